From an optimization exercise on the open Yosys and OpenROAD flow, aimed at small area and few clock cycles; shortcuts taken in it are not production practice.
At most, simulation tests tie the RTL to the original design; equivalence was not proved.
The runs stand in the order in which they began. Some may have run side by side, so a run need not build on the results above it, and the first need not be the original design.
The series may have gaps, and a smaller design here may also do less where the tests do not look.
Function not checked in runs 1 to 7: the RTL went through the layout flow alone.
The clock port is modelled as an ideal driver; clocking choices that lean on that would not hold on a real chip.
Power is estimated from default activity; no workload was simulated.

==> flow/design.v <==
package ihsp_pkg;
   localparam int unsigned PositionBitsDef = 16;
   localparam int unsigned LeadLen = 24;
   localparam int unsigned HdrLen = 12;
   localparam logic [7:0] MarkerPrefix = 8'hFF;
   localparam logic [7:0] SoiCode = 8'hD8;
   localparam logic [7:0] SofLoA = 8'hC0;
   localparam logic [7:0] SofHiA = 8'hC3;
   localparam logic [7:0] SofLoB = 8'hC9;
   localparam logic [7:0] SofHiB = 8'hCB;
   typedef enum logic [1:0] {
      PHASE_SCAN = 2'd0,
      PHASE_SOF  = 2'd1,
      PHASE_STOP = 2'd2
   } phase_type;
   typedef enum logic [1:0] {
      FMT_NONE = 2'd0,
      FMT_JPEG = 2'd1,
      FMT_GIF  = 2'd2,
      FMT_PNG  = 2'd3
   } format_type;
   typedef logic [LeadLen-1:0][7:0] lead_type;
   typedef struct packed {
      phase_type   phase;
      logic [15:0] height;
      logic [15:0] width;
   } jpeg_info_type;
   function automatic logic is_sof(logic [7:0] m);
      is_sof = ((m >= SofLoA) && (m <= SofHiA)) || ((m >= SofLoB) && (m <= SofHiB));
   endfunction
endpackage
module image_header_size_probe #(
   parameter int unsigned POSITION_BITS = ihsp_pkg::PositionBitsDef
) (
   input  logic        clock,
   input  logic        reset,
   input  logic        req_tvalid,
   output logic        req_tready,
   input  logic [7:0]  req_tdata,    
   input  logic        req_tlast,
   output logic        rsp_tvalid,
   input  logic        rsp_tready,
   output logic [63:0] rsp_tdata,    
   output logic [7:0]  rsp_tuser     
);
   localparam int unsigned LeadIdxBits = $clog2(ihsp_pkg::LeadLen);
   logic                     s1_valid_ff, s1_last_ff;
   logic [7:0]               s1_byte_ff;
   logic                     out_free, s1_fire, result_load;
   logic [POSITION_BITS-1:0] pos_ff, pos_in, pos_upd;
   logic                     pos_active, long_enough;
   logic [ihsp_pkg::LeadLen-1:0][7:0] lead_ff, lead_in;
   ihsp_pkg::jpeg_info_type  jpeg_info;
   assign out_free    = !rsp_tvalid || rsp_tready;
   assign s1_fire     = s1_valid_ff && (!s1_last_ff || out_free);
   assign req_tready  = !s1_valid_ff || s1_fire;
   assign result_load = s1_fire && s1_last_ff;
   always_comb begin
      pos_active  = (pos_ff != '1);
      pos_upd     = pos_active ? (pos_ff + POSITION_BITS'(1)) : pos_ff;
      pos_in      = s1_last_ff ? '0 : pos_upd;
      long_enough = (pos_upd >= POSITION_BITS'(ihsp_pkg::LeadLen));
      lead_in     = lead_ff;
      if (pos_active && (pos_ff < POSITION_BITS'(ihsp_pkg::LeadLen))) begin
         lead_in[pos_ff[LeadIdxBits-1:0]] = s1_byte_ff;
      end
   end
   always_ff @(posedge clock) begin
      if (reset) begin
         s1_valid_ff <= 1'b0;
         pos_ff      <= '0;
      end else begin
         if (req_tready) begin
            s1_valid_ff <= req_tvalid;
         end
         if (s1_fire) begin
            pos_ff <= pos_in;
         end
      end
      if (req_tvalid && req_tready) begin
         s1_byte_ff <= req_tdata;
         s1_last_ff <= req_tlast;
      end
      if (s1_fire) begin
         lead_ff <= lead_in;
      end
   end
   ihsp_jpeg_scan #(
      .POSITION_BITS(POSITION_BITS)
   ) u_scan (
      .clock      (clock),
      .reset      (reset),
      .fire       (s1_fire),
      .clear      (s1_last_ff),
      .pos_active (pos_active),
      .position   (pos_ff),
      .data_byte  (s1_byte_ff),
      .info       (jpeg_info)
   );
   ihsp_result_reg u_result (
      .clock       (clock),
      .reset       (reset),
      .load        (result_load),
      .long_enough (long_enough),
      .lead        (lead_in),
      .jpeg        (jpeg_info),
      .rsp_tvalid  (rsp_tvalid),
      .rsp_tready  (rsp_tready),
      .rsp_tdata   (rsp_tdata),
      .rsp_tuser   (rsp_tuser)
   );
endmodule
module ihsp_jpeg_scan #(
   parameter int unsigned POSITION_BITS = ihsp_pkg::PositionBitsDef
) (
   input  logic                      clock,
   input  logic                      reset,
   input  logic                      fire,
   input  logic                      clear,
   input  logic                      pos_active,
   input  logic [POSITION_BITS-1:0]  position,
   input  logic [7:0]                data_byte,
   output ihsp_pkg::jpeg_info_type   info
);
   localparam logic [POSITION_BITS-1:0] StartReset = POSITION_BITS'(2);
   logic [POSITION_BITS-1:0]             start_ff, start_in, start_upd;
   logic [ihsp_pkg::HdrLen-1:0][7:0]     hdr_ff, hdr_in, hdr_wr;
   ihsp_pkg::phase_type                  phase_ff, phase_in, phase_upd;
   logic [POSITION_BITS:0]               diff, sum;
   logic [16:0]                          hop;
   logic                                 in_window;
   logic [3:0]                           off, shift;
   logic [4:0]                           src;
   always_comb begin
      diff      = {1'b0, position} - {1'b0, start_ff};
      in_window = pos_active && (phase_ff == ihsp_pkg::PHASE_SCAN) &&
                  !diff[POSITION_BITS] &&
                  (diff[POSITION_BITS-1:0] < POSITION_BITS'(ihsp_pkg::HdrLen));
      off       = diff[3:0];
      hdr_wr    = hdr_ff;
      if (in_window) begin
         hdr_wr[off] = data_byte;
      end
      hop       = 17'd2 + {1'b0, hdr_wr[2], hdr_wr[3]};
      sum       = {1'b0, start_ff} + (POSITION_BITS+1)'(hop);
      shift     = hop[3:0];
      src       = 5'd0;
      phase_upd = phase_ff;
      start_upd = start_ff;
      hdr_in    = hdr_wr;
      if (in_window && (off == 4'(ihsp_pkg::HdrLen - 1))) begin
         if (hdr_wr[0] != ihsp_pkg::MarkerPrefix) begin
            phase_upd = ihsp_pkg::PHASE_STOP;
         end else if (ihsp_pkg::is_sof(hdr_wr[1])) begin
            phase_upd = ihsp_pkg::PHASE_SOF;
         end else begin
            start_upd = sum[POSITION_BITS] ? '1 : sum[POSITION_BITS-1:0];
            if (!sum[POSITION_BITS] && (hop < 17'(ihsp_pkg::HdrLen))) begin
               for (int i = 0; i < ihsp_pkg::HdrLen; i++) begin
                  src = 5'(i) + {1'b0, shift};
                  if (src < 5'(ihsp_pkg::HdrLen)) begin
                     hdr_in[i] = hdr_wr[src[3:0]];
                  end
               end
            end
         end
      end
      phase_in = clear ? ihsp_pkg::PHASE_SCAN : phase_upd;
      start_in = clear ? StartReset : start_upd;
   end
   always_ff @(posedge clock) begin
      if (reset) begin
         phase_ff <= ihsp_pkg::PHASE_SCAN;
         start_ff <= StartReset;
      end else if (fire) begin
         phase_ff <= phase_in;
         start_ff <= start_in;
      end
      if (fire) begin
         hdr_ff <= hdr_in;
      end
   end
   assign info.phase  = phase_upd;
   assign info.height = {hdr_wr[5], hdr_wr[6]};
   assign info.width  = {hdr_wr[7], hdr_wr[8]};
endmodule
module ihsp_result_reg (
   input  logic                    clock,
   input  logic                    reset,
   input  logic                    load,
   input  logic                    long_enough,
   input  logic [ihsp_pkg::LeadLen-1:0][7:0] lead,
   input  ihsp_pkg::jpeg_info_type jpeg,
   output logic                    rsp_tvalid,
   input  logic                    rsp_tready,
   output logic [63:0]             rsp_tdata,    
   output logic [7:0]              rsp_tuser     
);
   logic                 found_in, found_ff, valid_ff;
   ihsp_pkg::format_type fmt_in, fmt_ff;
   logic [31:0]          width_in, height_in, width_ff, height_ff;
   logic                 is_gif, is_png;
   always_comb begin
      is_gif = (lead[0] == 8'h47) && (lead[1] == 8'h49) && (lead[2] == 8'h46);
      is_png = (lead[0] == 8'h89) && (lead[1] == 8'h50) && (lead[2] == 8'h4E) &&
               (lead[3] == 8'h47) && (lead[4] == 8'h0D) && (lead[5] == 8'h0A) &&
               (lead[6] == 8'h1A) && (lead[7] == 8'h0A) && (lead[12] == 8'h49) &&
               (lead[13] == 8'h48) && (lead[14] == 8'h44) && (lead[15] == 8'h52);
      found_in  = 1'b0;
      fmt_in    = ihsp_pkg::FMT_NONE;
      width_in  = '0;
      height_in = '0;
      if (long_enough) begin
         if (lead[2] == ihsp_pkg::MarkerPrefix) begin
            if ((lead[0] == ihsp_pkg::MarkerPrefix) && (lead[1] == ihsp_pkg::SoiCode) &&
                (jpeg.phase == ihsp_pkg::PHASE_SOF)) begin
               found_in  = 1'b1;
               fmt_in    = ihsp_pkg::FMT_JPEG;
               width_in  = {16'd0, jpeg.width};
               height_in = {16'd0, jpeg.height};
            end
         end else if (is_gif) begin
            found_in  = 1'b1;
            fmt_in    = ihsp_pkg::FMT_GIF;
            width_in  = {16'd0, lead[7], lead[6]};
            height_in = {16'd0, lead[9], lead[8]};
         end else if (is_png) begin
            found_in  = 1'b1;
            fmt_in    = ihsp_pkg::FMT_PNG;
            width_in  = {lead[16], lead[17], lead[18], lead[19]};
            height_in = {lead[20], lead[21], lead[22], lead[23]};
         end
      end
   end
   always_ff @(posedge clock) begin
      if (reset) begin
         valid_ff <= 1'b0;
      end else if (load) begin
         valid_ff <= 1'b1;
      end else if (rsp_tready) begin
         valid_ff <= 1'b0;
      end
      if (load) begin
         found_ff  <= found_in;
         fmt_ff    <= fmt_in;
         width_ff  <= width_in;
         height_ff <= height_in;
      end
   end
   assign rsp_tvalid = valid_ff;
   assign rsp_tdata  = {height_ff, width_ff};
   assign rsp_tuser  = {5'd0, fmt_ff, found_ff};
endmodule
==> flow/run.sh <==
#!/bin/bash
# synth_recipe.tcl (not shown) runs the flow's synth.tcl, then flattens the netlist and writes it again
# the make line also repeats each setting of config.mk as NAME=value (left out here)
make -C /OpenROAD-flow-scripts/flow DESIGN_CONFIG=/design/flow/config.mk WORK_HOME=/design/flow/orfs CLKGATE_MAP_FILE= SYNTH_SCRIPT=/design/flow/synth_recipe.tcl finish
==> flow/config.mk <==
export PLATFORM = sky130hd
export DESIGN_NAME = image_header_size_probe
export DESIGN_NICKNAME = image_header_size_probe
export VERILOG_FILES = /design/flow/design.v
export SDC_FILE = /design/flow/constraint.sdc
export NUM_CORES = 4
export LEC_CHECK = 0
export CAP_MARGIN = 20
export CORE_MARGIN = 2
export CORE_UTILIZATION = 40
export SLEW_MARGIN = 20
==> flow/constraint.sdc <==
create_clock -name core_clock -period 12.0 [get_ports {clock}]
set_input_delay 2.4000 -clock core_clock [delete_from_list [all_inputs] [get_ports {clock}]]
set_output_delay 2.4000 -clock core_clock [all_outputs]
set_load 0.01 [all_outputs]
==> summary.txt, run 1 <==
outcome=no timing/DRC/antenna violations; clk latency of the worst-skew pair=620 ps; number of flip-flops and latches in the synthesized netlist=384; static leakage=11.3 nW; initial core utilization=40.3%; CTS Root Cell=sky130_fd_sc_hd__clkbuf_16; die footprint=68100 sq um; clock transition at the registers of the reported paths=60 ps; accumulated negative setup slack=0 ps; final count of hold timing violations=0; number of max-slew violations in the final report=0; power density relative to cell area=114 nW/um^2; worst max-slew margin expressed relative to the limit=15.1%; maximum number of pins on one net before global-route repair=135; unrepaired setup endpoints after global routing=false; top cell type by total area after synthesis=sky130_fd_sc_hd__edfxtp_1; worst-path maximum fanout=15; post-layout util=45.0%; CTS H-Tree Depth=2; Least-Margin Pin Slew=1240 ps; min cycle time layout=10220 ps; peak supply drop=0.000110 V; async set or reset register ratio after synthesis=0%; max_cap viols=0; Post-CTS Setup Repair Bufs=0; startpoint of the worst-slack reg-to-reg timing path=pos_ff[0]; number of buffers added by the clock tree synthesis step=47; DR iter-0 viols=2763; clock tree from TritonCTS=done; Achievable Freq=97.9 MHz; detailed placement HPWL=66.3 mm; Boundary Pins=87; Min-Delay Path Class=flop to flop; first-pass GRT wire length=138 mm; cells after synthesis=2649; worst endpoint required time=12320 ps; final count of negative-setup-slack endpoints=0; average footprint of a synthesized cell=9.98 sq um; Post-synth EDFFs=348; clock buffer depth=3; period utilization=85.1%; cell with the largest stage delay on the worst path=sky130_fd_sc_hd__nor2_1; Syn. warnings=3; via count normalized by instance count=6.25; final antenna diode count=0; global-route congestion overflow total=0; die extent in x=261 um; number of antenna violations at the first check in global routing=4; number of iterations in the first detailed-routing pass=6; Routed Antenna Nets=0; share of synthesized area occupied by flip-flops and latches=42.3%; placement row count=94; total clock sinks=384; vias in the first global route=20806; standard cell core area=65600 sq um; routed wire length per instance=26.8 um; fraction of layout instances using a drive strength above 1=11.1%; Max stage delay on crit path=880 ps; post-synthesis instance area=26400 sq um; Fin Clk Skew=47.5 ps; worst setup path category=flop to flop; post-placement cell area=28000 sq um; data arrival time of the critical path=10540 ps; count of cell types in the netlist=88; overall die height=261 um; count of buffers from port buffering=81; via count of the routed design=22057; CTS Hold Buffers Added=0; Post-synth top flop=sky130_fd_sc_hd__edfxtp_1; type of element capturing the critical path=flop; routed wire length=94.5 mm; type of origin of the critical path=flop; final layout net count=2701; RePlAce Congestion=1.03; DRC Markers=0; Area growth syn-to-layout=11.7%; startpoint of the worst setup timing path=pos_ff[0]; share of Yosys cell area claimed by the top area cell type=39.5%; Resized cells post-CTS=0; area of all placed cells without fillers=29500 sq um; Hold Crit Start=lead_ff[146]; largest cells by area after synthesis=sky130_fd_sc_hd__edfxtp_1, sky130_fd_sc_hd__mux2i_1, sky130_fd_sc_hd__mux2_2; Overall Global Routing Usage=27.2%
## final timing paths
check | endpoint | slack (ps) | cells after the start
worst max-delay path | u_scan.hdr_ff[61] | 1780 | 32
worst min-delay path | lead_ff[146] | 540 | 2
worst max register to register | u_scan.hdr_ff[61] | 1780 | 32
worst min register to register | lead_ff[146] | 540 | 2
## placed cells by master (no fill, tap or decap), drive strengths merged, types with 37 or more instances in the layout
master / synthesis / routed
o21ai: 155 / 155
mux2i: 359 / 359
nor2: 155 / 155
a21oi: 194 / 194
nand3: 48 / 48
a22oi: 54 / 54
inv: 122 / 123
buf: 44 / 51
mux2: 111 / 111
a31oi: 47 / 47
o22ai: 37 / 37
nor4: 42 / 42
clkdlybuf4s50: 0 / 81
clkbuf: 157 / 56
nor3: 59 / 59
nor2b: 56 / 56
edfxtp: 348 / 348
ha: 53 / 53
nand2: 218 / 218
## kinds of logic (layout without fill, tap and decap cells)
kind of cell	after synthesis	after routing	share of synthesized area (%)
DFF	384	384	42.3
AOI/OAI and AO/OA	624	624	14.6
xor gates and xnor gates	47	47	1.59
and+or+nand+nor	729	729	14.5
buffers and inverters	325	339	4.85
adders and majority gates	55	55	2.66
muxes	484	484	19.5
other	1	5	0.0142
## critical path: cells and delay by family, from the launching register on
kind	cells	cell delay (ps)
xor gates and xnor gates	1	340
muxes	1	200
DFF	1	490
AOI/OAI and AO/OA	10	2410
buffers and inverters	4	740
adders and majority gates	5	1590
and+or+nand+nor	11	4180
## Yosys cell counts, drive strengths merged (35+ instances only)
cell / instances
a21oi: 194
a22oi: 54
a2bb2oi: 35
a31oi: 47
buf: 44
clkbuf: 157
dfxtp: 36
edfxtp: 348
ha: 53
inv: 122
mux2: 111
mux2i: 359
nand2: 218
nand3: 48
nor2: 155
nor2b: 56
nor3: 59
nor4: 42
o21ai: 155
o22ai: 37
## layout make-up
cell class,instances,area (sq um)
Fill cell,6215,36100
Multi-Input combinational cell,1944,14100
Sequential cell,384,11200
Timing Repair Buffer,132,1210
Clock buffer,56,1210
Tap cell,864,1080
Inverter,124,473
Clock inverter,27,265
## registers in the layout, summed over array words and instances (netlist names)
register / cells
s1_last_ff: 1
u_result.width_ff: 32
u_result.fmt_ff: 2
s1_valid_ff: 1
pos_ff: 16
u_scan.start_ff: 16
u_scan.phase_ff: 2
u_result.found_ff: 1
u_result.height_ff: 32
s1_byte_ff: 8
u_result.valid_ff: 1
lead_ff: 176
u_scan.hdr_ff: 96
## per-layer routing
metal	track usage (%)	up-vias	part of all wire, %
met5	0	-	0.049
met4	12.0	6	4.9
met3	5.48	236	8.9
met2	42.2	1075	44
met1	36.9	10835	42
li1	-	9905	-
## report_power, final
group / internal (mW) / switching (mW) / total (mW)
clock network: 0.787 / 0.602 / 1.39
logic: 0.141 / 0.320 / 0.461
registers: 1.51 / 0.0198 / 1.53
## metrics by stage
stage | hold slack [ps] | std cells | setup slack, ps | total power, mW
after global routing | 561 | 3531 | 1140 | 3.47
after CTS | 544 | 3530 | 1960 | 3.38
after detailed placement | 529 | 3447 | 1990 | 2.00
final | 542 | 3531 | 1780 | 3.38
after floorplan | 489 | 2653 | 2190 | 1.84
after global placement | 519 | 3447 | 2330 | 1.99
==> run 2: changes to the inputs <==
==> flow/design.v (replaced) <==
package ihsp_pkg;
   localparam int unsigned PositionBitsDef = 16;
   localparam int unsigned LeadLen = 24;
   localparam int unsigned HdrLen = 12;
   localparam logic [7:0] MarkerPrefix = 8'hFF;
   localparam logic [7:0] SoiCode = 8'hD8;
   localparam logic [7:0] SofLoA = 8'hC0;
   localparam logic [7:0] SofHiA = 8'hC3;
   localparam logic [7:0] SofLoB = 8'hC9;
   localparam logic [7:0] SofHiB = 8'hCB;
   typedef enum logic [1:0] {
      PHASE_SCAN = 2'd0,
      PHASE_SOF  = 2'd1,
      PHASE_STOP = 2'd2
   } phase_type;
   typedef enum logic [1:0] {
      FMT_NONE = 2'd0,
      FMT_JPEG = 2'd1,
      FMT_GIF  = 2'd2,
      FMT_PNG  = 2'd3
   } format_type;
   typedef logic [LeadLen-1:0][7:0] lead_type;
   typedef struct packed {
      phase_type   phase;
      logic [15:0] height;
      logic [15:0] width;
   } jpeg_info_type;
   function automatic logic is_sof(logic [7:0] m);
      is_sof = ((m >= SofLoA) && (m <= SofHiA)) || ((m >= SofLoB) && (m <= SofHiB));
   endfunction
endpackage
module image_header_size_probe #(
   parameter int unsigned POSITION_BITS = 16
) (
   input  logic        clock,
   input  logic        reset,
   input  logic        req_tvalid,
   output logic        req_tready,
   input  logic [7:0]  req_tdata,    
   input  logic        req_tlast,
   output logic        rsp_tvalid,
   input  logic        rsp_tready,
   output logic [63:0] rsp_tdata,    
   output logic [7:0]  rsp_tuser     
);
   localparam logic [3:0] ST_NONE = 4'd0;
   localparam logic [3:0] ST_GIF  = 4'd1;
   localparam logic [3:0] ST_PNG  = 4'd2;
   localparam logic [3:0] ST_JCNT = 4'd3;    
   localparam logic [3:0] ST_JH1  = 4'd4;    
   localparam logic [3:0] ST_JH2  = 4'd5;    
   localparam logic [3:0] ST_JH3  = 4'd6;    
   localparam logic [3:0] ST_JSOF = 4'd7;    
   localparam logic [3:0] ST_JFND = 4'd8;    
   logic [POSITION_BITS-1:0] pos_ff;
   logic [3:0]               st_ff, st_nx;
   logic [15:0]              cnt_ff, cnt_nx;
   logic [7:0][7:0]          col_ff;         
   logic [7:0]               col_we;
   logic [63:0]              out_ff;
   logic [1:0]               ofmt_ff;
   logic                     valid_ff;
   logic [7:0]  b;
   logic        xfer, load, act, lo, long_enough, cnt_is2, sof;
   logic [4:0]  p;
   logic [7:0]  exp_b;
   logic        chk;
   logic [1:0]  fmt_res;
   logic [63:0] col_fin;
   assign b          = req_tdata;
   assign req_tready = !req_tlast || !valid_ff || rsp_tready;
   assign xfer       = req_tvalid && req_tready;
   assign load       = xfer && req_tlast;
   assign act        = !(&pos_ff);
   assign lo         = (pos_ff[POSITION_BITS-1:5] == '0);
   assign p          = pos_ff[4:0];
   assign long_enough = !lo || (p >= 5'd23);
   assign cnt_is2    = (cnt_ff == 16'd2);
   assign sof        = ((b >= 8'hC0) && (b <= 8'hC3)) || ((b >= 8'hC9) && (b <= 8'hCB));
   always_comb begin
      chk   = 1'b0;
      exp_b = 8'h00;
      if (lo && !p[4]) begin
         if (st_ff == ST_GIF) begin
            case (p[3:0])
               4'd1: begin chk = 1'b1; exp_b = 8'h49; end
               4'd2: begin chk = 1'b1; exp_b = 8'h46; end
               default: ;
            endcase
         end else if (st_ff == ST_PNG) begin
            case (p[3:0])
               4'd1:  begin chk = 1'b1; exp_b = 8'h50; end
               4'd2:  begin chk = 1'b1; exp_b = 8'h4E; end
               4'd3:  begin chk = 1'b1; exp_b = 8'h47; end
               4'd4:  begin chk = 1'b1; exp_b = 8'h0D; end
               4'd5:  begin chk = 1'b1; exp_b = 8'h0A; end
               4'd6:  begin chk = 1'b1; exp_b = 8'h1A; end
               4'd7:  begin chk = 1'b1; exp_b = 8'h0A; end
               4'd12: begin chk = 1'b1; exp_b = 8'h49; end
               4'd13: begin chk = 1'b1; exp_b = 8'h48; end
               4'd14: begin chk = 1'b1; exp_b = 8'h44; end
               4'd15: begin chk = 1'b1; exp_b = 8'h52; end
               default: ;
            endcase
         end else if (st_ff == ST_JCNT) begin
            if (p[3:0] == 4'd1) begin chk = 1'b1; exp_b = 8'hD8; end
         end
      end
   end
   always_comb begin
      st_nx  = st_ff;
      cnt_nx = cnt_ff - 16'd1;
      if (lo && (p == 5'd0)) begin
         cnt_nx = 16'd3;
         if (b == 8'hFF)      st_nx = ST_JCNT;
         else if (b == 8'h47) st_nx = ST_GIF;
         else if (b == 8'h89) st_nx = ST_PNG;
         else                 st_nx = ST_NONE;
      end else if (chk && (b != exp_b)) begin
         st_nx = ST_NONE;
      end else begin
         case (st_ff)
            ST_JCNT: if (cnt_is2) st_nx = (b == 8'hFF) ? ST_JH1 : ST_NONE;
            ST_JH1: begin
               if (sof) begin
                  st_nx  = ST_JSOF;
                  cnt_nx = 16'd11;
               end else begin
                  st_nx  = ST_JH2;
               end
            end
            ST_JH2: begin
               st_nx  = ST_JH3;
               cnt_nx = {b, cnt_ff[7:0]};
            end
            ST_JH3: begin
               st_nx  = ST_JCNT;
               cnt_nx = {cnt_ff[15:8], b};
            end
            ST_JSOF: if (cnt_is2) st_nx = ST_JFND;
            default: ;
         endcase
      end
   end
   always_comb begin
      col_we = '0;
      if (lo) begin
         if (st_ff == ST_GIF) begin
            col_we[0] = (p == 5'd6);
            col_we[1] = (p == 5'd7);
            col_we[4] = (p == 5'd8);
            col_we[5] = (p == 5'd9);
         end
         if (st_ff == ST_PNG) begin
            col_we[1] = (p == 5'd18);
            col_we[0] = (p == 5'd19);
            col_we[5] = (p == 5'd22);
            col_we[4] = (p == 5'd23);
         end
         col_we[3] = (p == 5'd16);
         col_we[2] = (p == 5'd17);
         col_we[7] = (p == 5'd20);
         col_we[6] = (p == 5'd21);
      end
      if (st_ff == ST_JSOF) begin
         col_we[5] = (cnt_ff[3:0] == 4'd8);
         col_we[4] = (cnt_ff[3:0] == 4'd7);
         col_we[1] = (cnt_ff[3:0] == 4'd6);
         col_we[0] = (cnt_ff[3:0] == 4'd5);
      end
   end
   always_comb begin
      fmt_res = 2'd0;
      if (long_enough) begin
         if (st_ff == ST_GIF)      fmt_res = 2'd2;
         else if (st_ff == ST_PNG) fmt_res = 2'd3;
         else if ((st_ff == ST_JFND) || ((st_ff == ST_JSOF) && cnt_is2 && act))
            fmt_res = 2'd1;
      end
      col_fin = col_ff;
      if (col_we[4]) col_fin[39:32] = b;
   end
   always_ff @(posedge clock) begin
      if (reset) begin
         pos_ff   <= '0;
         valid_ff <= 1'b0;
      end else begin
         if (xfer) begin
            if (req_tlast)  pos_ff <= '0;
            else if (act)   pos_ff <= pos_ff + POSITION_BITS'(1);
         end
         if (load)            valid_ff <= 1'b1;
         else if (rsp_tready) valid_ff <= 1'b0;
      end
      if (xfer && act) begin
         st_ff  <= st_nx;
         cnt_ff <= cnt_nx;
         for (int i = 0; i < 8; i++) begin
            if (col_we[i]) col_ff[i] <= (i == 2 || i == 3 || i == 6 || i == 7) ?
                                        (b & {8{st_ff == ST_PNG}}) : b;
         end
      end
      ofmt_ff <= ({2{load}} & fmt_res) | ({2{!load}} & ofmt_ff);
      out_ff  <= ({64{load && (fmt_res != 2'd0)}} & col_fin) | ({64{!load}} & out_ff);
   end
   assign rsp_tvalid = valid_ff;
   assign rsp_tdata  = out_ff;
   assign rsp_tuser  = {5'd0, ofmt_ff, (ofmt_ff != 2'd0)};
endmodule
==> flow/flow/run.sh (new file) <==
#!/bin/bash
# Standard layout, with the smallest buffer on each port and a clock tree
# without dummy loads. Each tool's output goes to its own log.
bash standard.sh \
  "BUFFER_PORTS_ARGS=-buffer_cell sky130_fd_sc_hd__buf_1" \
  "CTS_ARGS=-sink_clustering_enable -repair_clock_nets -dont_use_dummy_load -buf_list sky130_fd_sc_hd__clkbuf_8" \
  finish > standard.log 2>&1
==> flow/standard.sh (new file) <==
#!/bin/bash
# synth_recipe.tcl (not shown) runs the flow's synth.tcl, then flattens the netlist and writes it again
# the make line also repeats each setting of config.mk as NAME=value (left out here)
make -C /OpenROAD-flow-scripts/flow DESIGN_CONFIG=/design/flow/config.mk WORK_HOME=/design/flow/orfs CLKGATE_MAP_FILE= SYNTH_SCRIPT=/design/flow/synth_recipe.tcl "${@:-finish}"
removed: flow/run.sh
==> summary.txt, run 2 <==
outcome=no timing/DRC/antenna violations; sequence of cells on the critical path=buf_1 -> nand3b_1 -> buf_1; number of flip-flops and latches in the synthesized netlist=174 (-55%); startpoint of the worst-slack reg-to-reg timing path=st_ff[1]; final antenna diode count=0 (unchanged); worst-path maximum fanout=5 (-10); largest cells by area after synthesis=sky130_fd_sc_hd__edfxtp_1, sky130_fd_sc_hd__dfxtp_1, sky130_fd_sc_hd__a22o_1; Boundary Pins=87 (unchanged); dominant cell by count in the synthesized netlist=sky130_fd_sc_hd__dfxtp_1; Routed Antenna Nets=0 (unchanged); biggest regs=col_ff (64), out_ff (64); standard cell core area=18000 sq um (-73%); Fin Clk Skew=27.6 ps (-19.9 ps); Area growth syn-to-layout=8.41%; fraction of layout instances using a drive strength above 1=6.75% (-4.4 points); cells after synthesis=615 (-77%); count of buffers from port buffering=81 (unchanged); final count of hold timing violations=0 (unchanged); vias in the first global route=4937 (-76%); clk latency of the worst-skew pair=450 ps (-170 ps); detailed placement HPWL=11.1 mm (-83%); peak supply drop=0.0000773 V (-30%); worst endpoint required time=9600 ps (-2720 ps); Resized cells post-CTS=0 (unchanged); first-pass GRT wire length=26.0 mm (-81%); power density relative to cell area=126 nW/um^2 (+10%); synth cell count leaders=sky130_fd_sc_hd__dfxtp_1, sky130_fd_sc_hd__edfxtp_1, sky130_fd_sc_hd__a22o_1; die extent in x=139 um (-47%); min cycle time layout=5280 ps (-4940 ps); Post-CTS Setup Repair Bufs=0 (unchanged); async set or reset register ratio after synthesis=0% (unchanged); Max stage delay on crit path=180 ps (-700 ps); WP buf/inv=2 (-2); area of all placed cells without fillers=7930 sq um (-73%); DR iter-0 viols=329 (-88%); share of Yosys cell area claimed by the top area cell type=35.3% (-4.2 points); Min-Delay Path Class=flop to flop; global-route congestion overflow total=0 (unchanged); Least-Margin Pin Slew=949 ps (-290 ps); overall die height=139 um (-47%); Place WS=6730 ps (+4740 ps); number of buffers added by the clock tree synthesis step=17 (-64%); die footprint=19400 sq um (-72%); share of synthesized area occupied by flip-flops and latches=59.4% (+17 points); Worst Hold Slack=443 ps (-99.2 ps); reg-to-reg setup timing slack=8820 ps (+7040 ps); terminus of the critical flop-to-flop path=st_ff[0]; post-layout util=44.2% (-0.81 points); Crit. path cell count=3 (-91%); placement row count=49 (-48%); type of element capturing the critical path=output pin; Achievable Freq=189 MHz (+94%); clock buffer depth=2 (-1); most common cell after layout, fill and taps aside=sky130_fd_sc_hd__dfxtp_1; number of antenna violations at the first check in global routing=0 (-4); routed wire length per instance=17.8 um (-33%); via count of the routed design=5031 (-77%); commonest cells after routing, fill and taps aside=sky130_fd_sc_hd__dfxtp_1, sky130_fd_sc_hd__edfxtp_1, sky130_fd_sc_hd__buf_1; Post-synth top flop=sky130_fd_sc_hd__dfxtp_1; DRC Markers=0 (unchanged); top cell type by total area after synthesis=sky130_fd_sc_hd__edfxtp_1; worst setup path category=input pin to output pin; Syn. warnings=1 (-2); via count normalized by instance count=5.53 (-11%); static leakage=2.78 nW (-75%); total clock sinks=174 (-55%); clock transition at the registers of the reported paths=80 ps (+20 ps); cell family with most CP delay=buffers and inverters; type of origin of the critical path=input pin; Setup WS post-layout=6720 ps (+4940 ps); crit-path most repeated cell=sky130_fd_sc_hd__buf_1; Seq. cell area=4340 sq um (-61%); RePlAce Congestion=0.856 (-17%); final layout net count=705 (-74%); clock tree from TritonCTS=done; number of fillers in the final layout=1664 (-73%); number of iterations in the first detailed-routing pass=5 (-1); count of cell types in the netlist=65 (-26%); cell with the largest stage delay on the worst path=sky130_fd_sc_hd__buf_1; area used by multi-input combinational logic=2680 sq um (-81%); number of max-slew violations in the final report=0 (unchanged); period utilization=44.0% (-41 points); maximum number of pins on one net before global-route repair=68 (-50%); worst max-slew margin expressed relative to the limit=36.5% (+21 points); Post-synth EDFFs=86 (-75%); accumulated negative setup slack=0 ps (unchanged); CTS H-Tree Depth=4 (+2); data arrival time of the critical path=2880 ps (-7660 ps); initial core utilization=40.7% (+0.46 points); final count of negative-setup-slack endpoints=0 (unchanged); post-placement cell area=7700 sq um (-72%); unrepaired setup endpoints after global routing=false; average footprint of a synthesized cell=11.9 sq um (+19%); CTS Hold Buffers Added=0 (unchanged); worst setup path end=req_tready; Register-to-Register Path Depth=7 (-78%); max_cap viols=0 (unchanged); Overall Global Routing Usage=16.8% (-10 points); post-synthesis instance area=7320 sq um (-72%); CTS Root Cell=sky130_fd_sc_hd__clkbuf_8; startpoint of the worst setup timing path=req_tlast; routed wire length=16.2 mm (-83%)
## run 2: cell count changes after synthesis, sizes merged, moves of 52 or more
cell	delta
a21oi	-174
a22o	+58
clkbuf	-131
dfxtp	+52
edfxtp	-262
inv	-112
mux2	-103
mux2i	-356
nand2	-186
nor2	-94
o21ai	-145
## run 2: kinds of logic (layout without fill, tap and decap cells)
group	count (synthesis)	count (layout)	share of synthesized area (%)
AOI/OAI and AO/OA	142	142	15.1
other	1	5	0.0513
adders and majority gates	9	9	1.54
DFF	174	174	59.4
buffers and inverters	52	114	4.26
muxes	11	11	1.64
xor gates and xnor gates	31	31	3.71
and+or+nand+nor	195	195	14.3
## run 2: per-stage QoR
step	total power, mW	cells
CTS	1.01	910
finish	0.998	910
global route	1.03	910
detailed placement	0.712	893
global placement	0.710	893
floorplan	0.694	619
## run 2: layout make-up
class                           instances  share of cell area [%]
Multi-Input combinational cell        393                    33.8
Sequential cell                       174                    54.8
Tap cell                              229                    3.61
Timing Repair Buffer                   87                    4.40
Inverter                               10                   0.473
Clock buffer                           17                    2.95
## run 2: how the worst min path moves through the flow
| stage | endpoint | from | cells past startpoint |
|---|---|---|---|
| 4_1_cts | out_ff[56] | col_ff[56] | 1 |
| 2_1_floorplan | out_ff[0] | col_ff[0] | 1 |
| 5_1_grt | out_ff[59] | col_ff[59] | 1 |
| 6_report | out_ff[60] | col_ff[60] | 1 |
| 3_5_place_dp | out_ff[29] | col_ff[29] | 1 |
| 3_3_place_gp | out_ff[8] | col_ff[8] | 1 |
## run 2: metal layers
layer / vias to the layer above / part of all wire, % / routed length, um / global-route usage (%)
li1: 2397 / - / - / -
met1: 2430 / 45 / 7270 / 21.5
met2: 174 / 48 / 7830 / 27.6
met3: 30 / 4.8 / 773 / 4.09
met4: 0 / 2.2 / 360 / 6.49
met5: - / 0 / 0 / 0
## run 2: report_power, final
part | total [mW] | switching [mW] | internal, mW
registers | 0.640 | 0.00945 | 0.630
logic | 0.0594 | 0.0404 | 0.0190
clock network | 0.299 | 0.174 | 0.125
## run 2: worst register-to-register path, stage by stage (launching register included)
cell,delay (ps)
sky130_fd_sc_hd__edfxtp_1,790
sky130_fd_sc_hd__nor4b_4,720
sky130_fd_sc_hd__a32oi_1,250
sky130_fd_sc_hd__xor2_1,210
sky130_fd_sc_hd__a31oi_1,190
sky130_fd_sc_hd__o21ai_1,80
sky130_fd_sc_hd__a31o_2,250
sky130_fd_sc_hd__a21oi_1,360
==> run 3: changes to the inputs <==
--- a/flow/design.v
+++ b/flow/design.v
@@ -56,4 +56,5 @@
    logic [3:0]               st_ff, st_nx;
-   logic [15:0]              cnt_ff, cnt_nx;
+   logic [15:0]              cnt_ff, cnt_nx;    
    logic [7:0][7:0]          col_ff;         
+   logic [7:0][7:0]          col_nx;
    logic [7:0]               col_we;
@@ -77,33 +78,26 @@
    assign long_enough = !lo || (p >= 5'd23);
+   assign cnt_ff     = {col_ff[3], col_ff[2]};
    assign cnt_is2    = (cnt_ff == 16'd2);
    assign sof        = ((b >= 8'hC0) && (b <= 8'hC3)) || ((b >= 8'hC9) && (b <= 8'hCB));
-   always_comb begin
-      chk   = 1'b0;
+   logic is_gif, is_png;
+   assign is_gif = (st_ff == ST_GIF);
+   assign is_png = (st_ff == ST_PNG);
+   always_comb begin
       exp_b = 8'h00;
-      if (lo && !p[4]) begin
-         if (st_ff == ST_GIF) begin
-            case (p[3:0])
-               4'd1: begin chk = 1'b1; exp_b = 8'h49; end
-               4'd2: begin chk = 1'b1; exp_b = 8'h46; end
-               default: ;
-            endcase
-         end else if (st_ff == ST_PNG) begin
-            case (p[3:0])
-               4'd1:  begin chk = 1'b1; exp_b = 8'h50; end
-               4'd2:  begin chk = 1'b1; exp_b = 8'h4E; end
-               4'd3:  begin chk = 1'b1; exp_b = 8'h47; end
-               4'd4:  begin chk = 1'b1; exp_b = 8'h0D; end
-               4'd5:  begin chk = 1'b1; exp_b = 8'h0A; end
-               4'd6:  begin chk = 1'b1; exp_b = 8'h1A; end
-               4'd7:  begin chk = 1'b1; exp_b = 8'h0A; end
-               4'd12: begin chk = 1'b1; exp_b = 8'h49; end
-               4'd13: begin chk = 1'b1; exp_b = 8'h48; end
-               4'd14: begin chk = 1'b1; exp_b = 8'h44; end
-               4'd15: begin chk = 1'b1; exp_b = 8'h52; end
-               default: ;
-            endcase
-         end else if (st_ff == ST_JCNT) begin
-            if (p[3:0] == 4'd1) begin chk = 1'b1; exp_b = 8'hD8; end
-         end
-      end
+      case (p[3:0])
+         4'd1:  exp_b = is_gif ? 8'h49 : (is_png ? 8'h50 : 8'hD8);
+         4'd2:  exp_b = is_gif ? 8'h46 : (is_png ? 8'h4E : 8'hFF);
+         4'd3:  exp_b = 8'h47;
+         4'd4:  exp_b = 8'h0D;
+         4'd5:  exp_b = 8'h0A;
+         4'd6:  exp_b = 8'h1A;
+         4'd7:  exp_b = 8'h0A;
+         4'd12: exp_b = 8'h49;
+         4'd13: exp_b = 8'h48;
+         4'd14: exp_b = 8'h44;
+         4'd15: exp_b = 8'h52;
+         default: ;
+      endcase
+      chk = lo && !p[4] && ((p[3:1] == 3'd0) ? p[0] :
+                            ((p[3:0] == 4'd2) || (is_png && (p[3:2] != 2'b10))));
    end
@@ -124,8 +118,3 @@
             ST_JH1: begin
-               if (sof) begin
-                  st_nx  = ST_JSOF;
-                  cnt_nx = 16'd11;
-               end else begin
-                  st_nx  = ST_JH2;
-               end
+               st_nx = sof ? ST_JSOF : ST_JH2;
             end
@@ -139,3 +128,3 @@
             end
-            ST_JSOF: if (cnt_is2) st_nx = ST_JFND;
+            ST_JSOF: if (cnt_ff[3:0] == 4'd7) st_nx = ST_JFND;
             default: ;
@@ -159,12 +148,14 @@
          end
-         col_we[3] = (p == 5'd16);
-         col_we[2] = (p == 5'd17);
-         col_we[7] = (p == 5'd20);
-         col_we[6] = (p == 5'd21);
+         if (st_ff == ST_PNG) begin
+            col_we[3] = (p == 5'd16);
+            col_we[2] = (p == 5'd17);
+            col_we[7] = (p == 5'd20);
+            col_we[6] = (p == 5'd21);
+         end
       end
       if (st_ff == ST_JSOF) begin
-         col_we[5] = (cnt_ff[3:0] == 4'd8);
-         col_we[4] = (cnt_ff[3:0] == 4'd7);
-         col_we[1] = (cnt_ff[3:0] == 4'd6);
-         col_we[0] = (cnt_ff[3:0] == 4'd5);
+         col_we[5] = (cnt_ff[3:0] == 4'hD);
+         col_we[4] = (cnt_ff[3:0] == 4'hC);
+         col_we[1] = (cnt_ff[3:0] == 4'hB);
+         col_we[0] = (cnt_ff[3:0] == 4'hA);
       end
@@ -176,3 +167,3 @@
          else if (st_ff == ST_PNG) fmt_res = 2'd3;
-         else if ((st_ff == ST_JFND) || ((st_ff == ST_JSOF) && cnt_is2 && act))
+         else if ((st_ff == ST_JFND) || ((st_ff == ST_JSOF) && (cnt_ff[3:0] == 4'd7) && act))
             fmt_res = 2'd1;
@@ -181,2 +172,12 @@
       if (col_we[4]) col_fin[39:32] = b;
+   end
+   always_comb begin
+      col_nx = col_ff;
+      if (st_ff != ST_PNG || (lo && p == 5'd0)) begin
+         col_nx[3] = cnt_nx[15:8];
+         col_nx[2] = cnt_nx[7:0];
+      end
+      for (int i = 0; i < 8; i++) begin
+         if (col_we[i]) col_nx[i] = b;
+      end
    end
@@ -196,10 +197,10 @@
          st_ff  <= st_nx;
-         cnt_ff <= cnt_nx;
-         for (int i = 0; i < 8; i++) begin
-            if (col_we[i]) col_ff[i] <= (i == 2 || i == 3 || i == 6 || i == 7) ?
-                                        (b & {8{st_ff == ST_PNG}}) : b;
-         end
+         col_ff <= col_nx;
       end
       ofmt_ff <= ({2{load}} & fmt_res) | ({2{!load}} & ofmt_ff);
-      out_ff  <= ({64{load && (fmt_res != 2'd0)}} & col_fin) | ({64{!load}} & out_ff);
+      for (int i = 0; i < 8; i++) begin
+         out_ff[8*i +: 8] <= ({8{load && ((i == 2 || i == 3 || i == 6 || i == 7) ?
+                                          (fmt_res == 2'd3) : (fmt_res != 2'd0))}} & col_fin[8*i +: 8]) |
+                             ({8{!load}} & out_ff[8*i +: 8]);
+      end
    end
==> summary.txt, run 3 <==
final layout net count=647 (-8.2%); Achievable Freq=183 MHz (-3.5%); Setup WS post-layout=6530 ps (-194 ps); share of Yosys cell area claimed by the top area cell type=32.3% (-3.0 points); hold depth=1 (unchanged); sequential fraction of design power=61.7% (-2.4 points); final count of negative-setup-slack endpoints=0 (unchanged); Hold Crit Start=col_ff[58]; data arrival time of the critical path=3070 ps (+190 ps); global-route congestion overflow total=0 (unchanged); part of the power in combinational logic=7.3% (+1.4 points); reg-to-reg setup timing slack=8360 ps (-460 ps); switching part of the total power=23.3% (+0.91 points); number of buffers added by the clock tree synthesis step=17 (unchanged); Worst Hold Slack=438 ps (-4.72 ps); max_cap viols=0 (unchanged); PnR Total Power=0.907 mW (-9.2%); share of synthesized area occupied by flip-flops and latches=57.2% (-2.2 points); largest cells by area after synthesis=sky130_fd_sc_hd__edfxtp_1, sky130_fd_sc_hd__dfxtp_1, sky130_fd_sc_hd__a22o_1; cells after synthesis=560 (-8.9%); power density relative to cell area=126 nW/um^2 (about the same); Area growth syn-to-layout=10.7%; biggest regs=col_ff (64), out_ff (64), pos_ff (16); post-placement cell area=6950 sq um (-9.7%); min cycle time layout=5470 ps (+194 ps); final antenna diode count=0 (unchanged); DR iter-0 viols=304 (-7.6%); total clock sinks=151 (-13%); worst max-slew margin expressed relative to the limit=33.3% (-3.2 points); die footprint=17300 sq um (-11%); Routed Antenna Nets=0 (unchanged); post-synthesis instance area=6510 sq um (-11%); Overall Global Routing Usage=17.4% (+0.57 points); number of max-slew violations in the final report=0 (unchanged); type of element capturing the critical path=output pin; peak supply drop=0.0000581 V (-25%); Least-Margin Pin Slew=986 ps (+37.5 ps); average footprint of a synthesized cell=11.6 sq um (-2.3%); count of cell types in the netlist=64 (-1.5%); via count normalized by instance count=5.56 (+0.65%); static leakage=2.48 nW (-11%); Min-Delay Path Class=flop to flop; clock network power share=31.0% (+1.1 points); terminus of the critical flop-to-flop path=col_ff[26]; Fin Clk Skew=31.0 ps (+3.48 ps); fraction of layout instances using a drive strength above 1=8.49% (+1.7 points); Place WS=6470 ps (-257 ps); Post-synth top flop=sky130_fd_sc_hd__dfxtp_1; worst setup path category=input pin to output pin; number of iterations in the first detailed-routing pass=5 (unchanged); clock buffer depth=2 (unchanged); area used by multi-input combinational logic=2580 sq um (-3.9%); startpoint of the worst setup timing path=req_tlast; Post-CTS Setup Repair Bufs=0 (unchanged); worst endpoint required time=9600 ps (about the same); commonest cells after routing, fill and taps aside=sky130_fd_sc_hd__buf_1, sky130_fd_sc_hd__dfxtp_1, sky130_fd_sc_hd__edfxtp_1; startpoint of the worst-slack reg-to-reg timing path=st_ff[1]; detailed placement HPWL=10.0 mm (-9.4%); clock tree from TritonCTS=done; Syn. warnings=1 (unchanged); Register-to-Register Path Depth=5 (-2); count of buffers from port buffering=81 (unchanged); via count of the routed design=4674 (-7.1%); Post-synth EDFFs=70 (-19%); number of placed instances, taps included=823 (-7.8%); routed wire length per instance=17.7 um (-0.93%); area of all placed cells without fillers=7210 sq um (-9.2%); switching power total=0.211 mW (-5.5%); overall die height=132 um (-5.5%); final cell count without fillers=840 (-7.7%); Seq. cell area=3720 sq um (-14%); vias in the first global route=4510 (-8.6%); outcome=no timing/DRC/antenna violations; clock transition at the registers of the reported paths=80 ps (about the same); die extent in x=132 um (-5.5%); worst-path maximum fanout=3 (-2); period utilization=45.6% (+1.6 points); CTS H-Tree Depth=4 (unchanged); number of fillers in the final layout=1537 (-7.6%); first-pass GRT wire length=24.1 mm (-7.2%); top cell type by total area after synthesis=sky130_fd_sc_hd__edfxtp_1; DRC Markers=0 (unchanged); clk latency of the worst-skew pair=440 ps (about the same); RePlAce Congestion=0.870 (+1.7%); standard cell core area=15900 sq um (-12%); Boundary Pins=87 (unchanged); internal power=0.695 mW (-10%); accumulated negative setup slack=0 ps (unchanged); dominant cell by count in the synthesized netlist=sky130_fd_sc_hd__dfxtp_1; async set or reset register ratio after synthesis=0% (unchanged); number of flip-flops and latches in the synthesized netlist=151 (-13%); Resized cells post-CTS=0 (unchanged); final count of hold timing violations=0 (unchanged); CTS Hold Buffers Added=0 (unchanged); post-layout util=45.4% (+1.2 points); number of antenna violations at the first check in global routing=0 (unchanged); maximum number of pins on one net before global-route repair=68 (unchanged); initial core utilization=41.0% (+0.26 points); synth cell count leaders=sky130_fd_sc_hd__dfxtp_1, sky130_fd_sc_hd__edfxtp_1, sky130_fd_sc_hd__a22o_1; type of origin of the critical path=input pin; end point of the most critical hold path=out_ff[58]; CTS Root Cell=sky130_fd_sc_hd__clkbuf_8; placement row count=46 (-6.1%); unrepaired setup endpoints after global routing=false; routed wire length=14.9 mm (-8.6%)
==> run 3: cell types whose count changed after synthesis, moves of 8 or more <==
cell / change
sky130_fd_sc_hd__a22oi_1: -16
sky130_fd_sc_hd__and2_1: -10
sky130_fd_sc_hd__clkbuf_1: +9
sky130_fd_sc_hd__edfxtp_1: -16
sky130_fd_sc_hd__nand2_1: -8
sky130_fd_sc_hd__nor2_1: -22
sky130_fd_sc_hd__o2bb2ai_1: +8
sky130_fd_sc_hd__xnor2_1: +10
sky130_fd_sc_hd__xor2_1: -8
==> run 3: final cells by class <==
type | count | share of cell area, %
flip-flops and latches | 151 | 51.7
clock buffers | 17 | 3.25
repair buffers | 88 | 4.95
multi-input cells | 356 | 35.8
well taps | 216 | 3.75
inverters | 12 | 0.625
==> run 3: how the worst max path moves through the flow <==
stage / end / slack (ps) / cells past startpoint
floorplan: req_tready / 6770 / 2
global placement: req_tready / 6580 / 4
detailed placement: col_ff[22] / 6470 / 8
CTS: req_tready / 6560 / 4
global route: req_tready / 6500 / 4
finish: req_tready / 6530 / 4
==> run 3: cell families (layout without fill, tap and decap cells) <==
kind of cell	count (synthesis)	count (layout)	synth area share, %
simple gates	157	157	13.0
flops	151	151	57.2
compound gates	144	144	18.3
buf+inv	57	117	3.90
xor+xnor	33	33	4.44
mux	9	9	1.56
fa+ha+maj	8	8	1.54
other cells	1	5	0.0576
==> run 3: power groups by stage <==
stage | sequential, mW | clock [mW] | combinational, mW
detailed placement | 0.571 | 0 | 0.0658
global route | 0.561 | 0.310 | 0.0728
CTS | 0.559 | 0.291 | 0.0659
finish | 0.560 | 0.281 | 0.0662
global placement | 0.571 | 0 | 0.0652
floorplan | 0.564 | 0 | 0.0532
==> run 3: critical path: stages <==
cell and delay [ps]:
sky130_fd_sc_hd__buf_1 150, sky130_fd_sc_hd__inv_1 90, sky130_fd_sc_hd__or2_2 300, sky130_fd_sc_hd__buf_1 130
==> run 3: routing by layer <==
| metal | share of wire, % | track usage (%) |
|---|---|---|
| met4 | 1.4 | 6.04 |
| met2 | 48 | 28.0 |
| met3 | 5.3 | 4.05 |
| met5 | 0 | 0 |
| met1 | 45 | 23.0 |
==> run 4: changes to the inputs <==
--- a/flow/design.v
+++ b/flow/design.v
@@ -56,5 +56,5 @@
    logic [3:0]               st_ff, st_nx;
-   logic [15:0]              cnt_ff, cnt_nx;    
-   logic [7:0][7:0]          col_ff;         
-   logic [7:0][7:0]          col_nx;
+   logic [15:0]              cnt_ff, cnt_dec;    
+   logic [7:0][7:0]          col_ff, col_nx;     
+   logic [63:0]              col_flat;
    logic [7:0]               col_we;
@@ -63,4 +63,7 @@
    logic                     valid_ff;
+   logic                     ld_pend_n_ff;       
+   logic                     ld_lo_ff, ld_hi_ff;  
    logic [7:0]  b;
-   logic        xfer, load, act, lo, long_enough, cnt_is2, sof;
+   logic        xfer, load, act, lo, pos0, long_enough, cnt_is2, sof;
+   logic        is_gif, is_png, sig_bad;
    logic [4:0]  p;
@@ -69,17 +72,18 @@
    logic [1:0]  fmt_res;
-   logic [63:0] col_fin;
-   assign b          = req_tdata;
-   assign req_tready = !req_tlast || !valid_ff || rsp_tready;
-   assign xfer       = req_tvalid && req_tready;
-   assign load       = xfer && req_tlast;
-   assign act        = !(&pos_ff);
-   assign lo         = (pos_ff[POSITION_BITS-1:5] == '0);
-   assign p          = pos_ff[4:0];
+   assign b           = req_tdata;
+   assign req_tready  = !req_tlast || (ld_pend_n_ff && (!valid_ff || rsp_tready));
+   assign xfer        = req_tvalid && req_tready;
+   assign load        = xfer && req_tlast;
+   assign act         = !(&pos_ff);
+   assign lo          = (pos_ff[POSITION_BITS-1:5] == '0);
+   assign p           = pos_ff[4:0];
+   assign pos0        = lo && (p == 5'd0);
    assign long_enough = !lo || (p >= 5'd23);
-   assign cnt_ff     = {col_ff[3], col_ff[2]};
-   assign cnt_is2    = (cnt_ff == 16'd2);
-   assign sof        = ((b >= 8'hC0) && (b <= 8'hC3)) || ((b >= 8'hC9) && (b <= 8'hCB));
-   logic is_gif, is_png;
-   assign is_gif = (st_ff == ST_GIF);
-   assign is_png = (st_ff == ST_PNG);
+   assign is_gif      = (st_ff == ST_GIF);
+   assign is_png      = (st_ff == ST_PNG);
+   assign col_flat    = col_ff;
+   assign cnt_ff      = {col_ff[3], col_ff[2]};
+   assign cnt_dec     = cnt_ff - 16'd1;
+   assign cnt_is2     = (cnt_ff == 16'd2);
+   assign sof         = ((b >= 8'hC0) && (b <= 8'hC3)) || ((b >= 8'hC9) && (b <= 8'hCB));
    always_comb begin
@@ -102,8 +106,7 @@
                             ((p[3:0] == 4'd2) || (is_png && (p[3:2] != 2'b10))));
-   end
-   always_comb begin
-      st_nx  = st_ff;
-      cnt_nx = cnt_ff - 16'd1;
-      if (lo && (p == 5'd0)) begin
-         cnt_nx = 16'd3;
+      sig_bad = chk && (b != exp_b);
+   end
+   always_comb begin
+      st_nx = st_ff;
+      if (pos0) begin
          if (b == 8'hFF)      st_nx = ST_JCNT;
@@ -112,3 +115,3 @@
          else                 st_nx = ST_NONE;
-      end else if (chk && (b != exp_b)) begin
+      end else if (sig_bad) begin
          st_nx = ST_NONE;
@@ -117,13 +120,5 @@
             ST_JCNT: if (cnt_is2) st_nx = (b == 8'hFF) ? ST_JH1 : ST_NONE;
-            ST_JH1: begin
-               st_nx = sof ? ST_JSOF : ST_JH2;
-            end
-            ST_JH2: begin
-               st_nx  = ST_JH3;
-               cnt_nx = {b, cnt_ff[7:0]};
-            end
-            ST_JH3: begin
-               st_nx  = ST_JCNT;
-               cnt_nx = {cnt_ff[15:8], b};
-            end
+            ST_JH1:  st_nx = sof ? ST_JSOF : ST_JH2;
+            ST_JH2:  st_nx = ST_JH3;
+            ST_JH3:  st_nx = ST_JCNT;
             ST_JSOF: if (cnt_ff[3:0] == 4'd7) st_nx = ST_JFND;
@@ -135,21 +130,17 @@
       col_we = '0;
-      if (lo) begin
-         if (st_ff == ST_GIF) begin
-            col_we[0] = (p == 5'd6);
-            col_we[1] = (p == 5'd7);
-            col_we[4] = (p == 5'd8);
-            col_we[5] = (p == 5'd9);
-         end
-         if (st_ff == ST_PNG) begin
-            col_we[1] = (p == 5'd18);
-            col_we[0] = (p == 5'd19);
-            col_we[5] = (p == 5'd22);
-            col_we[4] = (p == 5'd23);
-         end
-         if (st_ff == ST_PNG) begin
-            col_we[3] = (p == 5'd16);
-            col_we[2] = (p == 5'd17);
-            col_we[7] = (p == 5'd20);
-            col_we[6] = (p == 5'd21);
-         end
+      if (lo && is_gif) begin
+         col_we[0] = (p == 5'd6);
+         col_we[1] = (p == 5'd7);
+         col_we[4] = (p == 5'd8);
+         col_we[5] = (p == 5'd9);
+      end
+      if (lo && is_png) begin
+         col_we[3] = (p == 5'd16);
+         col_we[2] = (p == 5'd17);
+         col_we[1] = (p == 5'd18);
+         col_we[0] = (p == 5'd19);
+         col_we[7] = (p == 5'd20);
+         col_we[6] = (p == 5'd21);
+         col_we[5] = (p == 5'd22);
+         col_we[4] = (p == 5'd23);
       end
@@ -161,2 +152,18 @@
       end
+      if (st_ff == ST_JH2) col_we[3] = 1'b1;    
+      if (st_ff == ST_JH3) col_we[2] = 1'b1;    
+   end
+   always_comb begin
+      col_nx = col_ff;
+      if (!is_png) begin
+         col_nx[3] = cnt_dec[15:8];
+         col_nx[2] = cnt_dec[7:0];
+      end
+      for (int i = 0; i < 8; i++) begin
+         if (col_we[i]) col_nx[i] = b;
+      end
+      if (pos0) begin
+         col_nx[3] = 8'd0;
+         col_nx[2] = 8'd3;
+      end
    end
@@ -165,4 +172,4 @@
       if (long_enough) begin
-         if (st_ff == ST_GIF)      fmt_res = 2'd2;
-         else if (st_ff == ST_PNG) fmt_res = 2'd3;
+         if (is_gif)      fmt_res = 2'd2;
+         else if (is_png) fmt_res = 2'd3;
          else if ((st_ff == ST_JFND) || ((st_ff == ST_JSOF) && (cnt_ff[3:0] == 4'd7) && act))
@@ -170,14 +177,2 @@
       end
-      col_fin = col_ff;
-      if (col_we[4]) col_fin[39:32] = b;
-   end
-   always_comb begin
-      col_nx = col_ff;
-      if (st_ff != ST_PNG || (lo && p == 5'd0)) begin
-         col_nx[3] = cnt_nx[15:8];
-         col_nx[2] = cnt_nx[7:0];
-      end
-      for (int i = 0; i < 8; i++) begin
-         if (col_we[i]) col_nx[i] = b;
-      end
    end
@@ -185,4 +180,5 @@
       if (reset) begin
-         pos_ff   <= '0;
-         valid_ff <= 1'b0;
+         pos_ff       <= '0;
+         valid_ff     <= 1'b0;
+         ld_pend_n_ff <= 1'b1;
       end else begin
@@ -192,3 +188,4 @@
          end
-         if (load)            valid_ff <= 1'b1;
+         ld_pend_n_ff <= !load;
+         if (!ld_pend_n_ff)   valid_ff <= 1'b1;
          else if (rsp_tready) valid_ff <= 1'b0;
@@ -199,7 +196,9 @@
       end
-      ofmt_ff <= ({2{load}} & fmt_res) | ({2{!load}} & ofmt_ff);
+      if (load) ofmt_ff <= fmt_res;
+      ld_lo_ff <= load && (fmt_res != 2'd0);
+      ld_hi_ff <= load && (fmt_res == 2'd3);
       for (int i = 0; i < 8; i++) begin
-         out_ff[8*i +: 8] <= ({8{load && ((i == 2 || i == 3 || i == 6 || i == 7) ?
-                                          (fmt_res == 2'd3) : (fmt_res != 2'd0))}} & col_fin[8*i +: 8]) |
-                             ({8{!load}} & out_ff[8*i +: 8]);
+         out_ff[8*i +: 8] <= ({8{(i == 2 || i == 3 || i == 6 || i == 7) ? ld_hi_ff : ld_lo_ff}} &
+                              col_flat[8*i +: 8]) |
+                             ({8{ld_pend_n_ff}} & out_ff[8*i +: 8]);
       end
==> flow/flow/run.sh (replaced) <==
#!/bin/bash
# Layout flow: the standard layout (standard.sh) with three changes.
#  - Synthesis is the standard flow's script, except that ABC maps the logic with an
#    area-oriented script (flow/abc_area.script). Flip-flops are mapped before
#    ABC runs, so the registers are the standard synthesis's, by name and cell.
#  - Each port gets the smallest buffer (buf_1) instead of clkdlybuf4s50_1.
#  - Clock tree synthesis uses clkbuf_8 and inserts no dummy loads.
# Every tool writes its full log under orfs/logs/; make's output goes to standard.log.
set -euo pipefail
HERE=$(pwd)
sed "s#log_cmd abc {\*}\$abc_args#set abc_args [lreplace \$abc_args 1 1 $HERE/flow/abc_area.script]\n  log_cmd abc {*}\$abc_args#" \
  "$FLOW_HOME/scripts/synth.tcl" > "$HERE/area_synth.tcl"
grep -q "abc_area.script" "$HERE/area_synth.tcl"
sed "s#source \$::env(SCRIPTS_DIR)/synth.tcl#source $HERE/area_synth.tcl#" \
  "$HERE/synth_recipe.tcl" > "$HERE/area_synth_recipe.tcl"
grep -q "area_synth.tcl" "$HERE/area_synth_recipe.tcl"
bash standard.sh \
  "SYNTH_SCRIPT=$HERE/area_synth_recipe.tcl" \
  "BUFFER_PORTS_ARGS=-buffer_cell sky130_fd_sc_hd__buf_1" \
  "CTS_ARGS=-sink_clustering_enable -repair_clock_nets -dont_use_dummy_load -buf_list sky130_fd_sc_hd__clkbuf_8" \
  finish > standard.log 2>&1
==> flow/flow/abc_area.script (new file) <==
&get -n
&st
&dch -f
&nf -a -p -R 1000
&st
&dch -f
&nf -a -p -R 1000
&st
&dch -f
&nf -a -p -R 1000
&put
topo
==> summary.txt, run 4 <==
unrepaired setup endpoints after global routing=false; top cell type by total area after synthesis=sky130_fd_sc_hd__edfxtp_1; DRC Markers=0 (unchanged); clk latency of the worst-skew pair=450 ps (about the same); crit-path most repeated cell=sky130_fd_sc_hd__buf_1; die footprint=16000 sq um (-7.4%); cells after synthesis=508 (-9.3%); share of Yosys cell area claimed by the top area cell type=34.9% (+2.7 points); Place WS=6560 ps (+88.2 ps); part of the power in combinational logic=5.7% (-1.6 points); initial core utilization=41.2% (+0.25 points); RePlAce Congestion=0.851 (-2.2%); via count of the routed design=4469 (-4.4%); worst-path maximum fanout=3 (unchanged); maximum number of pins on one net before global-route repair=65 (-4.4%); data arrival time of the critical path=3020 ps (-50 ps); Overall Global Routing Usage=17.8% (+0.43 points); Resized cells post-CTS=0 (unchanged); worst setup path category=input pin to output pin; commonest cells after routing, fill and taps aside=sky130_fd_sc_hd__dfxtp_1, sky130_fd_sc_hd__buf_1, sky130_fd_sc_hd__edfxtp_1; Achievable Freq=185 MHz (+1.0%); internal power=0.696 mW (about the same); Post-synth top flop=sky130_fd_sc_hd__dfxtp_1; DR iter-0 viols=399 (+31%); biggest regs=col_ff (64), out_ff (64), pos_ff (16); placement row count=44 (-4.3%); CTS Root Cell=sky130_fd_sc_hd__clkbuf_8; final count of negative-setup-slack endpoints=0 (unchanged); worst endpoint required time=9600 ps (about the same); Fin Clk Skew=31.1 ps (+0.0931 ps); Setup WS post-layout=6580 ps (+56.4 ps); total clock sinks=154 (+2.0%); clock buffer depth=2 (unchanged); switching part of the total power=22.7% (-0.61 points); routed wire length=13.9 mm (-6.6%); dominant cell by count in the synthesized netlist=sky130_fd_sc_hd__dfxtp_1; accumulated negative setup slack=0 ps (unchanged); sequential fraction of design power=62.7% (+1.0 points); share of synthesized area occupied by flip-flops and latches=62.9% (+5.7 points); Area growth syn-to-layout=13.7%; Min-Delay Path Class=flop to flop; most common cell after layout, fill and taps aside=sky130_fd_sc_hd__dfxtp_1; switching power total=0.204 mW (-3.3%); area used by multi-input combinational logic=2190 sq um (-15%); number of antenna violations at the first check in global routing=0 (unchanged); sequence of cells on the critical path=buf_1 -> o21ai_0 -> nand2_1 -> buf_1; Boundary Pins=87 (unchanged); overall die height=127 um (-3.8%); clock network power share=31.6% (+0.6 points); number of fillers in the final layout=1328 (-14%); power density relative to cell area=132 nW/um^2 (+4.5%); Post-CTS Setup Repair Bufs=0 (unchanged); count of cell types in the netlist=41 (-36%); clock transition at the registers of the reported paths=80 ps (about the same); routed wire length per instance=17.4 um (-1.7%); min cycle time layout=5420 ps (-56.4 ps); Seq. cell area=3790 sq um (+1.7%); first-pass GRT wire length=22.5 mm (-6.8%); async set or reset register ratio after synthesis=0% (unchanged); CTS H-Tree Depth=4 (unchanged); global-route congestion overflow total=0 (unchanged); worst max-slew margin expressed relative to the limit=28.0% (-5.4 points); final count of hold timing violations=0 (unchanged); cell with the largest stage delay on the worst path=sky130_fd_sc_hd__o21ai_0; number of flip-flops and latches in the synthesized netlist=154 (+2.0%); Post-synth EDFFs=70 (unchanged); period utilization=45.1% (-0.47 points); clock tree from TritonCTS=done; Max stage delay on crit path=250 ps (-50 ps); fraction of layout instances using a drive strength above 1=4.89% (-3.6 points); count of buffers from port buffering=81 (unchanged); static leakage=2.35 nW (-5.1%); final antenna diode count=0 (unchanged); Syn. warnings=1 (unchanged); largest cells by area after synthesis=sky130_fd_sc_hd__edfxtp_1, sky130_fd_sc_hd__dfxtp_1, sky130_fd_sc_hd__a22o_1; cell family with most CP delay=compound AO/OA/AOI/OAI gates; die extent in x=127 um (-3.8%); post-synthesis instance area=6020 sq um (-7.6%); type of element capturing the critical path=output pin; number of iterations in the first detailed-routing pass=5 (unchanged); number of buffers added by the clock tree synthesis step=17 (unchanged); peak supply drop=0.0000594 V (+2.3%); standard cell core area=14600 sq um (-8.2%); type of origin of the critical path=input pin; Routed Antenna Nets=0 (unchanged); vias in the first global route=4238 (-6.0%); final layout net count=638 (-1.4%); detailed placement HPWL=9.34 mm (-7.0%); post-layout util=46.9% (+1.5 points); outcome=no timing/DRC/antenna violations; number of max-slew violations in the final report=0 (unchanged); CTS Hold Buffers Added=0 (unchanged); WP buf/inv=2 (-1); max_cap viols=0 (unchanged); synth cell count leaders=sky130_fd_sc_hd__dfxtp_1, sky130_fd_sc_hd__edfxtp_1, sky130_fd_sc_hd__a22o_1; average footprint of a synthesized cell=11.8 sq um (+1.8%); via count normalized by instance count=5.60 (+0.65%); Least-Margin Pin Slew=1080 ps (+92.9 ps)
==> run 4: cell count changes in the layout (fill, tap and decap cells not counted), moves of 6 or more <==
cell                        delta
sky130_fd_sc_hd__mux2_2        -9
sky130_fd_sc_hd__a31oi_1       +6
sky130_fd_sc_hd__and3_1        +8
sky130_fd_sc_hd__o21ai_0      +15
sky130_fd_sc_hd__a21oi_1      +11
sky130_fd_sc_hd__nand2_1      +10
sky130_fd_sc_hd__inv_1        -12
sky130_fd_sc_hd__clkinv_1      +8
sky130_fd_sc_hd__o2bb2ai_1     -9
sky130_fd_sc_hd__xnor2_1      -14
sky130_fd_sc_hd__a211oi_1      +7
==> run 4: routing by layer <==
layer / wire (um) / GRT usage [%] / vias up
met2: 6430 / 27.8 / 125
met5: 0 / 0 / -
met4: 182 / 5.24 / 0
met1: 6510 / 24.2 / 2165
met3: 754 / 5.06 / 18
li1: - / - / 2161
==> run 4: path summary, 6_finish.rpt <==
check | slack (ps) | cells after the start | start | to
max reg2reg | 8390 | 13 | st_ff[2] | st_ff[2]
max | 6580 | 4 | rsp_tready | req_tready
min | 450 | 1 | col_ff[1] | out_ff[1]
min reg2reg | 450 | 1 | col_ff[1] | out_ff[1]
==> run 4: kinds of logic after synthesis <==
kind of cell	Yosys count	synth area share, %
other cells	1	0.0623
fa+ha+maj	9	1.87
flops	154	62.9
simple gates	165	13.7
compound gates	151	18.1
xor+xnor	15	2.18
buf+inv	13	1.12
==> run 4: cell type report <==
cell class | instances | share of cell area (%)
timing repair buffer | 90 | 5.40
sequential | 154 | 55.4
clock buffer | 17 | 3.42
inverter | 8 | 0.439
multi-input combinational | 345 | 32.0
tap | 184 | 3.37
==> run 4: worst reg2reg max path: stages, from the launching register on <==
cell                        delay, ps
sky130_fd_sc_hd__edfxtp_1         430
sky130_fd_sc_hd__nor2_1           250
sky130_fd_sc_hd__nand2_1          100
sky130_fd_sc_hd__nor2_1           520
sky130_fd_sc_hd__a21oi_1          180
sky130_fd_sc_hd__nand2_1          190
sky130_fd_sc_hd__o2111ai_1        160
sky130_fd_sc_hd__xor2_1           180
sky130_fd_sc_hd__a2111oi_0        380
sky130_fd_sc_hd__o2111ai_1        160
sky130_fd_sc_hd__a211oi_1         240
sky130_fd_sc_hd__o21ai_0          280
sky130_fd_sc_hd__nor2_1           180
sky130_fd_sc_hd__nor2_1           110
==> run 4: power by group through the flow <==
stage          Clock [mW]  Sequential (mW)  Combinational (mW)
5_1_grt             0.313            0.565              0.0569
6_report            0.284            0.565              0.0510
4_1_cts             0.292            0.564              0.0511
3_3_place_gp            0            0.576              0.0499
2_1_floorplan           0            0.575              0.0300
3_5_place_dp            0            0.576              0.0508
==> run 4: stage by stage <==
stage               power, mW  instances  hold WS (ps)  area (sq um)
floorplan               0.605        512           442          6030
global placement        0.626        780           449          6590
detailed placement      0.627        781           454          6600
CTS                     0.907        798           455          6830
global route            0.936        798           471          6840
finish                  0.900        798           447          6840
==> run 5: changes to the inputs <==
--- a/flow/design.v
+++ b/flow/design.v
@@ -64,3 +64,3 @@
    logic                     ld_pend_n_ff;       
-   logic                     ld_lo_ff, ld_hi_ff;  
+   logic                     ld_lo, ld_hi;       
    logic [7:0]  b;
@@ -197,6 +197,4 @@
       if (load) ofmt_ff <= fmt_res;
-      ld_lo_ff <= load && (fmt_res != 2'd0);
-      ld_hi_ff <= load && (fmt_res == 2'd3);
       for (int i = 0; i < 8; i++) begin
-         out_ff[8*i +: 8] <= ({8{(i == 2 || i == 3 || i == 6 || i == 7) ? ld_hi_ff : ld_lo_ff}} &
+         out_ff[8*i +: 8] <= ({8{(i == 2 || i == 3 || i == 6 || i == 7) ? ld_hi : ld_lo}} &
                               col_flat[8*i +: 8]) |
@@ -205,2 +203,4 @@
    end
+   assign ld_lo = !ld_pend_n_ff && (ofmt_ff != 2'd0);
+   assign ld_hi = !ld_pend_n_ff && (ofmt_ff == 2'd3);
    assign rsp_tvalid = valid_ff;
--- a/flow/flow/run.sh
+++ b/flow/flow/run.sh
@@ -6,3 +6,5 @@
 #  - Each port gets the smallest buffer (buf_1) instead of clkdlybuf4s50_1.
-#  - Clock tree synthesis uses clkbuf_8 and inserts no dummy loads.
+#  - Clock tree synthesis uses clkbuf_8 and inserts no dummy loads; then each
+#    clock buffer is sized down as far as the clock pins' slew allows
+#    (flow/clk_size.tcl, run as ORFS's POST_CTS_TCL hook).
 # Every tool writes its full log under orfs/logs/; make's output goes to standard.log.
@@ -20,2 +22,3 @@
   "CTS_ARGS=-sink_clustering_enable -repair_clock_nets -dont_use_dummy_load -buf_list sky130_fd_sc_hd__clkbuf_8" \
+  "POST_CTS_TCL=$HERE/flow/clk_size.tcl" \
   finish > standard.log 2>&1
==> flow/flow/clk_size.tcl (new file) <==
# POST_CTS hook: size each clock buffer to the smallest clkbuf that keeps every
# flip-flop clock pin's estimated slew under a margin (leaves first, then the
# buffers driving them), then legalize the placement again.
set clk_slew_limit 0.095
set clk_sizes {sky130_fd_sc_hd__clkbuf_2 sky130_fd_sc_hd__clkbuf_4 sky130_fd_sc_hd__clkbuf_8 sky130_fd_sc_hd__clkbuf_16}

proc clk_ff_worst_slew { } {
  set worst 0.0
  foreach p [get_pins -hierarchical */CLK] {
    set s [get_property $p slew_max]
    if { $s > $worst } { set worst $s }
  }
  return $worst
}

proc clk_sink_worst_slew { inst } {
  set worst 0.0
  foreach opin [get_pins -of_objects $inst -filter "direction == output"] {
    foreach p [get_pins -of_objects [get_nets -of_objects $opin] -filter "direction == input"] {
      set s [get_property $p slew_max]
      if { $s > $worst } { set worst $s }
    }
  }
  return $worst
}

estimate_parasitics -placement
set leaves {}
set roots {}
foreach inst [get_cells *] {
  if { ![string match "sky130_fd_sc_hd__clkbuf_*" [get_property $inst ref_name]] } { continue }
  set drives_ff 0
  foreach opin [get_pins -of_objects $inst -filter "direction == output"] {
    foreach p [get_pins -of_objects [get_nets -of_objects $opin] -filter "direction == input"] {
      if { [get_property $p name] == "CLK" } { set drives_ff 1 }
    }
  }
  if { $drives_ff } { lappend leaves $inst } else { lappend roots $inst }
}
puts "clock sizing: [llength $leaves] leaf and [llength $roots] other clock buffers, before: worst clock pin slew [format %.1f [expr [clk_ff_worst_slew] * 1000]] ps"
foreach inst $leaves {
  foreach m $clk_sizes {
    replace_cell $inst $m
    if { [clk_sink_worst_slew $inst] < $clk_slew_limit } { break }
  }
}
foreach inst $roots {
  foreach m $clk_sizes {
    replace_cell $inst $m
    if { [clk_ff_worst_slew] < $clk_slew_limit && [clk_sink_worst_slew $inst] < 0.2 } { break }
  }
}
# any clock pin still over the margin: upsize its leaf buffer
foreach inst $leaves {
  set i [lsearch $clk_sizes [get_property $inst ref_name]]
  while { [clk_sink_worst_slew $inst] >= $clk_slew_limit && $i < [llength $clk_sizes] - 1 } {
    incr i
    replace_cell $inst [lindex $clk_sizes $i]
  }
}
foreach inst [concat $roots $leaves] {
  puts "clock buffer [get_full_name $inst]: [get_property $inst ref_name], sink slew [format %.1f [expr [clk_sink_worst_slew $inst] * 1000]] ps"
}
puts "clock sizing: after: worst clock pin slew [format %.1f [expr [clk_ff_worst_slew] * 1000]] ps"
detailed_placement
check_placement -verbose
==> summary.txt, run 5 <==
RePlAce Congestion=0.891 (+4.6%); DRC Markers=0 (unchanged); post-synthesis instance area=5970 sq um (-0.79%); via count of the routed design=4442 (-0.60%); accumulated negative setup slack=0 ps (unchanged); internal power=0.708 mW (+1.8%); sequential fraction of design power=63.1% (+0.4 points); die extent in x=126 um (-0.38%); final count of negative-setup-slack endpoints=0 (unchanged); data arrival time of the critical path=2850 ps (-170 ps); Post-synth EDFFs=70 (unchanged); type of element capturing the critical path=output pin; worst endpoint required time=9600 ps (about the same); worst-path maximum fanout=2 (-1); share of synthesized area occupied by flip-flops and latches=62.7% (-0.17 points); initial core utilization=41.1% (-0.17 points); maximum number of pins on one net before global-route repair=67 (+3.1%); vias in the first global route=4323 (+2.0%); fraction of layout instances using a drive strength above 1=4.95% (+0.065 points); dominant cell by count in the synthesized netlist=sky130_fd_sc_hd__dfxtp_1; total clock sinks=152 (-1.3%); peak supply drop=0.0000524 V (-12%); Area growth syn-to-layout=12.9%; worst setup path category=input pin to output pin; die footprint=15900 sq um (-0.76%); Fin Clk Skew=31.8 ps (+0.661 ps); final layout net count=630 (-1.3%); first-pass GRT wire length=22.0 mm (-2.2%); period utilization=43.8% (-1.3 points); Setup WS post-layout=6750 ps (+161 ps); number of iterations in the first detailed-routing pass=4 (-1); final count of hold timing violations=0 (unchanged); global-route congestion overflow total=0 (unchanged); average footprint of a synthesized cell=11.9 sq um (+0.60%); standard cell core area=14500 sq um (-0.38%); number of max-slew violations in the final report=0 (unchanged); detailed placement HPWL=9.15 mm (-2.0%); async set or reset register ratio after synthesis=0% (unchanged); number of flip-flops and latches in the synthesized netlist=152 (-1.3%); routed wire length=13.5 mm (-2.6%); type of origin of the critical path=input pin; part of the power in combinational logic=10.6% (+4.9 points); number of fillers in the final layout=1372 (+3.3%); Achievable Freq=190 MHz (+3.1%); Syn. warnings=1 (unchanged); switching part of the total power=24.7% (+2.0 points); number of antenna violations at the first check in global routing=0 (unchanged); number of placed instances, taps included=773 (-1.0%); DR iter-0 viols=285 (-29%); cells after synthesis=501 (-1.4%); share of Yosys cell area claimed by the top area cell type=35.2% (+0.28 points); top cell type by total area after synthesis=sky130_fd_sc_hd__edfxtp_1; clk latency of the worst-skew pair=560 ps (+110 ps); count of cell types in the netlist=43 (+4.9%); static leakage=2.31 nW (-1.6%); Least-Margin Pin Slew=977 ps (-102 ps); synth cell count leaders=sky130_fd_sc_hd__dfxtp_1, sky130_fd_sc_hd__edfxtp_1, sky130_fd_sc_hd__a22o_1; min cycle time layout=5250 ps (-161 ps); Post-synth top flop=sky130_fd_sc_hd__dfxtp_1; largest cells by area after synthesis=sky130_fd_sc_hd__edfxtp_1, sky130_fd_sc_hd__dfxtp_1, sky130_fd_sc_hd__a22o_1; routed wire length per instance=17.1 um (-1.6%); final cell count without fillers=790 (-1.0%); post-placement cell area=6550 sq um (-0.82%); power density relative to cell area=140 nW/um^2 (+6.1%); Place WS=6740 ps (+183 ps); clock transition at the registers of the reported paths=80 ps (about the same); worst max-slew margin expressed relative to the limit=34.6% (+6.6 points); via count normalized by instance count=5.62 (+0.40%); overall die height=126 um (-0.38%); Boundary Pins=87 (unchanged); biggest regs=col_ff (64), out_ff (64), pos_ff (16); outcome=no timing/DRC/antenna violations; max_cap viols=0 (unchanged); placement row count=44 (unchanged); final antenna diode count=0 (unchanged); Min-Delay Path Class=flop to flop; unrepaired setup endpoints after global routing=false; Routed Antenna Nets=0 (unchanged); switching power total=0.232 mW (+14%); count of buffers from port buffering=81 (unchanged); clock network power share=26.3% (-5.3 points); clock tree from TritonCTS=done; Overall Global Routing Usage=17.4% (-0.38 points); commonest cells after routing, fill and taps aside=sky130_fd_sc_hd__buf_1, sky130_fd_sc_hd__dfxtp_1, sky130_fd_sc_hd__edfxtp_1; area of all placed cells without fillers=6740 sq um (-1.5%)
-- run 5: cell types whose count changed in the layout (fill, tap and decap cells not counted), moves of 4 or more --
cell / previous run / this run
sky130_fd_sc_hd__clkbuf_8: 17 / 9
sky130_fd_sc_hd__clkbuf_4: 0 / 8
sky130_fd_sc_hd__nor2_1: 34 / 38
sky130_fd_sc_hd__nor2b_1: 11 / 6
sky130_fd_sc_hd__and3_1: 13 / 9
sky130_fd_sc_hd__nand3_1: 21 / 16
-- run 5: logic make-up after synthesis --
group           Yosys count  share of synthesized area, %
simple gates            160                          13.4
flops                   152                          62.7
buf+inv                  12                          1.07
xor+xnor                 18                          2.64
fa+ha+maj                 9                          1.89
other cells               1                        0.0628
compound gates          149                          18.3
-- run 5: area by class of cell --
class	instances	area (sq um)	share of cell area, %
tap	184	230	3.42
timing repair buffer	89	364	5.40
multi-input combinational	341	2190	32.5
clock buffer	17	184	2.73
inverter	7	26.3	0.390
sequential	152	3740	55.6
-- run 5: through the flow --
step	util [%]	power [mW]	hold slack (ps)
after global placement	45.0	0.703	437
after detailed placement	45.0	0.706	441
final	46.4	0.940	436
after floorplan	-	0.663	436
after global routing	46.4	0.985	444
-- run 5: power groups by stage --
| stage | registers [mW] | logic, mW | clock network, mW |
|---|---|---|---|
| floorplan | 0.613 | 0.0504 | 0 |
| global placement | 0.604 | 0.0986 | 0 |
| detailed placement | 0.606 | 0.0999 | 0 |
| global route | 0.598 | 0.110 | 0.278 |
| finish | 0.593 | 0.0997 | 0.247 |
-- run 5: worst max-delay path, stage by stage --
cell and delay (ps):
sky130_fd_sc_hd__buf_1 60, sky130_fd_sc_hd__o21ai_0 170, sky130_fd_sc_hd__nand2_1 90, sky130_fd_sc_hd__buf_1 130
-- run 5: worst paths after layout --
check        startpoint  slack (ps)  depth (start not counted)         end
min          col_ff[33]         440                          1  out_ff[33]
min reg2reg  col_ff[33]         440                          1  out_ff[33]
max          rsp_tready        6750                          4  req_tready
max reg2reg    st_ff[0]        8100                         12    st_ff[3]
-- run 5: per-layer routing --
metal  global-route usage, %  share of wire [%]  up-vias
met1                    22.2                 46     2156
met5                       0                  0        -
met4                    6.14                1.5        0
met2                    28.5                 48      126
li1                        -                  -     2141
met3                    5.01                4.6       19
==> run 6: changes to the inputs <==
--- a/flow/design.v
+++ b/flow/design.v
@@ -54,3 +54,5 @@
    localparam logic [3:0] ST_JFND = 4'd8;    
-   logic [POSITION_BITS-1:0] pos_ff;
+   logic [4:0]               p_ff;               
+   logic                     lo_ff;              
+   logic [10:0]              hi_ff, hi_inc;      
    logic [3:0]               st_ff, st_nx;
@@ -69,2 +71,3 @@
    logic [4:0]  p;
+   logic        wrap;
    logic [7:0]  exp_b;
@@ -76,5 +79,8 @@
    assign load        = xfer && req_tlast;
-   assign act         = !(&pos_ff);
-   assign lo          = (pos_ff[POSITION_BITS-1:5] == '0);
-   assign p           = pos_ff[4:0];
+   assign p           = p_ff;
+   assign lo          = lo_ff;
+   assign hi_ff       = {col_ff[7][2:0], col_ff[6]};
+   assign hi_inc      = {hi_ff[9:0], !(hi_ff[10] ^ hi_ff[8])};
+   assign act         = !(!lo_ff && (hi_ff == 11'd0) && (&p_ff));
+   assign wrap        = (&p_ff);
    assign pos0        = lo && (p == 5'd0);
@@ -164,2 +170,3 @@
       end
+      if (wrap && !is_png) {col_nx[7][2:0], col_nx[6]} = hi_inc;
       if (pos0) begin
@@ -167,2 +174,3 @@
          col_nx[2] = 8'd3;
+         {col_nx[7][2:0], col_nx[6]} = 11'd0;
       end
@@ -180,3 +188,4 @@
       if (reset) begin
-         pos_ff       <= '0;
+         p_ff         <= '0;
+         lo_ff        <= 1'b1;
          valid_ff     <= 1'b0;
@@ -185,4 +194,9 @@
          if (xfer) begin
-            if (req_tlast)  pos_ff <= '0;
-            else if (act)   pos_ff <= pos_ff + POSITION_BITS'(1);
+            if (req_tlast) begin
+               p_ff  <= '0;
+               lo_ff <= 1'b1;
+            end else if (act) begin
+               p_ff <= p_ff + 5'd1;
+               if (wrap) lo_ff <= 1'b0;
+            end
          end
==> summary.txt, run 6 <==
Overall Global Routing Usage=19.1% (+1.7 points); DRC Markers=0 (unchanged); reg-to-reg setup timing slack=8350 ps (+250 ps); static leakage=2.22 nW (-3.9%); number of max-slew violations in the final report=0 (unchanged); Seq. cell area=3540 sq um (-5.3%); die footprint=15300 sq um (-4.0%); unrepaired setup endpoints after global routing=false; Min-Delay Path Class=flop to flop; power density relative to cell area=142 nW/um^2 (+2.0%); Post-synth top flop=sky130_fd_sc_hd__dfxtp_1; clk latency of the worst-skew pair=570 ps (about the same); overall die height=124 um (-2.0%); number of antenna violations at the first check in global routing=1 (+1); part of the power in combinational logic=11.6% (+1.0 points); XOR/XNOR Fraction of Synth Area=1.84% (-0.80 points); synth cell count leaders=sky130_fd_sc_hd__dfxtp_1, sky130_fd_sc_hd__edfxtp_1, sky130_fd_sc_hd__a22o_1; outcome=no timing/DRC/antenna violations; worst max-slew margin expressed relative to the limit=39.6% (+5.0 points); accumulated negative setup slack=0 ps (unchanged); final count of negative-setup-slack endpoints=0 (unchanged); Compound-Gate Fraction of Synth Area=19.6% (+1.3 points); commonest cells after routing, fill and taps aside=sky130_fd_sc_hd__buf_1, sky130_fd_sc_hd__dfxtp_1, sky130_fd_sc_hd__edfxtp_1; via count normalized by instance count=5.67 (+0.90%); switching power total=0.237 mW (+2.1%); Least-Margin Pin Slew=903 ps (-74.4 ps); post-synthesis instance area=5720 sq um (-4.2%); multiplexer share of the synthesized area=0% (unchanged); die extent in x=124 um (-2.0%); biggest regs=col_ff (64), out_ff (64), p_ff (5); min cycle time layout=5300 ps (+46.6 ps); via count of the routed design=4397 (-1.0%); internal power=0.686 mW (-3.2%); worst setup path category=input pin to output pin; initial core utilization=41.1% (about the same); count of cell types in the netlist=45 (+4.7%); clock transition at the registers of the reported paths=90 ps (about the same); simple logic cell fraction of the synthesized area=13.2% (-0.12 points); sequential fraction of design power=61.6% (-1.5 points); Routed Antenna Nets=0 (unchanged); number of fillers in the final layout=1307 (-4.7%); peak supply drop=0.0000480 V (-8.3%); vias in the first global route=4135 (-4.3%); clock tree from TritonCTS=done; RePlAce Congestion=0.902 (+1.3%); final layout net count=619 (-1.7%); first-pass GRT wire length=21.9 mm (-0.38%); Area growth syn-to-layout=13.4%; Achievable Freq=189 MHz (-0.88%); share of synthesized cell area in full adder, half adder and majority cells=2.19% (+0.30 points); routed wire length=14.0 mm (+3.8%); Boundary Pins=87 (unchanged); dominant cell by count in the synthesized netlist=sky130_fd_sc_hd__dfxtp_1; maximum number of pins on one net before global-route repair=67 (unchanged); count of buffers from port buffering=81 (unchanged); switching part of the total power=25.7% (+1.0 points); detailed placement HPWL=9.43 mm (+3.1%); number of iterations in the first detailed-routing pass=6 (+2); largest cells by area after synthesis=sky130_fd_sc_hd__edfxtp_1, sky130_fd_sc_hd__dfxtp_1, sky130_fd_sc_hd__a22o_1; average footprint of a synthesized cell=11.7 sq um (-2.0%); period utilization=44.2% (+0.39 points); Post-synth EDFFs=70 (unchanged); number of flip-flops and latches in the synthesized netlist=142 (-6.6%); standard cell core area=13900 sq um (-4.1%); DR iter-0 viols=409 (+44%); dominant combinational cell family by area after synthesis=compound AO/OA/AOI/OAI gates; max_cap viols=0 (unchanged); cells after synthesis=490 (-2.2%); worst-path maximum fanout=3 (+1); type of element capturing the critical path=output pin; share of Yosys cell area claimed by the top area cell type=36.7% (+1.5 points); global-route congestion overflow total=0 (unchanged); data arrival time of the critical path=2900 ps (+50 ps); async set or reset register ratio after synthesis=0% (unchanged); Syn. warnings=1 (unchanged); type of origin of the critical path=input pin; worst endpoint required time=9600 ps (about the same); routed wire length per instance=18.1 um (+5.8%); placement row count=43 (-2.3%); clock network power share=26.8% (+0.5 points); area used by multi-input combinational logic=2140 sq um (-2.5%); Worst Hold Slack=433 ps (-3.74 ps); Fin Clk Skew=30.9 ps (-0.936 ps); fraction of layout instances using a drive strength above 1=4.71% (-0.24 points); final count of hold timing violations=0 (unchanged); total clock sinks=142 (-6.6%); most common cell after layout, fill and taps aside=sky130_fd_sc_hd__buf_1; top cell type by total area after synthesis=sky130_fd_sc_hd__edfxtp_1; share of synthesized area occupied by flip-flops and latches=61.9% (-0.78 points)
[run 6: cell type report]
class,instances,share of cell area [%]
antenna,1,0.0386
sequential,142,54.7
timing repair buffer,88,5.50
inverter,8,0.463
multi-input combinational,339,32.9
tap,180,3.47
clock buffer,17,2.93
[run 6: kinds of logic (layout without fill, tap and decap cells)]
family	after synthesis	count (layout)
adder cells (fa/ha/maj)	10	10
other	1	6
flip-flops	142	142
XOR/XNOR	12	12
AO/OA/AOI/OAI	154	154
buffers and inverters	13	113
AND/OR/NAND/NOR	158	158
[run 6: critical path, cell delays in order]
cell	delay, ps
sky130_fd_sc_hd__buf_1	60
sky130_fd_sc_hd__o21ai_0	190
sky130_fd_sc_hd__nand2_1	110
sky130_fd_sc_hd__buf_1	140
[run 6: metrics by stage]
step           cells  util (%)  setup WS [ps]  power, mW  instance area [sq um]
2_1_floorplan    494         -           6900      0.641                   5740
3_3_place_gp     757      45.1           6730      0.684                   6290
3_5_place_dp     757      45.1           6690      0.687                   6290
5_1_grt          775      46.5           6600      0.969                   6480
6_report         775      46.5           6700      0.923                   6480
[run 6: routing by layer]
metal / GRT usage (%) / vias to the layer above / wire length [um]
met5: 0 / - / 0
met4: 9.09 / 0 / 306
met3: 4.62 / 27 / 909
met2: 28.8 / 191 / 6400
met1: 26.0 / 2079 / 6410
li1: - / 2100 / -
[run 6: path summary, 6_finish.rpt]
kind,from,endpoint,depth (start not counted)
min,col_ff[12],out_ff[12],1
min reg2reg,col_ff[12],out_ff[12],1
max reg2reg,p_ff[0],col_ff[57],10
max,rsp_tready,req_tready,4
[run 6: power by group through the flow]
stage	clock (mW)	combinational [mW]	sequential [mW]
floorplan	0	0.0555	0.585
global placement	0	0.106	0.578
detailed placement	0	0.107	0.579
global route	0.277	0.120	0.573
finish	0.248	0.107	0.568
==> run 7: changes to the inputs <==
--- a/flow/config.mk
+++ b/flow/config.mk
@@ -7,5 +7,5 @@
 export LEC_CHECK = 0
-export CAP_MARGIN = 20
+export CAP_MARGIN = 0
 export CORE_MARGIN = 2
 export CORE_UTILIZATION = 40
-export SLEW_MARGIN = 20
+export SLEW_MARGIN = 0
==> summary.txt, run 7 <==
overall die height=124 um (unchanged); sequential fraction of design power=61.6% (about the same); standard cell core area=13900 sq um (unchanged); maximum number of pins on one net before global-route repair=67 (unchanged); total clock sinks=142 (unchanged); PnR Total Power=0.923 mW (about the same); internal power=0.686 mW (about the same); commonest cells after routing, fill and taps aside=sky130_fd_sc_hd__buf_1, sky130_fd_sc_hd__dfxtp_1, sky130_fd_sc_hd__edfxtp_1; switching part of the total power=25.7% (about the same); clk latency of the worst-skew pair=570 ps (about the same); average footprint of a synthesized cell=11.7 sq um (unchanged); count of buffers from port buffering=81 (unchanged); post-synthesis instance area=5720 sq um (unchanged); worst endpoint required time=9600 ps (about the same); number of antenna violations at the first check in global routing=1 (unchanged); most common cell after layout, fill and taps aside=sky130_fd_sc_hd__buf_1; die footprint=15300 sq um (unchanged); first-pass GRT wire length=21.9 mm (unchanged); number of max-slew violations in the final report=0 (unchanged); period utilization=44.2% (about the same); fraction of layout instances using a drive strength above 1=4.55% (-0.17 points); worst-path maximum fanout=3 (unchanged); global-route congestion overflow total=0 (unchanged); top cell type by total area after synthesis=sky130_fd_sc_hd__edfxtp_1; DR iter-0 viols=387 (-5.4%); worst setup path category=input pin to output pin; vias in the first global route=4135 (unchanged); switching power total=0.237 mW (about the same); final layout net count=619 (unchanged); Post-synth top flop=sky130_fd_sc_hd__dfxtp_1; max_cap viols=0 (unchanged); via count of the routed design=4424 (+0.61%); largest cells by area after synthesis=sky130_fd_sc_hd__edfxtp_1, sky130_fd_sc_hd__dfxtp_1, sky130_fd_sc_hd__a22o_1; placement row count=43 (unchanged); share of Yosys cell area claimed by the top area cell type=36.7% (unchanged); Boundary Pins=87 (unchanged); Area growth syn-to-layout=13.3% (about the same); power density relative to cell area=142 nW/um^2 (about the same); Syn. warnings=1 (unchanged); final count of negative-setup-slack endpoints=0 (unchanged); part of the power in combinational logic=11.6% (about the same); detailed placement HPWL=9.43 mm (unchanged); initial core utilization=41.1% (unchanged); Fin Clk Skew=32.7 ps (+1.81 ps); min cycle time layout=5300 ps (-0.310 ps); post-placement cell area=6290 sq um (unchanged); share of synthesized area occupied by flip-flops and latches=61.9% (unchanged); worst max-slew margin expressed relative to the limit=16.5% (-23 points); accumulated negative setup slack=0 ps (unchanged); number of flip-flops and latches in the synthesized netlist=142 (unchanged); Routed Antenna Nets=0 (unchanged); Register-to-Register Path Depth=10 (unchanged); dominant cell by count in the synthesized netlist=sky130_fd_sc_hd__dfxtp_1; cells after synthesis=490 (unchanged); area of all placed cells without fillers=6480 sq um (about the same); routed wire length per instance=18.1 um (about the same); clock network power share=26.8% (about the same); type of element capturing the critical path=output pin; clock tree from TritonCTS=done; type of origin of the critical path=input pin; worst setup path end=req_tready; terminus of the critical flop-to-flop path=col_ff[57]; data arrival time of the critical path=2900 ps (about the same); startpoint of the worst-slack reg-to-reg timing path=p_ff[0]; clock transition at the registers of the reported paths=90 ps (about the same); die extent in x=124 um (unchanged); final count of hold timing violations=0 (unchanged); unrepaired setup endpoints after global routing=false; Achievable Freq=189 MHz (about the same); async set or reset register ratio after synthesis=0% (unchanged); reg-to-reg setup timing slack=8330 ps (-20 ps); peak supply drop=0.0000480 V (about the same); via count normalized by instance count=5.71 (+0.61%); number of iterations in the first detailed-routing pass=5 (-1); synth cell count leaders=sky130_fd_sc_hd__dfxtp_1, sky130_fd_sc_hd__edfxtp_1, sky130_fd_sc_hd__a22o_1; startpoint of the worst setup timing path=rsp_tready; DRC Markers=0 (unchanged); static leakage=2.22 nW (about the same); biggest regs=col_ff (64), out_ff (64), p_ff (5); Overall Global Routing Usage=19.1% (unchanged); routed wire length=14.0 mm (about the same); RePlAce Congestion=0.902 (unchanged); Least-Margin Pin Slew=1250 ps (+345 ps); count of cell types in the netlist=45 (unchanged); Post-synth EDFFs=70 (unchanged); outcome=no timing/DRC/antenna violations; Min-Delay Path Class=flop to flop
run 7: how the worst min path moves through the flow:
stage                     from    endpoint  slack [ps]  depth (start not counted)
global route        col_ff[13]  out_ff[13]         440                          1
detailed placement  col_ff[35]  out_ff[35]         440                          1
floorplan            col_ff[0]   out_ff[0]         440                          1
global placement    col_ff[34]  out_ff[34]         440                          1
finish              col_ff[12]  out_ff[12]         430                          1
run 7: final cells by class:
type | instances | area (sq um)
Fill cell | 1308 | 7460
Antenna cell | 1 | 2.50
Clock buffer | 17 | 190
Multi-Input combinational cell | 339 | 2130
Tap cell | 180 | 225
Sequential cell | 142 | 3540
Inverter | 8 | 30.0
Timing Repair Buffer | 88 | 357
run 7: per-stage QoR:
step           worst slack (ps)  hold slack (ps)  util [%]  std cells
2_1_floorplan              6900              436         -        494
3_3_place_gp               6730              437      45.1        757
3_5_place_dp               6690              441      45.1        757
5_1_grt                    6600              445      46.5        775
6_report                   6700              432      46.5        775
run 7: cells by family after synthesis:
family / count (synthesis) / synth area share (%)
AOI/OAI and AO/OA: 154 / 19.6
xor gates and xnor gates: 12 / 1.84
adders and majority gates: 10 / 2.19
buffers and inverters: 13 / 1.18
DFF: 142 / 61.9
other: 1 / 0.0656
and+or+nand+nor: 158 / 13.2
run 7: power groups by stage:
| stage | combinational [mW] | sequential, mW | clock (mW) |
|---|---|---|---|
| detailed placement | 0.107 | 0.579 | 0 |
| finish | 0.107 | 0.568 | 0.248 |
| global placement | 0.106 | 0.578 | 0 |
| floorplan | 0.0555 | 0.585 | 0 |
| global route | 0.120 | 0.573 | 0.277 |
run 7: metal layers:
layer  vias up  wire length, um  global-route usage (%)
met1      2131             6520                    26.0
met3        26              749                    4.62
met4         0              318                    9.09
met5         -                0                       0
li1       2094                -                       -
met2       173             6430                    28.8
run 7: critical path, stage by stage:
cell and delay [ps]:
sky130_fd_sc_hd__buf_1 60, sky130_fd_sc_hd__o21ai_0 190, sky130_fd_sc_hd__nand2_1 110, sky130_fd_sc_hd__buf_1 140
==> run 8: changes to the inputs <==
--- a/flow/design.v
+++ b/flow/design.v
@@ -65,14 +65,14 @@
    logic                     valid_ff;
-   logic                     ld_pend_n_ff;       
-   logic                     ld_lo, ld_hi;       
+   logic                     pend_ff;            
    logic [7:0]  b;
-   logic        xfer, load, act, lo, pos0, long_enough, cnt_is2, sof;
+   logic        xfer, load, move, act, lo, pos0, long_enough, cnt_is2, sof, wrap;
    logic        is_gif, is_png, sig_bad;
    logic [4:0]  p;
-   logic        wrap;
    logic [7:0]  exp_b;
    logic        chk;
-   logic [1:0]  fmt_res;
+   logic [1:0]  fmt_fin;
+   logic        ld_lo, ld_hi;
    assign b           = req_tdata;
-   assign req_tready  = !req_tlast || (ld_pend_n_ff && (!valid_ff || rsp_tready));
+   assign move        = pend_ff && (!valid_ff || rsp_tready);
+   assign req_tready  = !pend_ff || !valid_ff || rsp_tready;
    assign xfer        = req_tvalid && req_tready;
@@ -98,3 +98,3 @@
          4'd1:  exp_b = is_gif ? 8'h49 : (is_png ? 8'h50 : 8'hD8);
-         4'd2:  exp_b = is_gif ? 8'h46 : (is_png ? 8'h4E : 8'hFF);
+         4'd2:  exp_b = is_gif ? 8'h46 : 8'h4E;
          4'd3:  exp_b = 8'h47;
@@ -111,3 +111,3 @@
       chk = lo && !p[4] && ((p[3:1] == 3'd0) ? p[0] :
-                            ((p[3:0] == 4'd2) || (is_png && (p[3:2] != 2'b10))));
+                            (((p[3:0] == 4'd2) && is_gif) || (is_png && (p[3:2] != 2'b10))));
       sig_bad = chk && (b != exp_b);
@@ -133,2 +133,3 @@
       end
+      if (req_tlast && !long_enough) st_nx = ST_NONE;
    end
@@ -178,16 +179,15 @@
    always_comb begin
-      fmt_res = 2'd0;
-      if (long_enough) begin
-         if (is_gif)      fmt_res = 2'd2;
-         else if (is_png) fmt_res = 2'd3;
-         else if ((st_ff == ST_JFND) || ((st_ff == ST_JSOF) && (cnt_ff[3:0] == 4'd7) && act))
-            fmt_res = 2'd1;
-      end
-   end
+      fmt_fin = 2'd0;
+      if (is_gif)                    fmt_fin = 2'd2;
+      else if (is_png)               fmt_fin = 2'd3;
+      else if (st_ff == ST_JFND)     fmt_fin = 2'd1;
+   end
+   assign ld_lo = move && (fmt_fin != 2'd0);
+   assign ld_hi = move && (fmt_fin == 2'd3);
    always_ff @(posedge clock) begin
       if (reset) begin
-         p_ff         <= '0;
-         lo_ff        <= 1'b1;
-         valid_ff     <= 1'b0;
-         ld_pend_n_ff <= 1'b1;
+         p_ff     <= '0;
+         lo_ff    <= 1'b1;
+         valid_ff <= 1'b0;
+         pend_ff  <= 1'b0;
       end else begin
@@ -202,11 +202,10 @@
          end
-         ld_pend_n_ff <= !load;
-         if (!ld_pend_n_ff)   valid_ff <= 1'b1;
+         if (load)      pend_ff <= 1'b1;
+         else if (move) pend_ff <= 1'b0;
+         if (move)            valid_ff <= 1'b1;
          else if (rsp_tready) valid_ff <= 1'b0;
       end
-      if (xfer && act) begin
-         st_ff  <= st_nx;
-         col_ff <= col_nx;
-      end
-      if (load) ofmt_ff <= fmt_res;
+      if (xfer && act) st_ff <= st_nx;
+      if (xfer && act) col_ff <= col_nx;
+      if (move) ofmt_ff <= fmt_fin;
       for (int i = 0; i < 8; i++) begin
@@ -214,7 +213,5 @@
                               col_flat[8*i +: 8]) |
-                             ({8{ld_pend_n_ff}} & out_ff[8*i +: 8]);
-      end
-   end
-   assign ld_lo = !ld_pend_n_ff && (ofmt_ff != 2'd0);
-   assign ld_hi = !ld_pend_n_ff && (ofmt_ff == 2'd3);
+                             ({8{!move}} & out_ff[8*i +: 8]);
+      end
+   end
    assign rsp_tvalid = valid_ff;
--- a/flow/config.mk
+++ b/flow/config.mk
@@ -7,5 +7,5 @@
 export LEC_CHECK = 0
-export CAP_MARGIN = 0
+export CAP_MARGIN = 20
 export CORE_MARGIN = 2
 export CORE_UTILIZATION = 40
-export SLEW_MARGIN = 0
+export SLEW_MARGIN = 20
==> summary.txt, run 8 <==
Crit. path cell count=4 (unchanged); startpoint of the worst-slack reg-to-reg timing path=st_ff[0]; Least-Margin Pin Slew=989 ps (-259 ps); internal power=0.661 mW (-3.6%); Area growth syn-to-layout=13.7%; clock network power share=26.9% (about the same); Max stage delay on crit path=210 ps (+20 ps); PnR Total Power=0.882 mW (-4.4%); crit-path most repeated cell=sky130_fd_sc_hd__buf_1; startpoint of the worst setup timing path=rsp_tready; worst-path maximum fanout=4 (+1); worst setup path end=req_tready; largest cells by area after synthesis=sky130_fd_sc_hd__edfxtp_1, sky130_fd_sc_hd__dfxtp_1, sky130_fd_sc_hd__a22o_1; type of origin of the critical path=input pin; die extent in x=123 um (about the same); total clock sinks=142 (unchanged); final count of negative-setup-slack endpoints=0 (unchanged); part of the power in combinational logic=10.2% (-1.4 points); overall die height=123 um (about the same); worst max-slew margin expressed relative to the limit=33.8% (+17 points); initial core utilization=41.0% (-0.063 points); cells after synthesis=480 (-2.0%); vias in the first global route=4108 (-0.65%); switching power total=0.222 mW (-6.4%); min cycle time layout=5380 ps (+74.4 ps); number of iterations in the first detailed-routing pass=5 (unchanged); Syn. warnings=1 (unchanged); average footprint of a synthesized cell=11.9 sq um (+1.9%); cell family with most CP delay=simple AND/OR/NAND/NOR gates; die footprint=15300 sq um (-0.15%); commonest cells after routing, fill and taps aside=sky130_fd_sc_hd__buf_1, sky130_fd_sc_hd__dfxtp_1, sky130_fd_sc_hd__edfxtp_1; final layout net count=613 (-0.97%); clk latency of the worst-skew pair=570 ps (about the same); most common cell after layout, fill and taps aside=sky130_fd_sc_hd__buf_1; Routed Antenna Nets=0 (unchanged); dominant cell by count in the synthesized netlist=sky130_fd_sc_hd__dfxtp_1; worst setup path category=input pin to output pin; post-placement cell area=6320 sq um (+0.52%); via count normalized by instance count=5.62 (-1.5%); clock tree from TritonCTS=done; fraction of layout instances using a drive strength above 1=5.44% (+0.90 points); RePlAce Congestion=0.878 (-2.7%); max_cap viols=0 (unchanged); data arrival time of the critical path=2980 ps (+80 ps); number of flip-flops and latches in the synthesized netlist=142 (unchanged); Fin Clk Skew=46.4 ps (+13.7 ps); sequence of cells on the critical path=buf_1 -> nor2b_1 -> nand2_1 -> buf_1; Achievable Freq=186 MHz (-1.4%); type of element capturing the critical path=output pin; clock transition at the registers of the reported paths=90 ps (about the same); routed wire length=13.4 mm (-4.3%); area of all placed cells without fillers=6500 sq um (+0.27%); DRC Markers=0 (unchanged); via count of the routed design=4322 (-2.3%); detailed placement HPWL=8.86 mm (-6.0%); Min-Delay Path Class=flop to flop; async set or reset register ratio after synthesis=0% (unchanged); share of synthesized area occupied by flip-flops and latches=62.0% (+0.095 points); count of buffers from port buffering=81 (unchanged); unrepaired setup endpoints after global routing=false; standard cell core area=13900 sq um (unchanged); count of cell types in the netlist=45 (unchanged); worst endpoint required time=9600 ps (about the same); Overall Global Routing Usage=18.6% (-0.53 points); terminus of the critical flop-to-flop path=st_ff[0]; WP buf/inv=2 (unchanged); peak supply drop=0.0000581 V (+21%); maximum number of pins on one net before global-route repair=68 (+1.5%); outcome=no timing/DRC/antenna violations; sequential fraction of design power=62.9% (+1.3 points); Register-to-Register Path Depth=9 (-1); accumulated negative setup slack=0 ps (unchanged); routed wire length per instance=17.5 um (-3.5%); synth cell count leaders=sky130_fd_sc_hd__dfxtp_1, sky130_fd_sc_hd__edfxtp_1, sky130_fd_sc_hd__a22o_1; reg-to-reg setup timing slack=8420 ps (+90 ps); top cell type by total area after synthesis=sky130_fd_sc_hd__edfxtp_1; number of antenna violations at the first check in global routing=1 (unchanged); biggest regs=col_ff (64), out_ff (64), p_ff (5); Post-synth top flop=sky130_fd_sc_hd__dfxtp_1; final count of hold timing violations=0 (unchanged); placement row count=43 (unchanged); power density relative to cell area=136 nW/um^2 (-4.6%); Boundary Pins=87 (unchanged); post-synthesis instance area=5710 sq um (-0.15%); DR iter-0 viols=459 (+19%); switching part of the total power=25.1% (-0.56 points); share of Yosys cell area claimed by the top area cell type=36.8% (+0.056 points); period utilization=44.8% (+0.62 points); static leakage=2.24 nW (+0.80%); first-pass GRT wire length=21.4 mm (-2.3%); number of max-slew violations in the final report=0 (unchanged); Post-synth EDFFs=70 (unchanged); cell with the largest stage delay on the worst path=sky130_fd_sc_hd__nor2b_1; global-route congestion overflow total=0 (unchanged)
run 8: changes by cell type after synthesis, sizes merged, moves of 4 or more:
cell,before,now
o21ai,32,22
a21oi,18,24
nand3b,0,4
nand4,6,10
nand2b,9,4
nor2,48,40
nand3,19,14
run 8: through the flow:
step	utilization (%)	cells	worst slack, ps	hold WS, ps
final	46.6	769	6620	430
after global routing	46.6	769	6530	443
after detailed placement	45.3	751	6600	440
after global placement	45.3	750	6670	440
after floorplan	-	484	6670	436
run 8: worst min path at each step:
stage	from	to	cells after the start
5_1_grt	col_ff[62]	out_ff[62]	1
3_3_place_gp	col_ff[32]	out_ff[32]	1
3_5_place_dp	col_ff[10]	out_ff[10]	1
2_1_floorplan	col_ff[0]	out_ff[0]	1
6_report	col_ff[61]	out_ff[61]	1
run 8: cells by family after synthesis:
logic type / after synthesis / synth area share, %
xor gates and xnor gates: 13 / 1.99
and+or+nand+nor: 150 / 13.1
other: 1 / 0.0657
buffers and inverters: 11 / 1.05
adders and majority gates: 10 / 2.19
AOI/OAI and AO/OA: 153 / 19.6
DFF: 142 / 62.0
run 8: power groups by stage:
stage	logic [mW]	registers [mW]	clock network (mW)
after floorplan	0.0484	0.569	0
after global placement	0.0879	0.565	0
after detailed placement	0.0896	0.566	0
after global routing	0.100	0.559	0.263
final	0.0896	0.555	0.238
run 8: final cells by class:
class | instances | area (sq um)
multi-input cells | 331 | 2140
clock buffers | 17 | 175
repair buffers | 92 | 387
inverters | 6 | 22.5
well taps | 180 | 225
diodes | 1 | 2.50
fillers | 1307 | 7440
flip-flops and latches | 142 | 3540
run 8: layer usage:
metal	wire, um	GRT usage, %	up-vias
met2	6050	27.9	139
li1	-	-	2084
met3	698	4.57	21
met1	6400	25.5	2078
met5	0	0	-
met4	280	8.38	0
Testbench counts for the RTL of run 8, summed over its fixed seeds: cycles 113,726.
==> run 9: changes to the inputs <==
--- a/flow/design.v
+++ b/flow/design.v
@@ -82,4 +82,4 @@
    assign hi_ff       = {col_ff[7][2:0], col_ff[6]};
-   assign hi_inc      = {hi_ff[9:0], !(hi_ff[10] ^ hi_ff[8])};
-   assign act         = !(!lo_ff && (hi_ff == 11'd0) && (&p_ff));
+   assign hi_inc      = {hi_ff[9:0], hi_ff[10] ^ hi_ff[8]};
+   assign act         = !(!lo_ff && (&hi_ff) && (&p_ff));
    assign wrap        = (&p_ff);
@@ -161,2 +161,6 @@
       if (st_ff == ST_JH3) col_we[2] = 1'b1;    
+      if (pos0) begin                           
+         col_we[7] = 1'b1;
+         col_we[6] = 1'b1;
+      end
    end
@@ -175,3 +179,2 @@
          col_nx[2] = 8'd3;
-         {col_nx[7][2:0], col_nx[6]} = 11'd0;
       end
--- a/flow/config.mk
+++ b/flow/config.mk
@@ -9,3 +9,4 @@
 export CORE_MARGIN = 2
-export CORE_UTILIZATION = 40
+export CORE_UTILIZATION = 70
+export PLACE_DENSITY = 0.8
 export SLEW_MARGIN = 20
==> summary.txt, run 9 <==
outcome=no timing/DRC/antenna violations; commonest cells after routing, fill and taps aside=sky130_fd_sc_hd__buf_1, sky130_fd_sc_hd__dfxtp_1, sky130_fd_sc_hd__edfxtp_1; Fin Clk Skew=32.7 ps (-13.7 ps); DRC Markers=0 (unchanged); routed wire length=12.2 mm (-9.1%); die extent in x=94.2 um (-24%); number of antenna violations at the first check in global routing=0 (-1); detailed placement HPWL=8.22 mm (-7.2%); biggest regs=col_ff (64), out_ff (64), p_ff (5); clock transition at the registers of the reported paths=90 ps (about the same); placement row count=32 (-26%); worst max-slew margin expressed relative to the limit=31.2% (-2.6 points); Least-Margin Pin Slew=1030 ps (+38.6 ps); count of buffers from port buffering=81 (unchanged); worst-path maximum fanout=4 (unchanged); static leakage=2.25 nW (+0.32%); max_cap viols=0 (unchanged); share of synthesized area occupied by flip-flops and latches=62.3% (+0.23 points); accumulated negative setup slack=0 ps (unchanged); Boundary Pins=87 (unchanged); via count of the routed design=4365 (+0.99%); Hold Crit Start=col_ff[46]; Place WS=6610 ps (+10.4 ps); period utilization=44.9% (+0.078 points); post-synthesis instance area=5690 sq um (-0.37%); async set or reset register ratio after synthesis=0% (unchanged); routed wire length per instance=17.7 um (+1.6%); Post-synth EDFFs=70 (unchanged); peak supply drop=0.0000771 V (+33%); Area growth syn-to-layout=11.4%; count of cell types in the netlist=46 (+2.2%); clock tree from TritonCTS=done; Setup WS post-layout=6620 ps (-9.37 ps); largest cells by area after synthesis=sky130_fd_sc_hd__edfxtp_1, sky130_fd_sc_hd__dfxtp_1, sky130_fd_sc_hd__a22o_1; maximum number of pins on one net before global-route repair=68 (unchanged); DR iter-0 viols=445 (-3.1%); final layout net count=611 (-0.33%); standard cell core area=7810 sq um (-44%); startpoint of the worst-slack reg-to-reg timing path=p_ff[0]; data arrival time of the critical path=2980 ps (about the same); area of all placed cells without fillers=6340 sq um (-2.4%); post-placement cell area=6160 sq um (-2.6%); RePlAce Congestion=0.956 (+8.9%); average footprint of a synthesized cell=11.8 sq um (-0.58%); number of max-slew violations in the final report=0 (unchanged); final count of hold timing violations=0 (unchanged); via count normalized by instance count=6.34 (+13%); Overall Global Routing Usage=29.0% (+10 points); Syn. warnings=1 (unchanged); Min-Delay Path Class=flop to flop; overall die height=94.2 um (-24%); type of element capturing the critical path=output pin; global-route congestion overflow total=0 (unchanged); share of Yosys cell area claimed by the top area cell type=36.9% (+0.14 points); vias in the first global route=3996 (-2.7%); total clock sinks=142 (unchanged); number of placed instances, taps included=669 (-11%); min cycle time layout=5380 ps (+9.37 ps); dominant cell by count in the synthesized netlist=sky130_fd_sc_hd__dfxtp_1; fraction of layout instances using a drive strength above 1=4.78% (-0.66 points); clk latency of the worst-skew pair=410 ps (-160 ps); top cell type by total area after synthesis=sky130_fd_sc_hd__edfxtp_1; number of fillers in the final layout=500 (-62%); final antenna diode count=0 (-1); most common cell after layout, fill and taps aside=sky130_fd_sc_hd__buf_1; power density relative to cell area=136 nW/um^2 (+0.49%); first-pass GRT wire length=19.7 mm (-8.2%); final cell count without fillers=688 (-11%); die footprint=8870 sq um (-42%); Routed Antenna Nets=0 (unchanged); initial core utilization=72.9% (+32 points); worst setup path category=input pin to output pin; type of origin of the critical path=input pin; worst endpoint required time=9600 ps (about the same); number of iterations in the first detailed-routing pass=6 (+1); cells after synthesis=481 (+0.21%); Post-synth top flop=sky130_fd_sc_hd__dfxtp_1; synth cell count leaders=sky130_fd_sc_hd__dfxtp_1, sky130_fd_sc_hd__edfxtp_1, sky130_fd_sc_hd__a22o_1; Achievable Freq=186 MHz (-0.17%); startpoint of the worst setup timing path=rsp_tready; number of flip-flops and latches in the synthesized netlist=142 (unchanged); unrepaired setup endpoints after global routing=false; final count of negative-setup-slack endpoints=0 (unchanged)
## run 9: path summary, 6_finish.rpt
kind         cells past startpoint  slack (ps)    endpoint
max                              4        6620  req_tready
min                              1         440  out_ff[46]
max reg2reg                     12        8730    st_ff[1]
min reg2reg                      1         440  out_ff[46]
## run 9: cell families (layout without fill, tap and decap cells)
logic type	after synthesis	in the layout	share of synthesized area (%)
simple gates	165	165	14.4
flops	142	142	62.3
compound gates	140	140	18.0
xor+xnor	13	13	2.00
fa+ha+maj	10	10	2.20
buf+inv	10	111	0.990
other cells	1	5	0.0659
## run 9: cell type report
type                       instances  area (sq um)  area share, %
sequential                       142          3540           55.9
tap                              102           128           2.01
clock buffer                      17           171           2.70
timing repair buffer              89           362           5.70
inverter                           5          18.8          0.296
multi-input combinational        333          2120           33.4
## run 9: per-layer routing
layer	vias to the layer above	wire [um]	global-route usage [%]
met5	-	0	0
met4	0	211	10.7
met3	28	1120	5.86
met2	248	5600	44.6
met1	2030	5280	41.0
li1	2059	-	-
## run 9: where the power goes
part           leakage, nW  switching, mW  total, mW  internal [mW]
Sequential            1.25         0.0189      0.554          0.535
Combinational        0.904         0.0508     0.0832         0.0324
Clock               0.0963          0.137      0.228         0.0906
Total                 2.25          0.207      0.865          0.658
## run 9: through the flow
stage / utilization, % / power, mW / hold slack (ps)
floorplan: - / 0.613 / 436
global placement: 78.8 / 0.642 / 438
detailed placement: 78.8 / 0.647 / 442
global route: 81.2 / 0.899 / 469
finish: 81.2 / 0.865 / 438
## run 9: critical path, cell delays in order
cell                      delay, ps
sky130_fd_sc_hd__buf_1           70
sky130_fd_sc_hd__nor2b_1        210
sky130_fd_sc_hd__nand2_1        150
sky130_fd_sc_hd__buf_1          150
Testbench counts for the RTL of run 9, summed over its fixed seeds: cycles 113,726.
==> run 10: changes to the inputs <==
==> flow/flow/abc_area.script (replaced) <==
&get -n
&st
&deepsyn -I 1 -J 100
&st
&dch -f
&nf -a -p -R 1000
&st
&dch -f
&nf -a -p -R 1000
&put
topo
==> summary.txt, run 10 <==
outcome=no timing/DRC/antenna violations; Setup WS post-layout=6710 ps (+94.6 ps); detailed placement HPWL=8.30 mm (+0.89%); overall die height=93.6 um (-0.57%); number of max-slew violations in the final report=0 (unchanged); cells after synthesis=481 (unchanged); Routed Antenna Nets=0 (unchanged); initial core utilization=72.4% (-0.49 points); Least-Margin Pin Slew=985 ps (-42.6 ps); count of buffers from port buffering=81 (unchanged); dominant cell by count in the synthesized netlist=sky130_fd_sc_hd__dfxtp_1; final count of negative-setup-slack endpoints=0 (unchanged); static leakage=2.27 nW (+0.82%); Hold Crit Start=col_ff[60]; placement row count=32 (unchanged); Syn. warnings=1 (unchanged); power density relative to cell area=140 nW/um^2 (+2.9%); sequence of cells on the critical path=buf_1 -> nor2b_1 -> nand2_1 -> buf_1; hold depth=1 (unchanged); total clock sinks=142 (unchanged); min cycle time layout=5290 ps (-94.6 ps); Boundary Pins=87 (unchanged); worst-path maximum fanout=3 (-1); fraction of layout instances using a drive strength above 1=4.45% (-0.33 points); end point of the most critical hold path=out_ff[60]; largest cells by area after synthesis=sky130_fd_sc_hd__edfxtp_1, sky130_fd_sc_hd__dfxtp_1, sky130_fd_sc_hd__a22o_1; number of flip-flops and latches in the synthesized netlist=142 (unchanged); via count normalized by instance count=6.38 (+0.52%); accumulated negative setup slack=0 ps (unchanged); worst endpoint required time=9600 ps (about the same); crit-path most repeated cell=sky130_fd_sc_hd__buf_1; worst setup path category=input pin to output pin; via count of the routed design=4375 (+0.23%); number of antenna violations at the first check in global routing=0 (unchanged); commonest cells after routing, fill and taps aside=sky130_fd_sc_hd__buf_1, sky130_fd_sc_hd__dfxtp_1, sky130_fd_sc_hd__edfxtp_1; Max stage delay on crit path=180 ps (-30 ps); Fin Clk Skew=55.8 ps (+23.1 ps); number of fillers in the final layout=486 (-2.8%); routed wire length per instance=18.5 um (+4.4%); final antenna diode count=0 (unchanged); peak supply drop=0.000121 V (+57%); terminus of the critical flop-to-flop path=st_ff[2]; routed wire length=12.7 mm (+4.1%); clock tree from TritonCTS=done; vias in the first global route=3995 (-0.025%); async set or reset register ratio after synthesis=0% (unchanged); clk latency of the worst-skew pair=550 ps (+140 ps); DRC Markers=0 (unchanged); global-route congestion overflow total=0 (unchanged); maximum number of pins on one net before global-route repair=68 (unchanged); period utilization=44.1% (-0.79 points); die extent in x=93.6 um (-0.57%); number of iterations in the first detailed-routing pass=6 (unchanged); post-synthesis instance area=5620 sq um (-1.2%); Area growth syn-to-layout=11.2%; count of cell types in the netlist=44 (-4.3%); die footprint=8770 sq um (-1.1%); startpoint of the worst-slack reg-to-reg timing path=st_ff[3]; Overall Global Routing Usage=30.1% (+1.1 points); Min-Delay Path Class=flop to flop; Place WS=6700 ps (+92.5 ps); Post-synth EDFFs=70 (unchanged); cell with the largest stage delay on the worst path=sky130_fd_sc_hd__nor2b_1; max_cap viols=0 (unchanged); type of element capturing the critical path=output pin; area of all placed cells without fillers=6250 sq um (-1.4%); clock transition at the registers of the reported paths=90 ps (about the same); standard cell core area=7770 sq um (-0.51%); final layout net count=609 (-0.33%); unrepaired setup endpoints after global routing=false; type of origin of the critical path=input pin; post-placement cell area=6090 sq um (-1.1%); data arrival time of the critical path=2890 ps (-90 ps); final count of hold timing violations=0 (unchanged); first-pass GRT wire length=19.8 mm (+0.70%); Achievable Freq=189 MHz (+1.8%); most common cell after layout, fill and taps aside=sky130_fd_sc_hd__buf_1; top cell type by total area after synthesis=sky130_fd_sc_hd__edfxtp_1; share of synthesized area occupied by flip-flops and latches=63.0% (+0.75 points); average footprint of a synthesized cell=11.7 sq um (-1.2%); synth cell count leaders=sky130_fd_sc_hd__dfxtp_1, sky130_fd_sc_hd__edfxtp_1, sky130_fd_sc_hd__a22o_1; share of Yosys cell area claimed by the top area cell type=37.4% (+0.44 points); biggest regs=col_ff (64), out_ff (64), p_ff (5); DR iter-0 viols=369 (-17%); Register-to-Register Path Depth=12 (unchanged); RePlAce Congestion=0.907 (-5.1%); worst max-slew margin expressed relative to the limit=33.5% (+2.3 points); Post-synth top flop=sky130_fd_sc_hd__dfxtp_1; reg-to-reg setup timing slack=8740 ps (about the same)
-- run 10: critical path: cells and delay by family --
kind,cells,cell delay [ps]
and+or+nand+nor,2,290
buffers and inverters,2,200
-- run 10: per-stage QoR --
step / total power [mW] / hold WS, ps / std cells / utilization [%]
after floorplan: 0.624 / 434 / 485 / -
after global placement: 0.656 / 438 / 669 / 78.4
after detailed placement: 0.661 / 442 / 669 / 78.4
after global routing: 0.911 / 470 / 686 / 80.5
final: 0.878 / 452 / 686 / 80.5
-- run 10: cell type report --
class	instances	area, sq um	share of cell area (%)
clock buffers	17	163	2.60
inverters	12	45.0	0.721
multi-input cells	326	2020	32.4
flip-flops and latches	142	3540	56.7
well taps	102	128	2.04
repair buffers	87	349	5.58
-- run 10: worst max-delay path by stage --
stage,from,end,slack (ps)
after detailed placement,rsp_tready,req_tready,6700
after floorplan,rsp_tready,out_ff[0],6680
after global placement,rsp_tready,req_tready,6760
final,rsp_tready,req_tready,6710
after global routing,rsp_tready,req_tready,6600
-- run 10: logic make-up after synthesis --
| kind of cell | Yosys count | share of synthesized area, % |
|---|---|---|
| AND/OR/NAND/NOR | 156 | 12.7 |
| AO/OA/AOI/OAI | 146 | 19.1 |
| flip-flops | 142 | 63.0 |
| buffers and inverters | 17 | 1.47 |
| adder cells (fa/ha/maj) | 10 | 2.23 |
| XOR/XNOR | 8 | 1.25 |
| other | 1 | 0.0667 |
| multiplexers | 1 | 0.200 |
-- run 10: per-layer routing --
| metal | part of all wire [%] | track usage, % |
|---|---|---|
| met1 | 41 | 39.6 |
| met2 | 46 | 46.5 |
| met3 | 8.6 | 8.06 |
| met4 | 3.5 | 14.6 |
| met5 | 0 | 0 |
-- run 10: report_power, final --
part | switching [mW] | internal, mW | total (mW)
Combinational | 0.0570 | 0.0357 | 0.0926
Clock | 0.142 | 0.0838 | 0.226
Sequential | 0.0210 | 0.538 | 0.559
Total | 0.220 | 0.658 | 0.878
==> run 11: changes to the inputs <==
--- a/flow/config.mk
+++ b/flow/config.mk
@@ -9,4 +9,4 @@
 export CORE_MARGIN = 2
-export CORE_UTILIZATION = 70
-export PLACE_DENSITY = 0.8
+export CORE_UTILIZATION = 60
+export PLACE_DENSITY = 0.7
 export SLEW_MARGIN = 20
==> summary.txt, run 11 <==
outcome=no timing/DRC/antenna violations; terminus of the critical flop-to-flop path=st_ff[1]; via count of the routed design=4228 (-3.4%); final cell count without fillers=696 (+1.5%); type of element capturing the critical path=output pin; placement row count=35 (+9.4%); synth cell count leaders=sky130_fd_sc_hd__dfxtp_1, sky130_fd_sc_hd__edfxtp_1, sky130_fd_sc_hd__a22o_1; Register-to-Register Path Depth=11 (-1); Fin Clk Skew=32.6 ps (-23.2 ps); fraction of layout instances using a drive strength above 1=4.62% (+0.16 points); top cell type by total area after synthesis=sky130_fd_sc_hd__edfxtp_1; die footprint=10200 sq um (+16%); global-route congestion overflow total=0 (unchanged); Max stage delay on crit path=170 ps (about the same); reg-to-reg setup timing slack=8650 ps (-90 ps); Post-synth EDFFs=70 (unchanged); crit-path most repeated cell=sky130_fd_sc_hd__buf_1; worst endpoint required time=9600 ps (about the same); maximum number of pins on one net before global-route repair=68 (unchanged); data arrival time of the critical path=2890 ps (about the same); count of cell types in the netlist=44 (unchanged); max_cap viols=0 (unchanged); type of origin of the critical path=input pin; Hold Crit Start=col_ff[41]; clk latency of the worst-skew pair=550 ps (about the same); cell family with most CP delay=simple AND/OR/NAND/NOR gates; Post-synth top flop=sky130_fd_sc_hd__dfxtp_1; Setup WS post-layout=6710 ps (-0.690 ps); worst max-slew margin expressed relative to the limit=36.5% (+3.0 points); min cycle time layout=5290 ps (+0.690 ps); Achievable Freq=189 MHz (about the same); biggest regs=col_ff (64), out_ff (64), p_ff (5); static leakage=2.28 nW (+0.46%); DR iter-0 viols=234 (-37%); number of iterations in the first detailed-routing pass=4 (-2); sequence of cells on the critical path=buf_1 -> nor2b_1 -> nand2_1 -> buf_1; routed wire length=12.6 mm (-0.69%); WP buf/inv=2 (unchanged); final antenna diode count=0 (unchanged); Least-Margin Pin Slew=940 ps (-44.9 ps); share of Yosys cell area claimed by the top area cell type=37.4% (unchanged); Area growth syn-to-layout=11.8%; Syn. warnings=1 (unchanged); Boundary Pins=87 (unchanged); post-synthesis instance area=5620 sq um (unchanged); startpoint of the worst setup timing path=rsp_tready; number of max-slew violations in the final report=0 (unchanged); overall die height=101 um (+7.7%); startpoint of the worst-slack reg-to-reg timing path=st_ff[0]; DRC Markers=0 (unchanged); via count normalized by instance count=6.07 (-4.7%); end point of the most critical hold path=out_ff[41]; period utilization=44.1% (about the same); share of synthesized area occupied by flip-flops and latches=63.0% (unchanged); vias in the first global route=3891 (-2.6%); Worst Hold Slack=449 ps (-2.28 ps); hold depth=1 (unchanged); unrepaired setup endpoints after global routing=false; routed wire length per instance=18.1 um (-2.1%); Routed Antenna Nets=0 (unchanged); worst-path maximum fanout=3 (unchanged); first-pass GRT wire length=19.9 mm (+0.63%); die extent in x=101 um (+7.7%); dominant cell by count in the synthesized netlist=sky130_fd_sc_hd__dfxtp_1; cell with the largest stage delay on the worst path=sky130_fd_sc_hd__nor2b_1; peak supply drop=0.0000658 V (-46%); number of antenna violations at the first check in global routing=0 (unchanged); clock tree from TritonCTS=done; final layout net count=610 (+0.16%); largest cells by area after synthesis=sky130_fd_sc_hd__edfxtp_1, sky130_fd_sc_hd__dfxtp_1, sky130_fd_sc_hd__a22o_1; async set or reset register ratio after synthesis=0% (unchanged); average footprint of a synthesized cell=11.7 sq um (unchanged); number of fillers in the final layout=729 (+50%); clock transition at the registers of the reported paths=80 ps (about the same); commonest cells after routing, fill and taps aside=sky130_fd_sc_hd__buf_1, sky130_fd_sc_hd__dfxtp_1, sky130_fd_sc_hd__edfxtp_1; detailed placement HPWL=8.58 mm (+3.4%); power density relative to cell area=141 nW/um^2 (+0.13%); worst setup path category=input pin to output pin; count of buffers from port buffering=81 (unchanged); number of placed instances, taps included=679 (+1.5%); final count of negative-setup-slack endpoints=0 (unchanged); Place WS=6710 ps (+10.8 ps); cells after synthesis=481 (unchanged); accumulated negative setup slack=0 ps (unchanged); RePlAce Congestion=0.957 (+5.5%); standard cell core area=9150 sq um (+18%); most common cell after layout, fill and taps aside=sky130_fd_sc_hd__buf_1; number of flip-flops and latches in the synthesized netlist=142 (unchanged); Min-Delay Path Class=flop to flop; total clock sinks=142 (unchanged); PnR Total Power=0.883 mW (+0.67%); final count of hold timing violations=0 (unchanged); initial core utilization=61.4% (-11 points); Overall Global Routing Usage=26.1% (-4.0 points)
==> run 11: logic make-up (layout without fill, tap and decap cells) <==
| logic type | Yosys count | after routing | share of synthesized area [%] |
|---|---|---|---|
| AND/OR/NAND/NOR | 156 | 156 | 12.7 |
| AO/OA/AOI/OAI | 146 | 146 | 19.1 |
| flip-flops | 142 | 142 | 63.0 |
| buffers and inverters | 17 | 117 | 1.47 |
| adder cells (fa/ha/maj) | 10 | 10 | 2.23 |
| XOR/XNOR | 8 | 8 | 1.25 |
| other | 1 | 5 | 0.0667 |
| multiplexers | 1 | 1 | 0.200 |
==> run 11: worst max-delay path by stage <==
stage | to | slack (ps) | cells after the start
after global placement | req_tready | 6760 | 4
after floorplan | out_ff[0] | 6680 | 4
final | req_tready | 6710 | 4
after detailed placement | req_tready | 6710 | 4
after global routing | req_tready | 6630 | 4
==> run 11: per-layer routing <==
metal	global-route usage (%)	up-vias	wire, um
met4	10.1	0	259
met2	39.4	139	5980
li1	-	2028	-
met5	0	-	0
met1	36.6	2039	5770
met3	6.24	22	611
==> run 11: where the power goes <==
part           switching, mW  internal, mW  leakage [nW]
sequential            0.0210         0.539          1.25
combinational         0.0560        0.0359         0.931
clock                  0.140        0.0923        0.0989
==> run 11: worst register-to-register path, stage by stage, from the launching register on <==
cell and delay, ps:
sky130_fd_sc_hd__edfxtp_1 430, sky130_fd_sc_hd__clkinv_1 190, sky130_fd_sc_hd__nor4_1 590, sky130_fd_sc_hd__a221oi_1 220
sky130_fd_sc_hd__a221oi_1 340, sky130_fd_sc_hd__o211ai_1 140, sky130_fd_sc_hd__a2111oi_0 340, sky130_fd_sc_hd__nand3_1 180
sky130_fd_sc_hd__o2111ai_1 120, sky130_fd_sc_hd__and3_1 230, sky130_fd_sc_hd__a21boi_0 180, sky130_fd_sc_hd__nor2_1 120
==> run 11: final cells by class <==
type / instances / area (sq um) / area share (%)
flip-flops and latches: 142 / 3540 / 56.4
multi-input cells: 326 / 2020 / 32.2
repair buffers: 88 / 357 / 5.67
clock buffers: 17 / 178 / 2.83
well taps: 111 / 139 / 2.21
inverters: 12 / 45.0 / 0.717
==> run 11: through the flow <==
stage	area, sq um	utilization [%]
6_report	6280	68.7
3_3_place_gp	6110	66.7
3_5_place_dp	6110	66.7
2_1_floorplan	5640	-
5_1_grt	6280	68.7
==> run 12: changes to the inputs <==
--- a/flow/flow/clk_size.tcl
+++ b/flow/flow/clk_size.tcl
@@ -3,3 +3,3 @@
 # buffers driving them), then legalize the placement again.
-set clk_slew_limit 0.095
+set clk_slew_limit 0.112
 set clk_sizes {sky130_fd_sc_hd__clkbuf_2 sky130_fd_sc_hd__clkbuf_4 sky130_fd_sc_hd__clkbuf_8 sky130_fd_sc_hd__clkbuf_16}
--- a/flow/config.mk
+++ b/flow/config.mk
@@ -9,4 +9,4 @@
 export CORE_MARGIN = 2
-export CORE_UTILIZATION = 60
-export PLACE_DENSITY = 0.7
+export CORE_UTILIZATION = 70
+export PLACE_DENSITY = 0.8
 export SLEW_MARGIN = 20
==> summary.txt, run 12 <==
number of fillers in the final layout=488 (-33%); count of buffers from port buffering=81 (unchanged); Boundary Pins=87 (unchanged); detailed placement HPWL=8.30 mm (-3.3%); number of max-slew violations in the final report=0 (unchanged); via count of the routed design=4379 (+3.6%); DRC Markers=0 (unchanged); commonest cells after routing, fill and taps aside=sky130_fd_sc_hd__buf_1, sky130_fd_sc_hd__dfxtp_1, sky130_fd_sc_hd__edfxtp_1; clock network power share=24.7% (-1.6 points); Worst Hold Slack=452 ps (+2.34 ps); worst setup path category=input pin to output pin; cell with the largest stage delay on the worst path=sky130_fd_sc_hd__nor2b_1; largest cells by area after synthesis=sky130_fd_sc_hd__edfxtp_1, sky130_fd_sc_hd__dfxtp_1, sky130_fd_sc_hd__a22o_1; startpoint of the worst-slack reg-to-reg timing path=st_ff[3]; worst-path maximum fanout=3 (unchanged); DR iter-0 viols=433 (+85%); standard cell core area=7770 sq um (-15%); part of the power in combinational logic=10.7% (+0.3 points); Register-to-Register Path Depth=12 (+1); final count of negative-setup-slack endpoints=0 (unchanged); final cell count without fillers=686 (-1.4%); Syn. warnings=1 (unchanged); reg-to-reg setup timing slack=8770 ps (+120 ps); outcome=no timing/DRC/antenna violations; average footprint of a synthesized cell=11.7 sq um (unchanged); overall die height=93.6 um (-7.1%); internal power=0.648 mW (-2.9%); first-pass GRT wire length=19.8 mm (-0.66%); Seq. cell area=3540 sq um (unchanged); Min-Delay Path Class=flop to flop; Least-Margin Pin Slew=999 ps (+59.5 ps); sequence of cells on the critical path=buf_1 -> nor2b_1 -> nand2_1 -> buf_1; terminus of the critical flop-to-flop path=st_ff[1]; async set or reset register ratio after synthesis=0% (unchanged); startpoint of the worst setup timing path=rsp_tready; number of antenna violations at the first check in global routing=0 (unchanged); area used by multi-input combinational logic=2020 sq um (unchanged); clock tree from TritonCTS=done; die footprint=8770 sq um (-14%); maximum number of pins on one net before global-route repair=68 (unchanged); count of cell types in the netlist=44 (unchanged); worst endpoint required time=9600 ps (about the same); cell family with most CP delay=simple AND/OR/NAND/NOR gates; Max stage delay on crit path=180 ps (about the same); final layout net count=609 (-0.16%); top cell type by total area after synthesis=sky130_fd_sc_hd__edfxtp_1; synth cell count leaders=sky130_fd_sc_hd__dfxtp_1, sky130_fd_sc_hd__edfxtp_1, sky130_fd_sc_hd__a22o_1; fraction of layout instances using a drive strength above 1=4.45% (-0.16 points); cells after synthesis=481 (unchanged); static leakage=2.26 nW (-0.80%); vias in the first global route=3994 (+2.6%); most common cell after layout, fill and taps aside=sky130_fd_sc_hd__buf_1; Crit. path cell count=4 (unchanged); number of placed instances, taps included=669 (-1.5%); type of origin of the critical path=input pin; number of flip-flops and latches in the synthesized netlist=142 (unchanged); unrepaired setup endpoints after global routing=false; data arrival time of the critical path=2890 ps (about the same); global-route congestion overflow total=0 (unchanged); sequential fraction of design power=64.5% (+1.2 points); share of synthesized area occupied by flip-flops and latches=63.0% (unchanged); Fin Clk Skew=64.4 ps (+31.8 ps); initial core utilization=72.4% (+11 points); number of iterations in the first detailed-routing pass=5 (+1); power density relative to cell area=139 nW/um^2 (-1.1%); share of Yosys cell area claimed by the top area cell type=37.4% (unchanged); dominant cell by count in the synthesized netlist=sky130_fd_sc_hd__dfxtp_1; biggest regs=col_ff (64), out_ff (64), p_ff (5); clock transition at the registers of the reported paths=100 ps (+20 ps); post-synthesis instance area=5620 sq um (unchanged); Overall Global Routing Usage=30.1% (+4.0 points); final count of hold timing violations=0 (unchanged); switching part of the total power=25.3% (+0.75 points); switching power total=0.219 mW (+1.1%); worst max-slew margin expressed relative to the limit=32.5% (-4.0 points); crit-path most repeated cell=sky130_fd_sc_hd__buf_1; Routed Antenna Nets=0 (unchanged); routed wire length=12.8 mm (+1.2%); max_cap viols=0 (unchanged); WP buf/inv=2 (unchanged); peak supply drop=0.000121 V (+84%); RePlAce Congestion=0.907 (-5.2%); total clock sinks=142 (unchanged); Achievable Freq=189 MHz (about the same); placement row count=32 (-8.6%); worst setup path end=req_tready; Post-synth top flop=sky130_fd_sc_hd__dfxtp_1; die extent in x=93.6 um (-7.1%); accumulated negative setup slack=0 ps (unchanged); clk latency of the worst-skew pair=540 ps (about the same); period utilization=44.1% (about the same); min cycle time layout=5290 ps (-0.690 ps); Area growth syn-to-layout=10.8%; Post-synth EDFFs=70 (unchanged); routed wire length per instance=18.6 um (+2.6%); via count normalized by instance count=6.38 (+5.1%); final antenna diode count=0 (unchanged); type of element capturing the critical path=output pin
## run 12: cell counts after synthesis
Identical to the previous run, type by type.
## run 12: worst min path at each step
stage,startpoint,endpoint,slack [ps],cells past startpoint
floorplan,lo_ff,lo_ff,430,2
global placement,col_ff[41],out_ff[41],440,1
detailed placement,col_ff[45],out_ff[45],440,1
global route,col_ff[41],out_ff[41],470,1
finish,col_ff[41],out_ff[41],450,1
## run 12: cell families after synthesis
group	Yosys count	share of synthesized area (%)
AO/OA/AOI/OAI	146	19.1
XOR/XNOR	8	1.25
adder cells (fa/ha/maj)	10	2.23
buffers and inverters	17	1.47
flip-flops	142	63.0
multiplexers	1	0.200
other	1	0.0667
AND/OR/NAND/NOR	156	12.7
## run 12: layout make-up
| class | count | area share (%) |
|---|---|---|
| Sequential cell | 142 | 56.9 |
| Inverter | 12 | 0.723 |
| Multi-Input combinational cell | 326 | 32.5 |
| Tap cell | 102 | 2.05 |
| Timing Repair Buffer | 87 | 5.60 |
| Clock buffer | 17 | 2.31 |
## run 12: through the flow
| stage | setup WS [ps] | area, sq um | utilization [%] | power [mW] |
|---|---|---|---|---|
| finish | 6710 | 6230 | 80.2 | 0.867 |
| global route | 6600 | 6230 | 80.2 | 0.899 |
| detailed placement | 6700 | 6090 | 78.4 | 0.661 |
| global placement | 6760 | 6090 | 78.4 | 0.656 |
| floorplan | 6680 | 5640 | - | 0.624 |
## run 12: per-layer routing
metal | global-route usage [%] | share of wire (%) | vias up
met3 | 8.06 | 7.9 | 45
met4 | 14.5 | 3.3 | 0
met1 | 39.6 | 43 | 2071
met5 | 0 | 0 | -
li1 | - | - | 2023
met2 | 46.5 | 46 | 240
## run 12: power groups by stage
stage / logic, mW / registers [mW] / clock network (mW)
final: 0.0929 / 0.559 / 0.214
after global routing: 0.102 / 0.563 / 0.234
after detailed placement: 0.0909 / 0.570 / 0
after global placement: 0.0878 / 0.568 / 0
after floorplan: 0.0504 / 0.574 / 0

## re-timing with driven ports
How much do the figures lean on ideal ports? The routed layouts below were timed once more, with nothing changed but the port constraints.
Step 1: set_driving_cell puts a clkbuf_16 on clock and a buf_2 on each other input, an assumption about the parent block.
Step 2 adds t to the input delays and takes it off the output delays; t is the mean of the earliest and latest rising clock arrival at the registers after step 1. Input paths then give back, and output paths get back, about the clock's delay inside the block.
a / b / c = ideal ports / drivers / drivers and shift; a / b = the first two.
run	shift t [ns]	setup WS [ns]	hold WS [ns]	slew at the worst register clock pin (ns)	cell pins on the clock port's net
run 1	0.664	1.783 / 1.783 / 1.783	0.542 / 0.542 / 0.542	0.06 / 0.06	1
run 2	0.476	6.722 / 6.698 / 6.698	0.443 / 0.443 / 0.443	0.09 / 0.09	1
run 3	0.459	6.528 / 6.503 / 6.503	0.438 / 0.438 / 0.438	0.08 / 0.08	1
run 4	0.470	6.584 / 6.564 / 6.564	0.447 / 0.447 / 0.447	0.09 / 0.09	1
run 5	0.584	6.746 / 6.726 / 6.726	0.436 / 0.436 / 0.436	0.09 / 0.09	1
run 6	0.593	6.699 / 6.675 / 6.675	0.433 / 0.433 / 0.433	0.09 / 0.09	1
run 7	0.593	6.699 / 6.675 / 6.675	0.432 / 0.432 / 0.432	0.09 / 0.09	1
run 8	0.587	6.625 / 6.606 / 6.606	0.430 / 0.430 / 0.430	0.09 / 0.09	1
run 9	0.424	6.616 / 6.597 / 6.597	0.438 / 0.438 / 0.438	0.10 / 0.10	1
run 10	0.553	6.710 / 6.690 / 6.690	0.452 / 0.452 / 0.452	0.10 / 0.10	1
run 11	0.565	6.710 / 6.686 / 6.686	0.449 / 0.449 / 0.449	0.09 / 0.09	1
run 12	0.543	6.710 / 6.690 / 6.690	0.452 / 0.452 / 0.452	0.11 / 0.11	1
After both steps setup and hold are still met in every run listed. The setup slack of run 3, which loses most, moves by -0.025 ns with the drivers and by -0.025 ns with both steps.
